From an optimization exercise on the open Yosys and OpenROAD flow, aimed at small area; shortcuts taken in it are not production practice.
In this exercise RTL edits were held to simulation tests only and were not proved equivalent to the original.
Runs are listed by start time; runs that overlapped did not see each other's results, and the first one shown may already differ from the original design.
Not every run is shown, and edits may drop behaviour that the tests do not exercise.
Power figures rest on the tool's default switching activity, not on a simulated workload.

==> design.v <==
package mc_pkg;
  typedef enum logic [1:0] {
    ST_FETCH = 2'd0,
    ST_EXEC  = 2'd1,
    ST_MEM   = 2'd2,
    ST_WB    = 2'd3
  } mc_state_e;
  localparam logic [2:0] ALU_ADD   = 3'b000;
  localparam logic [2:0] ALU_SUB   = 3'b001;
  localparam logic [2:0] ALU_AND   = 3'b010;
  localparam logic [2:0] ALU_OR    = 3'b011;
  localparam logic [2:0] ALU_XOR   = 3'b100;
  localparam logic [2:0] ALU_SLT   = 3'b101;
  localparam logic [2:0] ALU_SHIFT = 3'b110;
  localparam logic [2:0] ALU_SLTU  = 3'b111;
  localparam logic [1:0] IMM_I = 2'b00;
  localparam logic [1:0] IMM_S = 2'b01;
  localparam logic [1:0] IMM_B = 2'b10;
  localparam logic [1:0] IMM_J = 2'b11;
  localparam logic [1:0] RES_ALU   = 2'b00;
  localparam logic [1:0] RES_MDR   = 2'b01;
  localparam logic [1:0] RES_PC4   = 2'b10;
  localparam logic [1:0] RES_UPPER = 2'b11;
  localparam logic [31:0] NOP = 32'h0000_0013;
endpackage
module mc_regfile #(
  parameter int unsigned XLEN = 32
) (
  input  logic            clk,
  input  logic            we,
  input  logic [4:0]      waddr,
  input  logic [XLEN-1:0] wdata,
  input  logic [4:0]      raddr1,
  input  logic [4:0]      raddr2,
  output logic [XLEN-1:0] rdata1,
  output logic [XLEN-1:0] rdata2
);
  logic [XLEN-1:0] regs [32];
  always_ff @(posedge clk) begin
    if (we && waddr != 5'd0) regs[waddr] <= wdata;
  end
  assign rdata1 = (raddr1 == 5'd0) ? '0 : regs[raddr1];
  assign rdata2 = (raddr2 == 5'd0) ? '0 : regs[raddr2];
endmodule
module mc_datapath #(
  parameter int unsigned     XLEN     = 32,
  parameter logic [XLEN-1:0] RESET_PC = '0
) (
  input  logic          clk,
  input  logic          reset,
  input  logic [1:0]    ResultSrc,
  input  logic          PCSrc,
  input  logic          ALUSrc,
  input  logic          RegWrite,
  input  logic [1:0]    ImmSrc,
  input  logic [2:0]    ALUControl,
  input  logic          Jalr,
  input  logic          MemRead,
  input  logic          MemWrite,
  output logic [31:0]   Instr,
  output logic          Zero,
  output logic          ALUR31,
  output logic          mem_req,
  output logic          mem_we,
  output logic [XLEN-1:0] mem_addr,
  output logic [XLEN-1:0] mem_wdata,
  input  logic [XLEN-1:0] mem_rdata,
  input  logic          mem_ready,
  output logic [1:0]    state
);
  localparam int SHW = $clog2(XLEN);
  mc_pkg::mc_state_e       cur_st, nxt_st;
  logic [XLEN-1:0] pc, alu_out, mdr;
  logic [XLEN-1:0] rs1_val, rs2_val, imm_ext, imm_upper, src_b, alu_res;
  logic [XLEN-1:0] pc_plus4, pc_next, result;
  mc_regfile #(.XLEN(XLEN)) u_regfile (
    .clk    (clk),
    .we     (cur_st == mc_pkg::ST_WB && RegWrite),
    .waddr  (Instr[11:7]),
    .wdata  (result),
    .raddr1 (Instr[19:15]),
    .raddr2 (Instr[24:20]),
    .rdata1 (rs1_val),
    .rdata2 (rs2_val)
  );
  assign state = cur_st;
  always_comb begin
    imm_ext = '0;
    case (ImmSrc)
      mc_pkg::IMM_I: imm_ext = XLEN'($signed(Instr[31:20]));
      mc_pkg::IMM_S: imm_ext = XLEN'($signed({Instr[31:25], Instr[11:7]}));
      mc_pkg::IMM_B: imm_ext = XLEN'($signed({Instr[31], Instr[7], Instr[30:25], Instr[11:8], 1'b0}));
      mc_pkg::IMM_J: imm_ext = XLEN'($signed({Instr[31], Instr[19:12], Instr[20], Instr[30:21], 1'b0}));
      default: imm_ext = '0;
    endcase
  end
  assign imm_upper = XLEN'($signed({Instr[31:12], 12'b0}));
  assign src_b     = ALUSrc ? imm_ext : rs2_val;
  always_comb begin
    alu_res = '0;
    case (ALUControl)
      mc_pkg::ALU_ADD:  alu_res = rs1_val + src_b;
      mc_pkg::ALU_SUB:  alu_res = rs1_val - src_b;
      mc_pkg::ALU_AND:  alu_res = rs1_val & src_b;
      mc_pkg::ALU_OR:   alu_res = rs1_val | src_b;
      mc_pkg::ALU_XOR:  alu_res = rs1_val ^ src_b;
      mc_pkg::ALU_SLT:  alu_res = {{(XLEN-1){1'b0}}, $signed(rs1_val) < $signed(src_b)};
      mc_pkg::ALU_SLTU: alu_res = {{(XLEN-1){1'b0}}, rs1_val < src_b};
      mc_pkg::ALU_SHIFT: begin
        if (Instr[14:12] == 3'b001)
          alu_res = rs1_val << src_b[SHW-1:0];
        else if (Instr[30])
          alu_res = $signed(rs1_val) >>> src_b[SHW-1:0];
        else
          alu_res = rs1_val >> src_b[SHW-1:0];
      end
      default: alu_res = '0;
    endcase
  end
  assign Zero   = (alu_res == '0);
  assign ALUR31 = alu_res[XLEN-1];
  assign pc_plus4 = pc + XLEN'(4);
  assign pc_next  = Jalr  ? {alu_out[XLEN-1:1], 1'b0} :
                    PCSrc ? pc + imm_ext : pc_plus4;
  always_comb begin
    result = alu_out;
    case (ResultSrc)
      mc_pkg::RES_ALU:   result = alu_out;
      mc_pkg::RES_MDR:   result = mdr;
      mc_pkg::RES_PC4:   result = pc_plus4;
      mc_pkg::RES_UPPER: result = Instr[5] ? imm_upper : pc + imm_upper;
      default:   result = alu_out;
    endcase
  end
  always_ff @(posedge clk or negedge reset) begin
    if (!reset) cur_st <= mc_pkg::ST_FETCH;
    else        cur_st <= nxt_st;
  end
  always_comb begin
    nxt_st        = cur_st;
    mem_req   = 1'b0;
    mem_we    = 1'b0;
    mem_addr  = pc;
    mem_wdata = rs2_val;
    case (cur_st)
      mc_pkg::ST_FETCH: begin
        mem_req = reset;
        if (mem_ready) nxt_st = mc_pkg::ST_EXEC;
      end
      mc_pkg::ST_EXEC: nxt_st = (MemRead || MemWrite) ? mc_pkg::ST_MEM : mc_pkg::ST_WB;
      mc_pkg::ST_MEM: begin
        mem_req  = reset;
        mem_we   = reset && MemWrite;
        mem_addr = alu_out;
        if (mem_ready) nxt_st = mc_pkg::ST_WB;
      end
      mc_pkg::ST_WB:   nxt_st = mc_pkg::ST_FETCH;
      default: nxt_st = mc_pkg::ST_FETCH;
    endcase
  end
  always_ff @(posedge clk or negedge reset) begin
    if (!reset) begin
      pc      <= RESET_PC;
      Instr   <= mc_pkg::NOP;
      alu_out <= '0;
      mdr     <= '0;
    end else begin
      case (cur_st)
        mc_pkg::ST_FETCH: if (mem_ready) Instr <= mem_rdata[31:0];
        mc_pkg::ST_EXEC:  alu_out <= alu_res;
        mc_pkg::ST_MEM:   if (mem_ready) mdr <= mem_rdata;
        mc_pkg::ST_WB:    pc <= pc_next;
        default:  ;
      endcase
    end
  end
endmodule
==> run.sh <==
#!/bin/bash
# synth_recipe.tcl (not shown) runs the flow's synth.tcl, then flattens the netlist and writes it again
# the make line also repeats each setting of config.mk as NAME=value (left out here)
make -C /OpenROAD-flow-scripts/flow DESIGN_CONFIG=/design/flow/config.mk WORK_HOME=/design/flow/orfs CLKGATE_MAP_FILE= SYNTH_SCRIPT=/design/flow/synth_recipe.tcl finish
==> config.mk <==
export PLATFORM = sky130hd
export DESIGN_NAME = mc_datapath
export DESIGN_NICKNAME = mc_datapath
export VERILOG_FILES = /design/flow/design.v
export SDC_FILE = /design/flow/constraint.sdc
export NUM_CORES = 4
export LEC_CHECK = 0
export CAP_MARGIN = 20
export CORE_MARGIN = 2
export CORE_UTILIZATION = 40
export SLEW_MARGIN = 20
==> constraint.sdc <==
create_clock -name core_clock -period 12.0 [get_ports {clk}]
set_input_delay 2.4000 -clock core_clock [delete_from_list [all_inputs] [get_ports {clk}]]
set_output_delay 2.4000 -clock core_clock [all_outputs]
set_load 0.01 [all_outputs]
==> out/metrics.csv, run 1 <==
metric,value,unit
pre-CTS setup slack,512.5,ps
multiplexer share of the synthesized area,22.57,%
DR pass1 iterations,7,
dpl hpwl,184600,um
Area Growth Syn to Fin,13.51,%
share of layout cells above drive strength 1,21.71,%
flop2flop setup slack,4080,ps
Yosys Warn Count,2,
port bufs,149,
Root Driver,clkbuf_16,
capturing point of the worst reg2reg path,alu_out[30]$_DFFE_PN0P_,
Worst Hold Launch,Instr[6]$_DFFE_PN0P_,
residual DRC count,0,
Max clock buf depth,3,
Final Critical Period,11620,ps
Reg2Reg Depth,22,
fin crit share,96.80,%
Hold Path Cell Cnt,1,
top sig layer,met5,
CTS tree,built,
synthesis-stage register bit count,1154,
hold_ws,504.6,ps
met2 wire length,126900,um
"Setup violations, final",0,
Max Clk Rate,0.08609,GHz
die area,0.1700,mm2
Mapped Cells,5006,
Compound-Gate Fraction of Synth Area,11.77,%
Routed WL,276200,um
share of synthesized flip-flops with an asynchronous set or reset,11.27,%
average wire per cell in the routed design,36.97,um
Post-DRT Antenna Nets,0,
startpoint types,flop,
largest net degree at the start of global routing,101,
Rows,149,
dominant synthesized flop cell,edfxtp_1,
RSZ-0062 raised after global routing,false,
Die Height,412.3,um
CTS resizes,0,
final setup margin,383.9,ps
adder-cell share of the synthesized area,3.009,%
clock latency on the worst-skew pair,800,ps
Starting Density,40.33,%
"Seq/Total Area, Yosys",50.99,%
initial DRC count,6721,
Final Hold Vio Count,0,
Die Wd,412.3,um
Critical Path Sink Type,output pin,
initial antenna violation count,12,
HP Class,reg -> reg,
Setup CP Type,reg -> out,
Crit Path Max Fanout,92,
FF-to-FF Start,Instr[20]$_DFFE_PN0P_,
Yosys top cell area share,46.11,%
core area,0.1654,mm2
postcts setup bufs,0,
num ports,150,
Post-synth top cells,"edfxtp_1 (1,024), mux4_2 (478), nor2_1 (313)",
Worst-path clk slew,60,ps
top cells by area in the synthesized netlist,"edfxtp_1 (46%), mux4_2 (16%), dfrtp_1 (4.8%)",
status,finished clean,
vias in the first global route,48092,
post-synthesis xor/xnor area fraction,0.9980,%
Worst Path Arrival,9220,ps
H-tree depth,4,
Slew @ Worst Pin,1209,ps
post-synthesis cell area,0.06669,mm2
hold endpoint,Instr[6]$_DFFE_PN0P_,
met3 WL,24520,um
TritonCTS Sinks,1154,
max_slew headroom,19.20,%
first-pass GRT wire length,381200,um
RD Place Congestion,1.068,
skew final,31.45,ps
post-route setup TNS,0,ps
gr ovfl total,0,
fillers,14567,
syn avg cell area,13.32,um2
post-synthesis simple-gate area fraction,7.033,%
CTS buffer count,130,
most common cell in the synthesized netlist,edfxtp_1,
Post-synth EDFFs,1024,
cts hold-fix bufs,0,
Nets,5376,
max_cap viols,0,
Total GRT Usage,32.04,%
largest family of logic cells by synthesized area,multiplexers,
Yosys top cell by area,edfxtp_1,
post-synthesis cell type count,108,
Worst EP required,9600,ps
Slew Limit Fails,0,
drt via density,6.675,
via count,49863,
met1 wire length,108300,um
## logic make-up (layout without fill, tap and decap cells)
kind of cell | after synthesis | in the layout
AO/OA/AOI/OAI | 1172 | 1172
flip-flops | 1154 | 1154
AND/OR/NAND/NOR | 1017 | 1017
multiplexers | 890 | 890
buffers and inverters | 538 | 775
adder cells (fa/ha/maj) | 158 | 158
XOR/XNOR | 76 | 76
other | 1 | 39
## cell usage in the layout (no fill, tap or decap), types with 24 or more instances in the layout
cell,netlist,final
o211ai_1,64,64
inv_1,165,164
o21ai_0,211,209
nand2b_1,26,26
clkbuf_16,0,132
conb_1,1,32
nand3_1,127,127
nand4_1,27,27
mux2_2,131,131
xor2_1,28,28
mux4_2,478,478
nor2_1,313,276
nor3_1,72,70
a21oi_1,276,274
a22oi_1,90,90
o22ai_1,77,77
nand2_1,282,282
nor2b_1,40,39
xnor2_1,48,48
and3_1,27,26
ha_1,154,152
a31oi_1,39,39
dfrtp_1,127,117
mux2i_1,279,279
o21a_1,26,24
buf_4,19,207
a21o_1,37,37
nor2_4,0,34
o221ai_1,31,30
clkdlybuf4s50_1,0,143
clkinv_1,4,35
edfxtp_1,1024,1024
a211oi_1,43,39
## layer usage
layer | vias to the layer above | global-route usage, %
met2 | 2989 | 50.12
met4 | 8 | 16.65
li1 | 20301 | -
met1 | 26008 | 42.54
met5 | - | 0
met3 | 557 | 6.008
## cell type report
cell class	count	area, um2	area share (%)
clock inverter	83	839.6	1.109
multi-input combinational	3345	30800	40.68
sequential	1154	34040	44.96
antenna	7	17.52	0.02314
inverter	174	653.1	0.8627
clock buffer	153	3422	4.520
timing repair buffer	365	3202	4.229
tap	2189	2739	3.618
## worst max-delay path, cell delays in order, from the launching register on
cell and delay [ps]:
dfrtp_4 1020, buf_12 490, mux4_2 420, mux4_2 510, mux2i_1 470, nor2_1 290
mux2i_1 360, ha_1 390, nand2_1 130, o41ai_1 530, o22ai_1 250, o311ai_0 630
a31oi_1 230, o21ai_0 300, nor4_1 130, o311a_1 410, a2111oi_4 300, a221oi_2 80
nor4_1 320, nand4_1 210, nor2_1 200, clkdlybuf4s50_1 550
## registers in the layout (all words and copies together), names as in the netlist
| name | cells |
|---|---|
| u_regfile.regs | 1024 |
| pc | 32 |
| mdr | 32 |
| Instr | 32 |
| alu_out | 32 |
| cur_st | 2 |
## through the flow
step	area [um2]	utilization (%)	std cells
2_1_floorplan	66810	-	5037
3_3_place_gp	71400	43.18	7226
3_5_place_dp	71410	43.18	7226
4_1_cts	75670	45.76	7462
5_1_grt	75690	45.77	7464
6_report	75710	45.78	7470
## how the worst max path moves through the flow
stage,from,end,slack (ps),depth (start not counted)
after floorplan,ImmSrc[0],Zero,2230,24
final,Instr[21]$_DFFE_PN0P_,Zero,380,21
after global placement,ImmSrc[0],Zero,540,23
after global routing,Instr[21]$_DFFE_PN0P_,Zero,0.2,21
after detailed placement,ImmSrc[0],Zero,510,22
after CTS,Instr[20]$_DFFE_PN0P_,Zero,280,22
Power of run 1 is not shown: the default activity estimate is doubtful for this run.
==> run 2, diff against run 1 <==
==> design.v (replaced) <==
package mc_pkg;
  typedef enum logic [1:0] {
    ST_FETCH = 2'd0,
    ST_EXEC  = 2'd1,
    ST_MEM   = 2'd2,
    ST_WB    = 2'd3
  } mc_state_e;
  localparam logic [2:0] ALU_ADD   = 3'b000;
  localparam logic [2:0] ALU_SUB   = 3'b001;
  localparam logic [2:0] ALU_AND   = 3'b010;
  localparam logic [2:0] ALU_OR    = 3'b011;
  localparam logic [2:0] ALU_XOR   = 3'b100;
  localparam logic [2:0] ALU_SLT   = 3'b101;
  localparam logic [2:0] ALU_SHIFT = 3'b110;
  localparam logic [2:0] ALU_SLTU  = 3'b111;
  localparam logic [1:0] IMM_I = 2'b00;
  localparam logic [1:0] IMM_S = 2'b01;
  localparam logic [1:0] IMM_B = 2'b10;
  localparam logic [1:0] IMM_J = 2'b11;
  localparam logic [1:0] RES_ALU   = 2'b00;
  localparam logic [1:0] RES_MDR   = 2'b01;
  localparam logic [1:0] RES_PC4   = 2'b10;
  localparam logic [1:0] RES_UPPER = 2'b11;
  localparam logic [31:0] NOP = 32'h0000_0013;
endpackage
module mc_hold #(
  parameter int unsigned W = 32
) (
  input  logic         we,
  input  logic         nwe,
  input  logic [W-1:0] wd,
  input  logic [W-1:0] q,
  output logic [W-1:0] d
);
  assign d = (wd & {W{we}}) | (q & {W{nwe}});
endmodule
module mc_rf_read #(
  parameter int unsigned XLEN = 32,
  parameter int unsigned N    = 31
) (
  input  logic [N-1:0]           sel,
  input  logic [N-1:0][XLEN-1:0] rows,
  output logic [XLEN-1:0]        rdata
);
  always_comb begin
    rdata = '0;
    for (int i = 0; i < N; i++) rdata = rdata | (rows[i] & {XLEN{sel[i]}});
  end
endmodule
module mc_rca #(
  parameter int unsigned W = 32
) (
  input  logic [W-1:0] a,
  input  logic [W-1:0] b,
  input  logic         ci,
  output logic [W-1:0] s,
  output logic         co
);
  logic [W:0] c;
  assign c[0] = ci;
  for (genvar i = 0; i < W; i++) begin : g_bit
    assign s[i]   = a[i] ^ b[i] ^ c[i];
    assign c[i+1] = (a[i] & b[i]) | (c[i] & (a[i] ^ b[i]));
  end
  assign co = c[W];
endmodule
module mc_csa #(
  parameter int unsigned W = 32,
  parameter int unsigned B = 11
) (
  input  logic [W-1:0] a,
  input  logic [W-1:0] b,
  input  logic         ci,
  output logic [W-1:0] s,
  output logic         co
);
  localparam int unsigned NB = (W + B - 1) / B;
  logic [NB:0] c;
  assign c[0] = ci;
  for (genvar k = 0; k < NB; k++) begin : g_blk
    localparam int unsigned LO = k * B;
    localparam int unsigned WB = (LO + B <= W) ? B : W - LO;
    if (k == 0) begin : g_first
      mc_rca #(.W(WB)) u_add (.a(a[LO +: WB]), .b(b[LO +: WB]), .ci(c[0]),
                              .s(s[LO +: WB]), .co(c[1]));
    end else begin : g_sel
      logic [WB-1:0] s0, s1;
      logic          c0, c1;
      mc_rca #(.W(WB)) u_add0 (.a(a[LO +: WB]), .b(b[LO +: WB]), .ci(1'b0), .s(s0), .co(c0));
      mc_rca #(.W(WB)) u_add1 (.a(a[LO +: WB]), .b(b[LO +: WB]), .ci(1'b1), .s(s1), .co(c1));
      assign s[LO +: WB] = c[k] ? s1 : s0;
      assign c[k+1]      = c[k] ? c1 : c0;
    end
  end
  assign co = c[NB];
endmodule
module mc_datapath #(
  parameter int unsigned     XLEN     = 32,
  parameter logic [XLEN-1:0] RESET_PC = '0
) (
  input  logic          clk,
  input  logic          reset,
  input  logic [1:0]    ResultSrc,
  input  logic          PCSrc,
  input  logic          ALUSrc,
  input  logic          RegWrite,
  input  logic [1:0]    ImmSrc,
  input  logic [2:0]    ALUControl,
  input  logic          Jalr,
  input  logic          MemRead,
  input  logic          MemWrite,
  output logic [31:0]   Instr,
  output logic          Zero,
  output logic          ALUR31,
  output logic          mem_req,
  output logic          mem_we,
  output logic [XLEN-1:0] mem_addr,
  output logic [XLEN-1:0] mem_wdata,
  input  logic [XLEN-1:0] mem_rdata,
  input  logic          mem_ready,
  output logic [1:0]    state
);
  localparam int SHW = $clog2(XLEN);
  mc_pkg::mc_state_e       cur_st, nxt_st;
  logic [XLEN-1:0] pc, opa, mdr;
  logic [XLEN-1:0] rf_rdata, imm_ext, src_b, alu_res;
  logic [XLEN-1:0] pc_plus4, pc_imm, pc_next, result;
  logic [19:0]     pc_upper;
  logic [4:0]      rf_raddr;
  wire st_fetch = (cur_st == mc_pkg::ST_FETCH);
  wire st_mem   = (cur_st == mc_pkg::ST_MEM);
  wire st_wb    = (cur_st == mc_pkg::ST_WB);
  assign state = cur_st;
  logic [30:0][XLEN-1:0] rf_q, rf_d;
  logic [30:0]           rf_we, rf_sel;
  for (genvar i = 0; i < 31; i++) begin : g_rf
    assign rf_we[i]  = st_wb && RegWrite && (Instr[11:7] == 5'(i + 1));
    assign rf_sel[i] = (rf_raddr == 5'(i + 1));
    mc_hold #(.W(XLEN)) u_hold (.we(rf_we[i]), .nwe(~rf_we[i]), .wd(result), .q(rf_q[i]), .d(rf_d[i]));
  end
  always_ff @(posedge clk) rf_q <= rf_d;
  assign rf_raddr = st_fetch ? mem_rdata[19:15] : Instr[24:20];
  mc_rf_read #(.XLEN(XLEN), .N(31)) u_rf_read (.sel(rf_sel), .rows(rf_q), .rdata(rf_rdata));
  always_comb begin
    imm_ext = '0;
    case (ImmSrc)
      mc_pkg::IMM_I: imm_ext = XLEN'($signed(Instr[31:20]));
      mc_pkg::IMM_S: imm_ext = XLEN'($signed({Instr[31:25], Instr[11:7]}));
      mc_pkg::IMM_B: imm_ext = XLEN'($signed({Instr[31], Instr[7], Instr[30:25], Instr[11:8], 1'b0}));
      mc_pkg::IMM_J: imm_ext = XLEN'($signed({Instr[31], Instr[19:12], Instr[20], Instr[30:21], 1'b0}));
      default: imm_ext = '0;
    endcase
  end
  assign src_b = ALUSrc ? imm_ext : rf_rdata;
  logic            alu_sub, cout, slt, sltu, sh_left, sh_fill;
  logic [XLEN-1:0] sum, sh_in, sh_out, sh_res;
  assign alu_sub = ALUControl[0];
  mc_csa #(.W(XLEN), .B(11)) u_alu_add (.a(opa), .b(src_b ^ {XLEN{alu_sub}}), .ci(alu_sub),
                                       .s(sum), .co(cout));
  assign sltu = ~cout;
  assign slt  = (opa[XLEN-1] ^ src_b[XLEN-1]) ? opa[XLEN-1] : sum[XLEN-1];
  assign sh_left = (Instr[14:12] == 3'b001);
  assign sh_fill = ~sh_left & Instr[30] & opa[XLEN-1];
  always_comb begin
    for (int i = 0; i < XLEN; i++) sh_in[i] = sh_left ? opa[XLEN-1-i] : opa[i];
  end
  assign sh_out = XLEN'($signed({sh_fill, sh_in}) >>> src_b[SHW-1:0]);
  always_comb begin
    for (int i = 0; i < XLEN; i++) sh_res[i] = sh_left ? sh_out[XLEN-1-i] : sh_out[i];
  end
  always_comb begin
    alu_res = '0;
    case (ALUControl)
      mc_pkg::ALU_ADD:   alu_res = sum;
      mc_pkg::ALU_SUB:   alu_res = sum;
      mc_pkg::ALU_AND:   alu_res = opa & src_b;
      mc_pkg::ALU_OR:    alu_res = opa | src_b;
      mc_pkg::ALU_XOR:   alu_res = opa ^ src_b;
      mc_pkg::ALU_SLT:   alu_res = {{(XLEN-1){1'b0}}, slt};
      mc_pkg::ALU_SLTU:  alu_res = {{(XLEN-1){1'b0}}, sltu};
      mc_pkg::ALU_SHIFT: alu_res = sh_res;
      default: alu_res = '0;
    endcase
  end
  assign Zero   = (alu_res == '0);
  assign ALUR31 = alu_res[XLEN-1];
  logic unused_co0, unused_co1;
  assign pc_plus4 = {pc[XLEN-1:2] + 30'd1, pc[1:0]};
  mc_csa #(.W(XLEN), .B(16)) u_pc_imm (.a(pc), .b(imm_ext), .ci(1'b0), .s(pc_imm), .co(unused_co0));
  mc_rca #(.W(20)) u_pc_upper (.a(pc[31:12]), .b(Instr[31:12]), .ci(1'b0), .s(pc_upper), .co(unused_co1));
  assign pc_next = Jalr  ? {alu_res[XLEN-1:1], 1'b0} :
                   PCSrc ? pc_imm : pc_plus4;
  always_comb begin
    result = alu_res;
    case (ResultSrc)
      mc_pkg::RES_ALU:   result = alu_res;
      mc_pkg::RES_MDR:   result = mdr;
      mc_pkg::RES_PC4:   result = pc_plus4;
      mc_pkg::RES_UPPER: result = Instr[5] ? {Instr[31:12], 12'b0} : {pc_upper, pc[11:0]};
      default:   result = alu_res;
    endcase
  end
  always_ff @(posedge clk or negedge reset) begin
    if (!reset) cur_st <= mc_pkg::ST_FETCH;
    else        cur_st <= nxt_st;
  end
  always_comb begin
    nxt_st = cur_st;
    case (cur_st)
      mc_pkg::ST_FETCH: if (mem_ready) nxt_st = mc_pkg::ST_EXEC;
      mc_pkg::ST_EXEC:  nxt_st = (MemRead || MemWrite) ? mc_pkg::ST_MEM : mc_pkg::ST_WB;
      mc_pkg::ST_MEM:   if (mem_ready) nxt_st = mc_pkg::ST_WB;
      mc_pkg::ST_WB:    nxt_st = mc_pkg::ST_FETCH;
      default:          nxt_st = mc_pkg::ST_FETCH;
    endcase
  end
  assign mem_req   = reset && (st_fetch || st_mem);
  assign mem_we    = reset && st_mem && MemWrite;
  assign mem_addr  = st_mem ? alu_res : pc;
  assign mem_wdata = rf_rdata;
  logic            ld_ir, ld_mdr;
  logic [XLEN-1:0] ir_d, mdr_d, pc_d, opa_d;
  assign ld_ir  = st_fetch && mem_ready;
  assign ld_mdr = st_mem && mem_ready;
  mc_hold #(.W(32))   u_hold_ir  (.we(ld_ir),  .nwe(~ld_ir),  .wd(mem_rdata[31:0]), .q(Instr), .d(ir_d));
  mc_hold #(.W(XLEN)) u_hold_mdr (.we(ld_mdr), .nwe(~ld_mdr), .wd(mem_rdata), .q(mdr), .d(mdr_d));
  mc_hold #(.W(XLEN)) u_hold_pc  (.we(st_wb),  .nwe(~st_wb),  .wd(pc_next),   .q(pc),  .d(pc_d));
  mc_hold #(.W(XLEN)) u_hold_opa (.we(ld_ir),  .nwe(~ld_ir),  .wd(rf_rdata),  .q(opa), .d(opa_d));
  always_ff @(posedge clk or negedge reset) begin
    if (!reset) begin
      pc    <= RESET_PC;
      Instr <= mc_pkg::NOP;
      mdr   <= '0;
    end else begin
      Instr <= ir_d;
      mdr   <= mdr_d;
      pc    <= pc_d;
    end
  end
  always_ff @(posedge clk) opa <= opa_d;
endmodule
--- a/config.mk
+++ b/config.mk
@@ -11 +11,2 @@
 export SLEW_MARGIN = 20
+export SYNTH_HIERARCHICAL = 1
==> out/metrics.csv, run 2 <==
metric,value,unit
Die Height,370.0,um
Yosys Warn Count,8,
Worst Path Arrival,10820,ps
CTS tree,built,
initial DRC count,6422,
max_slew headroom,22.69,%
TritonCTS Sinks,1122,
vias in the first global route,44093,
share of layout cells above drive strength 1,22.21,%
PD cells,292.9,mW/mm2
Critical Path Sink Type,output pin,
"commonest non-fill, non-tap cells in the layout","a22o_1 (1,082), dfxtp_1 (1,024), buf_4 (478)",
num ports,150,
Critical Path Max Stage Delay,630,ps
initial antenna violation count,20,
average wire per cell in the routed design,30.46,um
core area,0.1331,mm2
largest net degree at the start of global routing,66,
Crit path max-delay family,adder cells,
final core utilization,47.82,%
Crit Path Max Fanout,7,
H-tree depth,3,
skew final,88.07,ps
Failed Checks,setup timing,
syn avg cell area,10.82,um2
Worst-path clk slew,60,ps
Die Wd,370.0,um
maximum vdd drop,0.1584,mV
Top reg by flops,rf_q,
Final Critical Period,13220,ps
dpl hpwl,147800,um
Mapped Cells,4951,
final setup margin,-1218,ps
Leak,26.28,nW
Buf/Inv on CP,10,
"Setup violations, final",25,
Root Driver,clkbuf_16,
Max clock buf depth,3,
RSZ-0062 raised after global routing,true,
hold_ws,470.5,ps
Slew Limit Fails,0,
Starting Density,40.24,%
Routed WL,219500,um
Nets,5569,
critical path's slowest cell,or4_4,
clock latency on the worst-skew pair,770,ps
cts hold-fix bufs,0,
via count,46567,
Total GRT Usage,30.89,%
Post-DRT Antenna Nets,0,
post-route setup TNS,-14250,ps
Rows,134,
max FFs per register,992,
post-synthesis cell area,0.05357,mm2
DR pass1 iterations,9,
startpoint types,input pin,
port bufs,149,
HP Class,reg -> reg,
gr ovfl total,0,
Worst EP required,9600,ps
Area Growth Syn to Fin,18.84,%
die area,0.1369,mm2
drt via density,6.463,
RD Place Congestion,1.022,
Final Hold Vio Count,0,
"most used cell, CP",fa_2,
status,"complete, but fails checks",
CTS buffer count,115,
Max Clk Rate,0.07565,GHz
fin crit share,110.1,%
total power,18.65,mW
Slew @ Worst Pin,1155,ps
residual DRC count,0,
"most common cell after layout, fill and taps aside",a22o_1,
max_cap viols,0,
Setup CP Type,in -> out,
first-pass GRT wire length,315700,um
## run 2: per-stage QoR
step | setup slack [ps] | instance area (um2) | std cells
after floorplan | -369.0 | 53790 | 4954
after global placement | -2280 | 58490 | 6933
after detailed placement | -2330 | 58520 | 6934
after CTS | -1561 | 63210 | 7180
after global routing | -1351 | 63650 | 7199
final | -1218 | 63660 | 7205
## run 2: final timing paths
kind	to	slack, ps	cells after the start	from
setup / recovery	Zero	-1220	38	mem_rdata[16]
hold / removal	rf_q[28]$_DFF_P_	470	1	rf_q[28]$_DFF_P_
setup reg to reg	rf_q[446]$_DFF_P_	1990	43	cur_st[1]$_DFFE_PN0P_
hold reg to reg	rf_q[28]$_DFF_P_	470	1	rf_q[28]$_DFF_P_
max in group asynchronous	Instr[28]$_DFF_PN0_	9040	2	reset
min in group asynchronous	cur_st[1]$_DFFE_PN0P_	1660	1	reset
## run 2: per-layer routing
metal	part of all wire [%]	global-route usage, %	up-vias	wire, um
met2	44	47.11	2605	96400
met4	5.9	16.42	16	13030
met3	8.8	5.987	522	19350
met1	41	41.31	23469	90550
li1	-	-	19955	-
met5	0.052	0	-	115
## run 2: timing repair
item                                    in CTS  in global routing
endpoints found under the setup margin      27                 27
gates cloned                                 0                  0
gates resized for setup                    265                 81
pin swaps                                   57                 51
setup buffers                               39                 29
## run 2: cell type report
class,instances,area (um2)
Fill cell,12239,69460
Multi-Input combinational cell,3174,27480
Sequential cell,1122,22960
Timing Repair Buffer,705,6246
Clock buffer,163,3341
Tap cell,1768,2212
Inverter,213,802.0
Clock inverter,53,608.1
Antenna cell,7,17.52
## run 2: power breakdown
| part | internal [mW] | total (mW) | switching [mW] |
|---|---|---|---|
| Sequential | 4.92 | 5.90 | 0.984 |
| Combinational | 3.78 | 9.00 | 5.22 |
| Clock | 2.12 | 3.74 | 1.62 |
| Total | 10.8 | 18.6 | 7.83 |
==> run 3, diff against run 2 <==
--- a/design.v
+++ b/design.v
@@ -36,14 +36,35 @@
 endmodule
-module mc_rf_read #(
-  parameter int unsigned XLEN = 32,
-  parameter int unsigned N    = 31
-) (
-  input  logic [N-1:0]           sel,
-  input  logic [N-1:0][XLEN-1:0] rows,
-  output logic [XLEN-1:0]        rdata
-);
-  always_comb begin
-    rdata = '0;
-    for (int i = 0; i < N; i++) rdata = rdata | (rows[i] & {XLEN{sel[i]}});
-  end
+module mc_aoi3 #(
+  parameter int unsigned W = 32
+) (
+  input  logic         s0,
+  input  logic         s1,
+  input  logic         s2,
+  input  logic [W-1:0] a0,
+  input  logic [W-1:0] a1,
+  input  logic [W-1:0] a2,
+  output logic [W-1:0] y_n
+);
+  assign y_n = ~((a0 & {W{s0}}) | (a1 & {W{s1}}) | (a2 & {W{s2}}));
+endmodule
+module mc_aoi2 #(
+  parameter int unsigned W = 32
+) (
+  input  logic         s0,
+  input  logic         s1,
+  input  logic [W-1:0] a0,
+  input  logic [W-1:0] a1,
+  output logic [W-1:0] y_n
+);
+  assign y_n = ~((a0 & {W{s0}}) | (a1 & {W{s1}}));
+endmodule
+module mc_mux2i #(
+  parameter int unsigned W = 32
+) (
+  input  logic         s,
+  input  logic [W-1:0] a,
+  input  logic [W-1:0] b,
+  output logic [W-1:0] y_n
+);
+  assign y_n = ~(s ? b : a);
 endmodule
@@ -95,2 +116,45 @@
   assign co = c[NB];
+endmodule
+module mc_csa32 (
+  input  logic [31:0] a,
+  input  logic [31:0] b,
+  input  logic        ci,
+  output logic [31:0] s,
+  output logic        co
+);
+  localparam int unsigned NB = 6;
+  localparam logic [NB*6-1:0] LOS = {6'd26, 6'd20, 6'd14, 6'd9, 6'd4, 6'd0};
+  localparam logic [NB*6-1:0] WBS = {6'd6,  6'd6,  6'd6,  6'd5, 6'd5, 6'd4};
+  logic [NB:0] c;
+  assign c[0] = ci;
+  for (genvar k = 0; k < NB; k++) begin : g_blk
+    localparam int unsigned LO = LOS[6*k +: 6];
+    localparam int unsigned WB = WBS[6*k +: 6];
+    if (k == 0) begin : g_first
+      mc_rca #(.W(WB)) u_add (.a(a[LO +: WB]), .b(b[LO +: WB]), .ci(c[0]),
+                              .s(s[LO +: WB]), .co(c[1]));
+    end else begin : g_sel
+      logic [WB-1:0] s0, s1;
+      logic          c0, c1;
+      mc_rca #(.W(WB)) u_add0 (.a(a[LO +: WB]), .b(b[LO +: WB]), .ci(1'b0), .s(s0), .co(c0));
+      mc_rca #(.W(WB)) u_add1 (.a(a[LO +: WB]), .b(b[LO +: WB]), .ci(1'b1), .s(s1), .co(c1));
+      assign s[LO +: WB] = c[k] ? s1 : s0;
+      assign c[k+1]      = c0 | (c1 & c[k]);    
+    end
+  end
+  assign co = c[NB];
+endmodule
+module mc_zero (
+  input  logic        op_sum,
+  input  logic        sum_zero,
+  input  logic        op_slt,
+  input  logic        slt,
+  input  logic        op_sltu,
+  input  logic        sltu,
+  input  logic [31:0] oth_res,
+  output logic        zero
+);
+  assign zero = op_sum  ? sum_zero :
+                op_slt  ? ~slt :
+                op_sltu ? ~sltu : (oth_res == '0);
 endmodule
@@ -125,4 +189,4 @@
   logic [XLEN-1:0] pc, opa, mdr;
-  logic [XLEN-1:0] rf_rdata, imm_ext, src_b, alu_res;
-  logic [XLEN-1:0] pc_plus4, pc_imm, pc_next, result;
+  logic [XLEN-1:0] port, imm_ext, alu_a, alu_res;
+  logic [XLEN-1:0] pc_plus4, pc_next, result;
   logic [19:0]     pc_upper;
@@ -130,2 +194,3 @@
   wire st_fetch = (cur_st == mc_pkg::ST_FETCH);
+  wire st_exec  = (cur_st == mc_pkg::ST_EXEC);
   wire st_mem   = (cur_st == mc_pkg::ST_MEM);
@@ -133,12 +198,2 @@
   assign state = cur_st;
-  logic [30:0][XLEN-1:0] rf_q, rf_d;
-  logic [30:0]           rf_we, rf_sel;
-  for (genvar i = 0; i < 31; i++) begin : g_rf
-    assign rf_we[i]  = st_wb && RegWrite && (Instr[11:7] == 5'(i + 1));
-    assign rf_sel[i] = (rf_raddr == 5'(i + 1));
-    mc_hold #(.W(XLEN)) u_hold (.we(rf_we[i]), .nwe(~rf_we[i]), .wd(result), .q(rf_q[i]), .d(rf_d[i]));
-  end
-  always_ff @(posedge clk) rf_q <= rf_d;
-  assign rf_raddr = st_fetch ? mem_rdata[19:15] : Instr[24:20];
-  mc_rf_read #(.XLEN(XLEN), .N(31)) u_rf_read (.sel(rf_sel), .rows(rf_q), .rdata(rf_rdata));
   always_comb begin
@@ -153,45 +208,90 @@
   end
-  assign src_b = ALUSrc ? imm_ext : rf_rdata;
-  logic            alu_sub, cout, slt, sltu, sh_left, sh_fill;
-  logic [XLEN-1:0] sum, sh_in, sh_out, sh_res;
-  assign alu_sub = ALUControl[0];
-  mc_csa #(.W(XLEN), .B(11)) u_alu_add (.a(opa), .b(src_b ^ {XLEN{alu_sub}}), .ci(alu_sub),
-                                       .s(sum), .co(cout));
+  logic [30:0][XLEN-1:0] rf_q, rf_d;
+  logic [30:0]           rf_we;
+  logic [31:0]           tsel;      
+  logic [31:0][XLEN-1:0] term;
+  logic [10:0][XLEN-1:0] part_n;
+  logic                  sel_imm;
+  assign rf_raddr = st_fetch ? mem_rdata[19:15] : Instr[24:20];
+  assign sel_imm  = (st_exec && ALUSrc) || st_wb;
+  for (genvar i = 0; i < 31; i++) begin : g_rf
+    assign rf_we[i] = st_wb && RegWrite && (Instr[11:7] == 5'(i + 1));
+    mc_hold #(.W(XLEN)) u_hold (.we(rf_we[i]), .nwe(~rf_we[i]), .wd(result), .q(rf_q[i]), .d(rf_d[i]));
+    assign tsel[i] = !sel_imm && (rf_raddr == 5'(i + 1));
+    assign term[i] = rf_q[i];
+  end
+  assign tsel[31] = sel_imm;
+  assign term[31] = imm_ext;
+  always_ff @(posedge clk) rf_q <= rf_d;
+  for (genvar g = 0; g < 10; g++) begin : g_rd
+    mc_aoi3 #(.W(XLEN)) u_aoi (.s0(tsel[3*g]), .s1(tsel[3*g+1]), .s2(tsel[3*g+2]),
+                               .a0(term[3*g]), .a1(term[3*g+1]), .a2(term[3*g+2]),
+                               .y_n(part_n[g]));
+  end
+  mc_aoi2 #(.W(XLEN)) u_aoi_last (.s0(tsel[30]), .s1(tsel[31]), .a0(term[30]), .a1(term[31]),
+                                  .y_n(part_n[10]));
+  always_comb begin
+    port = '0;
+    for (int g = 0; g < 11; g++) port = port | ~part_n[g];
+  end
+  logic            alu_sub, cout, slt, sltu;
+  logic [XLEN-1:0] sum;
+  assign alu_a   = st_wb ? pc : opa;
+  assign alu_sub = ALUControl[0] && !st_wb;
+  mc_csa32 u_alu_add (.a(alu_a), .b(add_y), .ci(alu_sub), .s(sum), .co(cout));
   assign sltu = ~cout;
-  assign slt  = (opa[XLEN-1] ^ src_b[XLEN-1]) ? opa[XLEN-1] : sum[XLEN-1];
+  assign slt  = (opa[XLEN-1] ^ port[XLEN-1]) ? opa[XLEN-1] : sum[XLEN-1];
+  logic            sh_left, sh_fill;
+  logic [SHW-1:0]  sh_amt, rot_amt;
+  logic [XLEN-1:0] rot1_n, rot2, rot3_n, rot4, rot5_n, sh_mask, sh_res;
   assign sh_left = (Instr[14:12] == 3'b001);
   assign sh_fill = ~sh_left & Instr[30] & opa[XLEN-1];
-  always_comb begin
-    for (int i = 0; i < XLEN; i++) sh_in[i] = sh_left ? opa[XLEN-1-i] : opa[i];
-  end
-  assign sh_out = XLEN'($signed({sh_fill, sh_in}) >>> src_b[SHW-1:0]);
-  always_comb begin
-    for (int i = 0; i < XLEN; i++) sh_res[i] = sh_left ? sh_out[XLEN-1-i] : sh_out[i];
-  end
-  always_comb begin
-    alu_res = '0;
+  assign sh_amt  = port[SHW-1:0];
+  assign rot_amt = sh_left ? SHW'(-sh_amt) : sh_amt;
+  mc_mux2i #(.W(XLEN)) u_rot1 (.s(rot_amt[0]), .a(opa),    .b({opa[0],      opa[31:1]}),      .y_n(rot1_n));
+  mc_mux2i #(.W(XLEN)) u_rot2 (.s(rot_amt[1]), .a(rot1_n), .b({rot1_n[1:0], rot1_n[31:2]}),   .y_n(rot2));
+  mc_mux2i #(.W(XLEN)) u_rot3 (.s(rot_amt[2]), .a(rot2),   .b({rot2[3:0],   rot2[31:4]}),     .y_n(rot3_n));
+  mc_mux2i #(.W(XLEN)) u_rot4 (.s(rot_amt[3]), .a(rot3_n), .b({rot3_n[7:0], rot3_n[31:8]}),   .y_n(rot4));
+  mc_mux2i #(.W(XLEN)) u_rot5 (.s(rot_amt[4]), .a(rot4),   .b({rot4[15:0],  rot4[31:16]}),    .y_n(rot5_n));
+  always_comb begin
+    for (int i = 0; i < XLEN; i++)
+      sh_mask[i] = sh_left ? (sh_amt <= SHW'(i)) : (sh_amt <= SHW'(XLEN - 1 - i));
+  end
+  assign sh_res = (~rot5_n & sh_mask) | ({XLEN{sh_fill}} & ~sh_mask);
+  logic            op_sum, op_slt, op_sltu;
+  logic [XLEN-1:0] oth_res;
+  assign op_sum  = (ALUControl[2:1] == 2'b00);
+  assign op_slt  = (ALUControl == mc_pkg::ALU_SLT);
+  assign op_sltu = (ALUControl == mc_pkg::ALU_SLTU);
+  always_comb begin
+    oth_res = '0;
     case (ALUControl)
-      mc_pkg::ALU_ADD:   alu_res = sum;
-      mc_pkg::ALU_SUB:   alu_res = sum;
-      mc_pkg::ALU_AND:   alu_res = opa & src_b;
-      mc_pkg::ALU_OR:    alu_res = opa | src_b;
-      mc_pkg::ALU_XOR:   alu_res = opa ^ src_b;
-      mc_pkg::ALU_SLT:   alu_res = {{(XLEN-1){1'b0}}, slt};
-      mc_pkg::ALU_SLTU:  alu_res = {{(XLEN-1){1'b0}}, sltu};
-      mc_pkg::ALU_SHIFT: alu_res = sh_res;
-      default: alu_res = '0;
+      mc_pkg::ALU_AND:   oth_res = opa & port;
+      mc_pkg::ALU_OR:    oth_res = opa | port;
+      mc_pkg::ALU_XOR:   oth_res = opa ^ port;
+      mc_pkg::ALU_SHIFT: oth_res = sh_res;
+      default:           oth_res = '0;
     endcase
   end
-  assign Zero   = (alu_res == '0);
-  assign ALUR31 = alu_res[XLEN-1];
-  logic unused_co0, unused_co1;
+  assign alu_res = op_sum  ? sum :
+                   op_slt  ? {{(XLEN-1){1'b0}}, slt} :
+                   op_sltu ? {{(XLEN-1){1'b0}}, sltu} : oth_res;
+  logic [XLEN-1:0] add_y, add_p, add_z;
+  logic            sum_zero;
+  assign add_y = port ^ {XLEN{alu_sub}};
+  assign add_p = alu_a ^ add_y;
+  assign add_z = ~(add_p ^ {alu_a[XLEN-2:0] | add_y[XLEN-2:0], alu_sub});
+  assign sum_zero = &add_z;
+  mc_zero u_zero (.op_sum(op_sum), .sum_zero(sum_zero), .op_slt(op_slt), .slt(slt),
+                  .op_sltu(op_sltu), .sltu(sltu), .oth_res(oth_res), .zero(Zero));
+  assign ALUR31  = op_sum ? sum[XLEN-1] : oth_res[XLEN-1];
+  logic unused_co;
   assign pc_plus4 = {pc[XLEN-1:2] + 30'd1, pc[1:0]};
-  mc_csa #(.W(XLEN), .B(16)) u_pc_imm (.a(pc), .b(imm_ext), .ci(1'b0), .s(pc_imm), .co(unused_co0));
-  mc_rca #(.W(20)) u_pc_upper (.a(pc[31:12]), .b(Instr[31:12]), .ci(1'b0), .s(pc_upper), .co(unused_co1));
-  assign pc_next = Jalr  ? {alu_res[XLEN-1:1], 1'b0} :
-                   PCSrc ? pc_imm : pc_plus4;
-  always_comb begin
-    result = alu_res;
+  mc_rca #(.W(20)) u_pc_upper (.a(pc[31:12]), .b(Instr[31:12]), .ci(1'b0), .s(pc_upper), .co(unused_co));
+  assign pc_next = Jalr  ? {opa[XLEN-1:1], 1'b0} :
+                   PCSrc ? sum : pc_plus4;
+  always_comb begin
+    result = opa;
     case (ResultSrc)
-      mc_pkg::RES_ALU:   result = alu_res;
+      mc_pkg::RES_ALU:   result = opa;
       mc_pkg::RES_MDR:   result = mdr;
@@ -199,3 +299,3 @@
       mc_pkg::RES_UPPER: result = Instr[5] ? {Instr[31:12], 12'b0} : {pc_upper, pc[11:0]};
-      default:   result = alu_res;
+      default:   result = opa;
     endcase
@@ -218,6 +318,6 @@
   assign mem_we    = reset && st_mem && MemWrite;
-  assign mem_addr  = st_mem ? alu_res : pc;
-  assign mem_wdata = rf_rdata;
+  assign mem_addr  = st_mem ? opa : pc;
+  assign mem_wdata = port;
   logic            ld_ir, ld_mdr;
-  logic [XLEN-1:0] ir_d, mdr_d, pc_d, opa_d;
+  logic [XLEN-1:0] ir_d, mdr_d;
   assign ld_ir  = st_fetch && mem_ready;
@@ -226,4 +326,2 @@
   mc_hold #(.W(XLEN)) u_hold_mdr (.we(ld_mdr), .nwe(~ld_mdr), .wd(mem_rdata), .q(mdr), .d(mdr_d));
-  mc_hold #(.W(XLEN)) u_hold_pc  (.we(st_wb),  .nwe(~st_wb),  .wd(pc_next),   .q(pc),  .d(pc_d));
-  mc_hold #(.W(XLEN)) u_hold_opa (.we(ld_ir),  .nwe(~ld_ir),  .wd(rf_rdata),  .q(opa), .d(opa_d));
   always_ff @(posedge clk or negedge reset) begin
@@ -236,6 +334,9 @@
       mdr   <= mdr_d;
-      pc    <= pc_d;
+      if (st_wb) pc <= pc_next;
     end
   end
-  always_ff @(posedge clk) opa <= opa_d;
-endmodule
+  always_ff @(posedge clk) begin
+    if (ld_ir)        opa <= port;
+    else if (st_exec) opa <= alu_res;
+  end
+endmodule
--- a/config.mk
+++ b/config.mk
@@ -9,3 +9,4 @@
 export CORE_MARGIN = 2
-export CORE_UTILIZATION = 40
+export CORE_UTILIZATION = 65
+export PLACE_DENSITY = 0.75
 export SLEW_MARGIN = 20
==> out/metrics.csv, run 3 <==
metric,value,unit
initial DRC count,9398,
pre-CTS setup slack,-584.6,ps
final core utilization,73.65,%
"commonest non-fill, non-tap cells in the layout","a22o_1 (1,005), dfxtp_1 (992), buf_4 (411)",
Top reg by flops,rf_q,
Worst Setup SP,mem_rdata[19],
Worst EP required,9600,ps
Setup CP Type,in -> out,
Worst-path clk slew,60,ps
port bufs,149,
share of layout cells above drive strength 1,17.58,%
Critical Path Max Stage Delay,530,ps
Yosys Warn Count,7,
largest net degree at the start of global routing,81,
DR pass1 iterations,11,
Final Cell Area,0.06047,mm2
Slew Limit Fails,0,
syn avg cell area,11.11,um2
Critical Path Sink Type,output pin,
max FFs per register,992,
core area,0.08211,mm2
Die Wd,292.0,um
Crit Path Max Fanout,4,
clock latency on the worst-skew pair,710,ps
Post-DRT Antenna Nets,0,
Buf/Inv on CP,10,
hold endpoint,rf_q[201]$_DFF_P_,
dpl hpwl,138800,um
cts hold-fix bufs,0,
residual DRC count,0,
Root Driver,clkbuf_16,
H-tree depth,3,
Final Critical Period,11720,ps
Hold Path Cell Cnt,1,
post-place instance area,0.05640,mm2
Final Hold Vio Count,0,
initial antenna violation count,15,
Slew @ Worst Pin,1276,ps
Total GRT Usage,46.36,%
Multi-input gate area,0.02596,mm2
via count,47030,
hold_ws,471.9,ps
drt via density,7.488,
"most common cell after layout, fill and taps aside",a22o_1,
fin crit share,97.64,%
num ports,150,
vias in the first global route,43941,
Reg2Reg Depth,27,
storage element area,0.02328,mm2
Area Growth Syn to Fin,12.13,%
Worst Hold Launch,rf_q[201]$_DFF_P_,
Max Clk Rate,0.08535,GHz
Worst Path Arrival,9320,ps
"Setup violations, final",0,
post-synthesis cell area,0.05393,mm2
skew final,42.15,ps
Mapped Cells,4856,
Starting Density,65.68,%
Routed WL,205600,um
Crit path max-delay family,adder cells,
RD Place Congestion,1.060,
startpoint types,input pin,
RSZ-0062 raised after global routing,false,
flop2flop setup slack,1680,ps
Nets,5355,
max_cap viols,0,
first-pass GRT wire length,297000,um
capturing point of the worst reg2reg path,rf_q[671]$_DFF_P_,
die area,0.08529,mm2
fillers,5931,
status,finished clean,
TritonCTS Sinks,1122,
gr ovfl total,0,
CTS tree,built,
critical path's slowest cell,clkdlybuf4s50_1,
average wire per cell in the routed design,32.73,um
FF-to-FF Start,pc[12]$_DFFE_PN0P_,
Max clock buf depth,3,
final setup margin,283.3,ps
"most used cell, CP",fa_1,
Rows,105,
HP Class,reg -> reg,
CTS buffer count,107,
Die Height,292.0,um
max_slew headroom,14.94,%
-- run 3: worst max-delay path by stage --
stage          endpoint  slack, ps  cells after the start
3_3_place_gp       Zero       -520                     30
6_report           Zero        280                     31
4_1_cts            Zero         30                     31
3_5_place_dp       Zero       -580                     30
2_1_floorplan      Zero       1380                     28
5_1_grt            Zero        180                     31
-- run 3: stage by stage --
step	cells	setup TNS, ps
finish	6281	0
detailed placement	6071	-584.6
floorplan	4864	0
global route	6279	0
CTS	6268	0
global placement	6070	-516.9
-- run 3: per-layer routing --
layer | vias up | GRT usage (%) | share of wire (%) | routed length, um
met5 | - | 0 | 0.040 | 82
met4 | 12 | 24.50 | 6.1 | 12560
met3 | 696 | 14.33 | 15 | 30020
met2 | 3956 | 65.05 | 41 | 84470
met1 | 22946 | 63.84 | 38 | 78430
li1 | 19420 | - | - | -
-- run 3: area by class of cell --
class / instances / share of cell area [%]
Clock buffer: 145 / 5.148
Multi-Input combinational cell: 2991 / 42.93
Timing Repair Buffer: 585 / 8.330
Clock inverter: 51 / 0.9208
Antenna cell: 2 / 0.008276
Sequential cell: 1122 / 38.49
Tap cell: 1070 / 2.214
Inverter: 315 / 1.955
-- run 3: what timing repair did --
action | CTS | global route
pin swaps | 8 | 23
gates cloned | 0 | 0
resized for setup | 20 | 33
setup endpoints to repair | 1 | 1
setup buffers | 1 | 7
endpoints found under the hold margin | 0 | 0
Power of run 3 is not shown: the default activity estimate is doubtful for this run.
==> run 4, diff against run 3 <==
==> flow/run.sh (new file) <==
#!/bin/bash
# Standard layout with a lighter clock tree and port buffers:
# - CTS without dummy loads, with small clock buffers
# - each input and output port gets a buf_1 instead of the default buffer
set -e
export CTS_ARGS="-sink_clustering_enable -repair_clock_nets -dont_use_dummy_load -buf_list {sky130_fd_sc_hd__clkbuf_4 sky130_fd_sc_hd__clkbuf_8}"
export BUFFER_PORTS_ARGS="-buffer_cell sky130_fd_sc_hd__buf_1"
bash standard.sh > standard.log 2>&1
==> standard.sh (new file) <==
#!/bin/bash
# synth_recipe.tcl (not shown) runs the flow's synth.tcl, then flattens the netlist and writes it again
# the make line also repeats each setting of config.mk as NAME=value (left out here)
make -C /OpenROAD-flow-scripts/flow DESIGN_CONFIG=/design/flow/config.mk WORK_HOME=/design/flow/orfs CLKGATE_MAP_FILE= SYNTH_SCRIPT=/design/flow/synth_recipe.tcl "${@:-finish}"
removed: run.sh
==> out/metrics.csv, run 4 <==
metric,value,unit
flop2flop setup slack,1770,ps
vias in the first global route,42951,
HP Class,reg -> reg,
RSZ-0062 raised after global routing,false,
RD Place Congestion,1.042,
post-synthesis cell area,0.05393,mm2
Post-DRT Antenna Nets,0,
Crit Path Max Fanout,20,
Slew @ Worst Pin,1255,ps
Root Driver,clkbuf_8,
Rows,105,
Final Critical Period,11810,ps
Worst EP required,9600,ps
Top reg by flops,rf_q,
"commonest non-fill, non-tap cells in the layout","a22o_1 (1,005), dfxtp_1 (992), a222oi_1 (320)",
share of layout cells above drive strength 1,13.28,%
post-route setup TNS,0,ps
Starting Density,65.68,%
Final Hold Vio Count,0,
startpoint types,input pin,
Slew Limit Fails,0,
H-tree depth,4,
skew final,97.63,ps
Area Growth Syn to Fin,4.399,%
residual DRC count,0,
via count,45768,
Yosys Warn Count,7,
CTS buffer count,177,
Mapped Cells,4856,
clock latency on the worst-skew pair,870,ps
Max clock buf depth,3,
"Setup violations, final",0,
core area,0.08211,mm2
Worst Path Arrival,9410,ps
Nets,5198,
average wire per cell in the routed design,33.44,um
TritonCTS Sinks,1122,
cts hold-fix bufs,0,
gr ovfl total,0,
initial antenna violation count,12,
Total GRT Usage,45.74,%
Max Clk Rate,0.08465,GHz
status,finished clean,
Routed WL,201900,um
Worst Hold Launch,rf_q[163]$_DFF_P_,
port bufs,149,
drt via density,7.580,
Critical Path Sink Type,output pin,
first-pass GRT wire length,292100,um
Worst-path clk slew,50,ps
Die Height,292.0,um
max_slew headroom,16.36,%
DR pass1 iterations,11,
"most common cell after layout, fill and taps aside",a22o_1,
max_cap viols,0,
final setup margin,186.1,ps
largest net degree at the start of global routing,60,
initial DRC count,8557,
dpl hpwl,134200,um
syn avg cell area,11.11,um2
fin crit share,98.45,%
die area,0.08529,mm2
FF-to-FF Start,pc[12]$_DFFE_PN0P_,
pre-CTS setup slack,350.9,ps
Worst Setup SP,mem_rdata[17],
Setup CP Type,in -> out,
CTS tree,built,
num ports,150,
Die Wd,292.0,um
max FFs per register,992,
## run 4: worst paths after layout
check / cells past startpoint / to
worst min register to register: 1 / rf_q[163]$_DFF_P_
worst max-delay path: 27 / Zero
worst max register to register: 27 / rf_q[831]$_DFF_P_
max in group asynchronous: 2 / pc[28]$_DFFE_PN0P_
min in group asynchronous: 1 / Instr[13]$_DFF_PN0_
worst min-delay path: 1 / rf_q[163]$_DFF_P_
## run 4: what timing repair did
item	4_1_cts	5_1_grt
setup buffers	0	0
resized for setup	0	12
setup endpoints to repair	0	1
## run 4: routing by layer
layer	wire [um]	vias up	global-route usage [%]
li1	-	18993	-
met3	29870	656	16.04
met1	77120	22437	61.91
met4	13190	14	26.89
met2	81670	3668	62.77
met5	90	-	0
## run 4: layout make-up
| class | count | area (um2) |
|---|---|---|
| flip-flops and latches | 1122 | 23280 |
| inverters | 315 | 1182 |
| clock buffers | 177 | 2436 |
| repair buffers | 358 | 2213 |
| well taps | 1070 | 1339 |
| multi-input cells | 2991 | 25840 |
| fillers | 6377 | 25810 |
| diodes | 5 | 12.51 |
## run 4: critical path, cell delays in order
cell,delay (ps)
buf_1,310
nand2b_1,200
o32ai_1,100
nand2_1,340
nor2_4,170
buf_4,280
a222oi_1,680
nand4_1,610
nor3_1,360
buf_4,180
xnor2_1,150
fa_1,440
fa_1,410
fa_1,390
inv_1,80
fa_1,160
inv_1,50
fa_1,350
inv_1,90
fa_1,160
inv_1,40
mux2_2,290
mux2_2,330
a211oi_1,210
nand2_1,70
o31ai_1,370
buf_1,200
## run 4: per-stage QoR
stage                     cell area [um2]  util [%]  hold WS, ps  instances
final                               56300     68.57        469.6       6038
after global routing                56290     68.56        477.3       6035
after CTS                           56230     68.48        470.0       6033
after detailed placement            53790     65.51        452.1       5856
after global placement              53790     65.51        451.2       5856
after floorplan                     53960         -        439.0       4864
Power of run 4 is not shown: the default activity estimate is doubtful for this run.
==> run 5, diff against run 4 <==
--- a/design.v
+++ b/design.v
@@ -160,2 +160,15 @@
 endmodule
+module mc_inc #(
+  parameter int unsigned W = 30
+) (
+  input  logic [W-1:0] a,
+  output logic [W-1:0] s
+);
+  logic [W:0] c;
+  assign c[0] = 1'b1;
+  for (genvar i = 0; i < W; i++) begin : g_bit
+    assign s[i]   = a[i] ^ c[i];
+    assign c[i+1] = a[i] & c[i];
+  end
+endmodule
 module mc_datapath #(
@@ -189,6 +202,5 @@
   logic [XLEN-1:0] pc, opa, mdr;
-  logic [XLEN-1:0] port, imm_ext, alu_a, alu_res;
+  logic [XLEN-1:0] port, imm_ext, alu_res;
   logic [XLEN-1:0] pc_plus4, pc_next, result;
   logic [19:0]     pc_upper;
-  logic [4:0]      rf_raddr;
   wire st_fetch = (cur_st == mc_pkg::ST_FETCH);
@@ -214,3 +226,2 @@
   logic                  sel_imm;
-  assign rf_raddr = st_fetch ? mem_rdata[19:15] : Instr[24:20];
   assign sel_imm  = (st_exec && ALUSrc) || st_wb;
@@ -219,3 +230,4 @@
     mc_hold #(.W(XLEN)) u_hold (.we(rf_we[i]), .nwe(~rf_we[i]), .wd(result), .q(rf_q[i]), .d(rf_d[i]));
-    assign tsel[i] = !sel_imm && (rf_raddr == 5'(i + 1));
+    assign tsel[i] = st_fetch ? (mem_rdata[19:15] == 5'(i + 1))
+                              : (!sel_imm && (Instr[24:20] == 5'(i + 1)));
     assign term[i] = rf_q[i];
@@ -238,5 +250,4 @@
   logic [XLEN-1:0] sum;
-  assign alu_a   = st_wb ? pc : opa;
   assign alu_sub = ALUControl[0] && !st_wb;
-  mc_csa32 u_alu_add (.a(alu_a), .b(add_y), .ci(alu_sub), .s(sum), .co(cout));
+  mc_csa32 u_alu_add (.a(opa), .b(add_y), .ci(alu_sub), .s(sum), .co(cout));
   assign sltu = ~cout;
@@ -249,3 +260,7 @@
   assign sh_amt  = port[SHW-1:0];
-  assign rot_amt = sh_left ? SHW'(-sh_amt) : sh_amt;
+  logic [SHW-1:0]  neg_amt;
+  always_comb begin
+    for (int i = 0; i < SHW; i++) neg_amt[i] = sh_amt[i] ^ (|(sh_amt & SHW'((1 << i) - 1)));
+  end
+  assign rot_amt = sh_left ? neg_amt : sh_amt;
   mc_mux2i #(.W(XLEN)) u_rot1 (.s(rot_amt[0]), .a(opa),    .b({opa[0],      opa[31:1]}),      .y_n(rot1_n));
@@ -255,5 +270,6 @@
   mc_mux2i #(.W(XLEN)) u_rot5 (.s(rot_amt[4]), .a(rot4),   .b({rot4[15:0],  rot4[31:16]}),    .y_n(rot5_n));
+  logic [XLEN-1:0] sh_keep;
+  assign sh_keep = {XLEN{1'b1}} << sh_amt;
   always_comb begin
-    for (int i = 0; i < XLEN; i++)
-      sh_mask[i] = sh_left ? (sh_amt <= SHW'(i)) : (sh_amt <= SHW'(XLEN - 1 - i));
+    for (int i = 0; i < XLEN; i++) sh_mask[i] = sh_left ? sh_keep[i] : sh_keep[XLEN-1-i];
   end
@@ -281,4 +297,4 @@
   assign add_y = port ^ {XLEN{alu_sub}};
-  assign add_p = alu_a ^ add_y;
-  assign add_z = ~(add_p ^ {alu_a[XLEN-2:0] | add_y[XLEN-2:0], alu_sub});
+  assign add_p = opa ^ add_y;
+  assign add_z = ~(add_p ^ {opa[XLEN-2:0] | add_y[XLEN-2:0], alu_sub});
   assign sum_zero = &add_z;
@@ -288,14 +304,15 @@
   logic unused_co;
-  assign pc_plus4 = {pc[XLEN-1:2] + 30'd1, pc[1:0]};
-  mc_rca #(.W(20)) u_pc_upper (.a(pc[31:12]), .b(Instr[31:12]), .ci(1'b0), .s(pc_upper), .co(unused_co));
-  assign pc_next = Jalr  ? {opa[XLEN-1:1], 1'b0} :
+  mc_inc #(.W(XLEN-2)) u_pc_inc (.a(opa[XLEN-1:2]), .s(pc_plus4[XLEN-1:2]));
+  assign pc_plus4[1:0] = opa[1:0];
+  mc_rca #(.W(20)) u_pc_upper (.a(opa[31:12]), .b(Instr[31:12]), .ci(1'b0), .s(pc_upper), .co(unused_co));
+  assign pc_next = Jalr  ? {pc[XLEN-1:1], 1'b0} :
                    PCSrc ? sum : pc_plus4;
   always_comb begin
-    result = opa;
+    result = pc;
     case (ResultSrc)
-      mc_pkg::RES_ALU:   result = opa;
+      mc_pkg::RES_ALU:   result = pc;
       mc_pkg::RES_MDR:   result = mdr;
       mc_pkg::RES_PC4:   result = pc_plus4;
-      mc_pkg::RES_UPPER: result = Instr[5] ? {Instr[31:12], 12'b0} : {pc_upper, pc[11:0]};
-      default:   result = opa;
+      mc_pkg::RES_UPPER: result = Instr[5] ? {Instr[31:12], 12'b0} : {pc_upper, opa[11:0]};
+      default:   result = pc;
     endcase
@@ -318,3 +335,3 @@
   assign mem_we    = reset && st_mem && MemWrite;
-  assign mem_addr  = st_mem ? opa : pc;
+  assign mem_addr  = pc;
   assign mem_wdata = port;
@@ -334,3 +351,4 @@
       mdr   <= mdr_d;
-      if (st_wb) pc <= pc_next;
+      if (st_exec)    pc <= alu_res;
+      else if (st_wb) pc <= pc_next;
     end
@@ -339,3 +357,3 @@
     if (ld_ir)        opa <= port;
-    else if (st_exec) opa <= alu_res;
+    else if (st_exec) opa <= pc;
   end
==> flow/run.sh (replaced) <==
#!/bin/bash
# The standard layout (standard.sh, the standard flow's own ORFS flow, synthesis included)
# with a lighter clock tree and lighter port buffers:
# - CTS builds the tree from clkbuf_4 cells and adds no dummy loads
# - buffer_ports gives every input and output port a buf_1
# All of the flow's output goes to standard.log in this folder.
set -e
export CTS_ARGS="-sink_clustering_enable -repair_clock_nets -dont_use_dummy_load -buf_list {sky130_fd_sc_hd__clkbuf_4}"
export BUFFER_PORTS_ARGS="-buffer_cell sky130_fd_sc_hd__buf_1"
bash standard.sh > standard.log 2>&1
==> out/metrics.csv, run 5 <==
metric,value,unit
Worst EP required,9600,ps
Die Height,288.7,um
Top reg by flops,rf_q,
fillers,6240,
clock latency on the worst-skew pair,1240,ps
Starting Density,65.50,%
post-synthesis cell area,0.05268,mm2
average wire per cell in the routed design,33.24,um
cell total after placement,5598,
max_cap viols,0,
num ports,150,
CTS tree,built,
Max Clk Rate,0.08502,GHz
Rows,104,
Post-DRT Antenna Nets,0,
post-place instance area,0.05268,mm2
Setup CP Type,in -> out,
Final Cell Area,0.05498,mm2
Slew Limit Fails,0,
RSZ-0062 raised after global routing,false,
skew final,124.3,ps
Slew @ Worst Pin,1278,ps
first-pass GRT wire length,282300,um
Max clock buf depth,4,
critical path's slowest cell,a222oi_1,
"most common cell after layout, fill and taps aside",a22o_1,
initial DRC count,8767,
Total GRT Usage,45.64,%
post-route insts no fill,5907,
Routed WL,196400,um
Worst Hold Launch,rf_q[749]$_DFF_P_,
CTS buffer count,302,
max_slew headroom,14.78,%
dpl hpwl,130200,um
Area Growth Syn to Fin,4.368,%
largest net degree at the start of global routing,61,
HP Class,reg -> reg,
"commonest non-fill, non-tap cells in the layout","a22o_1 (997), dfxtp_1 (992), a222oi_1 (322)",
port bufs,149,
fin crit share,98.01,%
total power,17.77,mW
vias in the first global route,42099,
Critical Path Sink Type,output pin,
core area,0.08042,mm2
initial antenna violation count,8,
post-route setup TNS,0,ps
PD cells,323.1,mW/mm2
Leak,22.76,nW
startpoint types,input pin,
maximum vdd drop,0.1839,mV
H-tree depth,5,
gr ovfl total,0,
TritonCTS Sinks,1122,
drt via density,7.620,
Worst Setup SP,ALUSrc,
via count,45013,
postcts setup bufs,0,
final core utilization,68.36,%
die area,0.08333,mm2
Final Critical Period,11760,ps
Worst Path Arrival,9360,ps
"Setup violations, final",0,
DR pass1 iterations,10,
Die Wd,288.7,um
Buf/Inv on CP,6,
Yosys Warn Count,7,
max FFs per register,992,
Worst-path clk slew,50,ps
Root Driver,clkbuf_4,
"most used cell, CP",fa_1,
residual DRC count,0,
Mapped Cells,4592,
RD Place Congestion,1.047,
FF-to-FF Start,opa[12]$_DFFE_PP_,
status,finished clean,
Crit path max-delay family,compound AO/OA/AOI/OAI gates,
Critical Path Max Stage Delay,610,ps
share of layout cells above drive strength 1,15.45,%
Nets,5099,
cts hold-fix bufs,0,
Final Hold Vio Count,0,
syn avg cell area,11.47,um2
Crit Path Max Fanout,11,
-- run 5: cell types whose count changed in the layout (fill, tap and decap cells not counted), sizes merged, moves of 30 or more --
cell and change:
inv -43, o22ai +30, clkbuf +127, nand2 -59, mux2 -31, a21oi -36
nor2 -33
-- run 5: worst register-to-register path: cells and delay by family (launching register included) --
family,cells,cell delay [ps]
multiplexers,2,1110
buffers and inverters,4,250
flip-flops,1,620
adder cells (fa/ha/maj),20,7660
AO/OA/AOI/OAI,1,460
-- run 5: layout make-up --
cell class                      instances  area, um2  area share [%]
Clock buffer                          302       2267           4.124
Multi-Input combinational cell       2794      24970           45.43
Timing Repair Buffer                  346       2076           3.776
Tap cell                             1060       1326           2.412
Sequential cell                      1122      23280           42.34
Antenna cell                            7      17.52         0.03186
Inverter                              276       1039           1.889
-- run 5: through the flow --
| step | worst slack, ps | hold slack [ps] |
|---|---|---|
| after floorplan | 1352 | 439.0 |
| after global placement | 396.7 | 451.0 |
| after detailed placement | 394.0 | 452.1 |
| after CTS | 367.3 | 469.7 |
| after global routing | 6.877 | 479.6 |
| final | 238.3 | 471.0 |
-- run 5: path summary, 6_finish.rpt --
check / endpoint / slack [ps] / cells after the start
max in group asynchronous: pc[24]$_DFFE_PN0P_ / 9210 / 3
min in group asynchronous: mdr[18]$_DFF_PN0_ / 1140 / 1
hold / removal: rf_q[749]$_DFF_P_ / 470 / 1
setup reg to reg: rf_q[671]$_DFF_P_ / 1730 / 27
hold reg to reg: rf_q[749]$_DFF_P_ / 470 / 1
setup / recovery: Zero / 240 / 27
-- run 5: power by group --
group	total, mW	internal, mW	switching, mW
logic	9.13	3.37	5.77
clock network	2.56	1.15	1.42
registers	6.07	4.97	1.10
-- run 5: what timing repair did --
action                     in CTS  in global routing
hold endpoints to repair        0                  0
setup endpoints to repair       0                  1
gates resized for setup         0                  4
-- run 5: routing by layer --
layer / GRT usage [%] / vias up / share of wire (%)
li1: - / 18562 / -
met1: 62.67 / 21890 / 38
met2: 61.54 / 3867 / 40
met3: 15.81 / 686 / 15
met4: 27.51 / 8 / 6.4
met5: 0 / - / 0.029
==> run 6, diff against run 5 <==
--- a/design.v
+++ b/design.v
@@ -148,3 +148,3 @@
   input  logic        op_sum,
-  input  logic        sum_zero,
+  input  logic [31:0] sum,
   input  logic        op_slt,
@@ -156,3 +156,3 @@
 );
-  assign zero = op_sum  ? sum_zero :
+  assign zero = op_sum  ? (sum == '0) :
                 op_slt  ? ~slt :
@@ -203,3 +203,3 @@
   logic [XLEN-1:0] port, imm_ext, alu_res;
-  logic [XLEN-1:0] pc_plus4, pc_next, result;
+  logic [XLEN-1:0] pc_plus4, result;
   logic [19:0]     pc_upper;
@@ -250,3 +250,5 @@
   logic [XLEN-1:0] sum;
+  logic [XLEN-1:0] add_y;
   assign alu_sub = ALUControl[0] && !st_wb;
+  assign add_y   = port ^ {XLEN{alu_sub}};
   mc_csa32 u_alu_add (.a(opa), .b(add_y), .ci(alu_sub), .s(sum), .co(cout));
@@ -291,12 +293,6 @@
   end
-  assign alu_res = op_sum  ? sum :
+  assign alu_res = (op_sum || st_wb) ? sum :
                    op_slt  ? {{(XLEN-1){1'b0}}, slt} :
                    op_sltu ? {{(XLEN-1){1'b0}}, sltu} : oth_res;
-  logic [XLEN-1:0] add_y, add_p, add_z;
-  logic            sum_zero;
-  assign add_y = port ^ {XLEN{alu_sub}};
-  assign add_p = opa ^ add_y;
-  assign add_z = ~(add_p ^ {opa[XLEN-2:0] | add_y[XLEN-2:0], alu_sub});
-  assign sum_zero = &add_z;
-  mc_zero u_zero (.op_sum(op_sum), .sum_zero(sum_zero), .op_slt(op_slt), .slt(slt),
+  mc_zero u_zero (.op_sum(op_sum), .sum(sum), .op_slt(op_slt), .slt(slt),
                   .op_sltu(op_sltu), .sltu(sltu), .oth_res(oth_res), .zero(Zero));
@@ -307,4 +303,13 @@
   mc_rca #(.W(20)) u_pc_upper (.a(opa[31:12]), .b(Instr[31:12]), .ci(1'b0), .s(pc_upper), .co(unused_co));
-  assign pc_next = Jalr  ? {pc[XLEN-1:1], 1'b0} :
-                   PCSrc ? sum : pc_plus4;
+  logic            pc_sel_alu, pc_sel_pc4, pc_sel_hold, pc_sel_hold0;
+  logic [XLEN-1:0] pc_d_n;
+  assign pc_sel_alu   = st_exec || (st_wb && !Jalr && PCSrc);
+  assign pc_sel_pc4   = st_wb && !Jalr && !PCSrc;
+  assign pc_sel_hold0 = !(st_exec || st_wb);
+  assign pc_sel_hold  = pc_sel_hold0 || (st_wb && Jalr);
+  mc_aoi3 #(.W(XLEN-1)) u_pc_d (.s0(pc_sel_alu), .s1(pc_sel_pc4), .s2(pc_sel_hold),
+                                .a0(alu_res[XLEN-1:1]), .a1(pc_plus4[XLEN-1:1]), .a2(pc[XLEN-1:1]),
+                                .y_n(pc_d_n[XLEN-1:1]));
+  mc_aoi3 #(.W(1)) u_pc_d0 (.s0(pc_sel_alu), .s1(pc_sel_pc4), .s2(pc_sel_hold0),
+                            .a0(alu_res[0]), .a1(pc_plus4[0]), .a2(pc[0]), .y_n(pc_d_n[0]));
   always_comb begin
@@ -351,10 +356,11 @@
       mdr   <= mdr_d;
-      if (st_exec)    pc <= alu_res;
-      else if (st_wb) pc <= pc_next;
+      pc    <= ~pc_d_n;
     end
   end
-  always_ff @(posedge clk) begin
-    if (ld_ir)        opa <= port;
-    else if (st_exec) opa <= pc;
-  end
+  logic            opa_hold;
+  logic [XLEN-1:0] opa_d_n;
+  assign opa_hold = !(ld_ir || st_exec);
+  mc_aoi3 #(.W(XLEN)) u_opa_d (.s0(ld_ir), .s1(st_exec), .s2(opa_hold), .a0(port), .a1(pc), .a2(opa),
+                               .y_n(opa_d_n));
+  always_ff @(posedge clk) opa <= ~opa_d_n;
 endmodule
==> flow/run.sh (replaced) <==
#!/bin/bash
# The standard layout (standard.sh, the standard flow's own ORFS flow, synthesis included)
# with a lighter clock tree and lighter port buffers:
# - CTS builds the tree from clkbuf_8 cells, in clusters of up to 16 sinks,
#   and adds no dummy loads
# - buffer_ports gives every input and output port a buf_1
# All of the flow's output goes to standard.log in this folder.
set -e
export CTS_ARGS="-sink_clustering_enable -repair_clock_nets -dont_use_dummy_load -buf_list {sky130_fd_sc_hd__clkbuf_8} -sink_clustering_size 16 -sink_clustering_max_diameter 80"
export BUFFER_PORTS_ARGS="-buffer_cell sky130_fd_sc_hd__buf_1"
bash standard.sh > standard.log 2>&1
--- a/config.mk
+++ b/config.mk
@@ -11,2 +11,3 @@
 export PLACE_DENSITY = 0.75
+export SETUP_SLACK_MARGIN = 0.15
 export SLEW_MARGIN = 20
==> out/metrics.csv, run 6 <==
metric,value,unit
status,finished clean,
"most common cell after layout, fill and taps aside",dfxtp_1,
Post-DRT Antenna Nets,0,
total power,15.05,mW
Slew @ Worst Pin,1178,ps
skew final,110.9,ps
hold_ws,478.7,ps
port bufs,149,
vias in the first global route,40334,
Final Hold Vio Count,0,
cell total after placement,5471,
Worst-path clk slew,90,ps
Final Critical Period,11800,ps
RD Place Congestion,1.018,
Routed WL,186400,um
critical path's slowest cell,nor3_1,
Critical Path Max Stage Delay,490,ps
DR pass1 iterations,11,
Comb power frac,48.1,%
Slew Limit Fails,0,
internal power,8.232,mW
core area,0.07874,mm2
drt via density,7.699,
Leak,21.74,nW
Clock Power Share,11.9,%
dpl hpwl,124300,um
fin crit share,98.32,%
Seq pwr share,39.9,%
first-pass GRT wire length,270000,um
Crit Path Max Fanout,12,
Hold Path Cell Cnt,1,
Root Driver,clkbuf_8,
post-route setup TNS,0,ps
Area Growth Syn to Fin,2.034,%
max_cap viols,0,
Die Height,285.8,um
cts hold-fix bufs,0,
Max clock buf depth,3,
Rows,103,
CTS buffer count,81,
die area,0.08166,mm2
clock latency on the worst-skew pair,770,ps
Yosys Warn Count,7,
largest net degree at the start of global routing,66,
via count,42805,
average wire per cell in the routed design,33.52,um
Multi-input gate area,0.02399,mm2
Net Sw Power,6.818,mW
num ports,150,
Critical Path Sink Type,output pin,
Starting Density,65.53,%
residual DRC count,0,
Crit path max-delay family,simple AND/OR/NAND/NOR gates,
hold endpoint,rf_q[267]$_DFF_P_,
Die Wd,285.8,um
post-synthesis cell area,0.05160,mm2
Worst Path Arrival,9400,ps
Worst EP required,9600,ps
max FFs per register,992,
storage element area,0.02296,mm2
Nets,4733,
Buf/Inv on CP,8,
RSZ-0062 raised after global routing,false,
FF-to-FF Start,Instr[12]$_DFF_PN0_,
"commonest non-fill, non-tap cells in the layout","dfxtp_1 (1,024), a22o_1 (990), a222oi_1 (384)",
Sw Share,45.30,%
Top reg by flops,rf_q,
post-route insts no fill,5560,
gr ovfl total,0,
"Setup violations, final",0,
Reg2Reg Depth,27,
max_slew headroom,21.44,%
initial antenna violation count,13,
H-tree depth,3,
Setup CP Type,in -> out,
initial DRC count,8468,
"most used cell, CP",fa_1,
Worst Hold Launch,rf_q[267]$_DFF_P_,
share of layout cells above drive strength 1,11.83,%
HP Class,reg -> reg,
PD cells,285.8,mW/mm2
syn avg cell area,11.54,um2
CTS tree,built,
fillers,6231,
Max Clk Rate,0.08476,GHz
Mapped Cells,4472,
capturing point of the worst reg2reg path,rf_q[639]$_DFF_P_,
startpoint types,input pin,
Total GRT Usage,43.95,%
TritonCTS Sinks,1122,
maximum vdd drop,0.3766,mV
flop2flop setup slack,1700,ps
run 6: per-stage QoR:
stage / util (%) / setup slack, ps / cell area, um2
2_1_floorplan: - / 1386 / 51630
3_5_place_dp: 65.38 / 234.2 / 51480
5_1_grt: 66.86 / 121.1 / 52640
3_3_place_gp: 65.38 / 247.1 / 51480
4_1_cts: 66.80 / 232.0 / 52600
6_report: 66.87 / 202.2 / 52650
run 6: area by class of cell:
| type | instances | share of cell area [%] |
|---|---|---|
| Tap cell | 1050 | 2.495 |
| Clock buffer | 81 | 2.117 |
| Inverter | 301 | 2.155 |
| Antenna cell | 6 | 0.02852 |
| Sequential cell | 1122 | 43.60 |
| Timing Repair Buffer | 355 | 4.042 |
| Multi-Input combinational cell | 2645 | 45.56 |
run 6: how the worst max path moves through the flow:
stage	from	end	slack [ps]	depth (start not counted)
global route	ALUSrc	Zero	120	29
floorplan	ALUSrc	Zero	1390	31
finish	ALUSrc	Zero	200	28
global placement	ALUSrc	Zero	250	28
CTS	ALUSrc	Zero	230	28
detailed placement	ALUSrc	Zero	230	28
run 6: worst reg2reg max path, cell delays in order (launching register included):
cell,delay [ps]
dfrtp_1,600
fa_1,510
fa_1,390
fa_1,460
fa_1,420
fa_1,410
fa_1,390
fa_1,380
fa_1,450
fa_1,420
fa_1,400
fa_1,390
fa_1,390
fa_1,410
fa_1,400
fa_1,390
fa_1,420
fa_1,370
inv_1,70
fa_1,150
inv_1,50
fa_1,370
inv_1,80
fa_1,400
inv_1,60
mux2_2,130
mux4_2,1000
a22o_2,310
run 6: power by group through the flow:
stage               Combinational, mW  Clock [mW]  Sequential (mW)
CTS                              6.93        1.80             5.93
global route                     7.62        1.93             6.09
floorplan                        4.83           0             5.64
finish                           7.24        1.80             6.01
detailed placement               6.91           0             5.98
global placement                 6.79           0             5.99
run 6: repair_timing:
action	CTS	global route
setup buffers	0	2
resized for setup	0	7
endpoints found under the setup margin	0	1
run 6: metal layers:
layer | global-route usage [%] | wire length [um]
met1 | 59.24 | 70520
met2 | 63.38 | 78230
met3 | 12.91 | 26020
met4 | 24.31 | 11510
met5 | 0 | 78
==> run 7, diff against run 6 <==
--- a/design.v
+++ b/design.v
@@ -83,3 +83,3 @@
     assign s[i]   = a[i] ^ b[i] ^ c[i];
-    assign c[i+1] = (a[i] & b[i]) | (c[i] & (a[i] ^ b[i]));
+    assign c[i+1] = (a[i] & b[i]) | (a[i] & c[i]) | (b[i] & c[i]);
   end
@@ -87,33 +87,3 @@
 endmodule
-module mc_csa #(
-  parameter int unsigned W = 32,
-  parameter int unsigned B = 11
-) (
-  input  logic [W-1:0] a,
-  input  logic [W-1:0] b,
-  input  logic         ci,
-  output logic [W-1:0] s,
-  output logic         co
-);
-  localparam int unsigned NB = (W + B - 1) / B;
-  logic [NB:0] c;
-  assign c[0] = ci;
-  for (genvar k = 0; k < NB; k++) begin : g_blk
-    localparam int unsigned LO = k * B;
-    localparam int unsigned WB = (LO + B <= W) ? B : W - LO;
-    if (k == 0) begin : g_first
-      mc_rca #(.W(WB)) u_add (.a(a[LO +: WB]), .b(b[LO +: WB]), .ci(c[0]),
-                              .s(s[LO +: WB]), .co(c[1]));
-    end else begin : g_sel
-      logic [WB-1:0] s0, s1;
-      logic          c0, c1;
-      mc_rca #(.W(WB)) u_add0 (.a(a[LO +: WB]), .b(b[LO +: WB]), .ci(1'b0), .s(s0), .co(c0));
-      mc_rca #(.W(WB)) u_add1 (.a(a[LO +: WB]), .b(b[LO +: WB]), .ci(1'b1), .s(s1), .co(c1));
-      assign s[LO +: WB] = c[k] ? s1 : s0;
-      assign c[k+1]      = c[k] ? c1 : c0;
-    end
-  end
-  assign co = c[NB];
-endmodule
-module mc_csa32 (
+module mc_cia32 (
   input  logic [31:0] a,
@@ -135,9 +105,14 @@
                               .s(s[LO +: WB]), .co(c[1]));
-    end else begin : g_sel
-      logic [WB-1:0] s0, s1;
-      logic          c0, c1;
-      mc_rca #(.W(WB)) u_add0 (.a(a[LO +: WB]), .b(b[LO +: WB]), .ci(1'b0), .s(s0), .co(c0));
-      mc_rca #(.W(WB)) u_add1 (.a(a[LO +: WB]), .b(b[LO +: WB]), .ci(1'b1), .s(s1), .co(c1));
-      assign s[LO +: WB] = c[k] ? s1 : s0;
-      assign c[k+1]      = c0 | (c1 & c[k]);    
+    end else begin : g_inc
+      logic [WB-1:0] s0, ones;    
+      logic          c0;
+      mc_rca0 #(.W(WB)) u_add (.a(a[LO +: WB]), .b(b[LO +: WB]), .s(s0), .co(c0));
+      assign ones[0] = 1'b1;
+      for (genvar i = 1; i < WB; i++) begin : g_ones
+        assign ones[i] = ones[i-1] & s0[i-1];
+      end
+      logic [WB-1:0] flip;
+      mc_and_bc #(.W(WB)) u_flip (.s(c[k]), .a(ones), .y(flip));
+      mc_xor    #(.W(WB)) u_sum  (.a(s0), .b(flip), .y(s[LO +: WB]));
+      assign c[k+1]      = c0 | (c[k] & ones[WB-1] & s0[WB-1]);
     end
@@ -146,2 +121,18 @@
 endmodule
+module mc_rca0 #(
+  parameter int unsigned W = 32
+) (
+  input  logic [W-1:0] a,
+  input  logic [W-1:0] b,
+  output logic [W-1:0] s,
+  output logic         co
+);
+  logic [W:0] c;
+  assign c[0] = 1'b0;
+  for (genvar i = 0; i < W; i++) begin : g_bit
+    assign s[i]   = a[i] ^ b[i] ^ c[i];
+    assign c[i+1] = (a[i] & b[i]) | (a[i] & c[i]) | (b[i] & c[i]);
+  end
+  assign co = c[W];
+endmodule
 module mc_zero (
@@ -173,2 +164,20 @@
 endmodule
+module mc_and_bc #(
+  parameter int unsigned W = 32
+) (
+  input  logic         s,
+  input  logic [W-1:0] a,
+  output logic [W-1:0] y
+);
+  assign y = a & {W{s}};
+endmodule
+module mc_xor #(
+  parameter int unsigned W = 32
+) (
+  input  logic [W-1:0] a,
+  input  logic [W-1:0] b,
+  output logic [W-1:0] y
+);
+  assign y = a ^ b;
+endmodule
 module mc_datapath #(
@@ -253,3 +262,3 @@
   assign add_y   = port ^ {XLEN{alu_sub}};
-  mc_csa32 u_alu_add (.a(opa), .b(add_y), .ci(alu_sub), .s(sum), .co(cout));
+  mc_cia32 u_alu_add (.a(opa), .b(add_y), .ci(alu_sub), .s(sum), .co(cout));
   assign sltu = ~cout;
==> flow/run.sh (replaced) <==
#!/bin/bash
# The standard layout (standard.sh, the standard flow's own ORFS flow, synthesis included)
# with a lighter clock tree and lighter port buffers:
# - CTS builds the tree from clkbuf_8 cells, in clusters of up to 14 sinks,
#   and adds no dummy loads
# - buffer_ports gives every input and output port a buf_1
# All of the flow's output goes to standard.log in this folder.
set -e
export CTS_ARGS="-sink_clustering_enable -repair_clock_nets -dont_use_dummy_load -buf_list {sky130_fd_sc_hd__clkbuf_8} -sink_clustering_size 14 -sink_clustering_max_diameter 80"
export BUFFER_PORTS_ARGS="-buffer_cell sky130_fd_sc_hd__buf_1"
bash standard.sh > standard.log 2>&1
==> out/metrics.csv, run 7 <==
metric,value,unit
Worst EP required,9600,ps
pre-CTS setup slack,298.9,ps
cell total after placement,5370,
final core utilization,67.30,%
Worst Path Arrival,9280,ps
storage element area,0.02296,mm2
hold endpoint,rf_q[669]$_DFF_P_,
fillers,6007,
skew final,125.0,ps
Final Critical Period,11680,ps
Multi-input gate area,0.02354,mm2
die area,0.08050,mm2
Worst Setup SP,ALUSrc,
Slew @ Worst Pin,1176,ps
Leak,21.46,nW
TritonCTS Sinks,1122,
Crit Path Max Fanout,20,
RD Place Congestion,1.035,
Hold Path Cell Cnt,1,
post-route setup TNS,0,ps
gr ovfl total,0,
final setup margin,317.7,ps
initial DRC count,8224,
average wire per cell in the routed design,33.65,um
"commonest non-fill, non-tap cells in the layout","dfxtp_1 (1,024), a22o_1 (990), a222oi_1 (386)",
"Setup violations, final",0,
PD cells,282.5,mW/mm2
Worst-path clk slew,70,ps
CTS tree,built,
max_cap viols,0,
initial antenna violation count,5,
Die Wd,283.7,um
CTS buffer count,91,
first-pass GRT wire length,266600,um
Mapped Cells,4394,
core area,0.07747,mm2
H-tree depth,3,
HP Class,reg -> reg,
capturing point of the worst reg2reg path,rf_q[799]$_DFF_P_,
largest net degree at the start of global routing,65,
total power,14.73,mW
clock latency on the worst-skew pair,780,ps
Rows,102,
Slew Limit Fails,0,
flop2flop setup slack,1790,ps
Nets,4635,
Root Driver,clkbuf_8,
Area Growth Syn to Fin,2.502,%
Routed WL,184300,um
RSZ-0062 raised after global routing,false,
Die Height,283.7,um
Top reg by flops,rf_q,
Starting Density,65.66,%
post-synthesis cell area,0.05086,mm2
share of layout cells above drive strength 1,11.91,%
syn avg cell area,11.58,um2
Reg2Reg Depth,27,
status,finished clean,
dpl hpwl,119500,um
"most common cell after layout, fill and taps aside",dfxtp_1,
cts hold-fix bufs,0,
max_slew headroom,20.99,%
DR pass1 iterations,15,
drt via density,7.752,
fin crit share,97.35,%
Critical Path Sink Type,output pin,
post-route insts no fill,5477,
Total GRT Usage,43.66,%
Post-DRT Antenna Nets,0,
Max clock buf depth,3,
port bufs,149,
Yosys Warn Count,7,
Max Clk Rate,0.08560,GHz
vias in the first global route,39818,
FF-to-FF Start,opa[12]$_DFF_P_,
Final Hold Vio Count,0,
startpoint types,input pin,
Worst Hold Launch,rf_q[669]$_DFF_P_,
Setup CP Type,in -> out,
num ports,150,
maximum vdd drop,0.2335,mV
residual DRC count,0,
max FFs per register,992,
via count,42459,
## run 7: worst max path at each step
| stage | end | slack [ps] | cells past startpoint |
|---|---|---|---|
| finish | Zero | 320 | 28 |
| global route | Zero | 160 | 29 |
| CTS | Zero | 300 | 29 |
| detailed placement | Zero | 300 | 29 |
| global placement | Zero | 400 | 29 |
| floorplan | Zero | 1420 | 29 |
## run 7: metrics by stage
| stage | hold WS [ps] | instance area [um2] |
|---|---|---|
| final | 473.5 | 52130 |
| after global routing | 482.9 | 52130 |
| after CTS | 477.0 | 51970 |
| after detailed placement | 452.2 | 50720 |
| after global placement | 451.2 | 50720 |
| after floorplan | 439.0 | 50880 |
## run 7: where the power goes
part,total (mW),switching (mW),internal (mW)
sequential,5.90,0.977,4.93
combinational,6.94,4.40,2.54
clock,1.88,1.21,0.677
## run 7: worst max-delay path: stages
cell	delay (ps)
buf_1	150
a21o_1	270
or4_1	660
o22ai_2	430
buf_4	380
a222oi_1	180
nand4_1	310
nor3_1	150
buf_4	190
xnor2_1	130
ha_1	210
fa_1	420
fa_1	400
fa_1	360
inv_1	70
fa_1	410
inv_1	120
nand4_1	120
o21ai_2	180
a31o_1	240
and2_1	160
xor2_1	100
mux2_2	310
a211oi_1	240
nand2_1	70
nor3_1	180
a211o_1	240
buf_1	180
## run 7: area by class of cell
type                            instances  share of cell area (%)
Timing Repair Buffer                  358                   4.241
Sequential cell                      1122                   44.03
Tap cell                             1040                   2.496
Inverter                              229                   1.661
Antenna cell                            3                 0.01440
Clock buffer                           91                   2.402
Multi-Input combinational cell       2634                   45.15
## run 7: routing by layer
layer | GRT usage [%] | vias to the layer above | wire length [um]
met4 | 28.58 | 2 | 13440
met5 | 0 | - | 14
li1 | - | 17525 | -
met3 | 12.41 | 669 | 24420
met1 | 57.47 | 20792 | 69390
met2 | 62.70 | 3471 | 77020
## run 7: timing repair
item                       4_1_cts  5_1_grt
setup buffers                    0       13
setup endpoints to repair        0        1
resized for setup                0        9
==> run 8, diff against run 7 <==
==> flow/run.sh (replaced) <==
#!/bin/bash
set -e
rm -rf orfs_scripts
cp -r "$FLOW_HOME/scripts" orfs_scripts
cp flow/abc_area_delay.script orfs_scripts/abc_speed.script
export SCRIPTS_DIR="$PWD/orfs_scripts"
export CTS_ARGS="-sink_clustering_enable -repair_clock_nets -dont_use_dummy_load -buf_list {sky130_fd_sc_hd__clkbuf_8} -sink_clustering_size 14 -sink_clustering_max_diameter 80"
export BUFFER_PORTS_ARGS="-buffer_cell sky130_fd_sc_hd__buf_1"
bash standard.sh > standard.log 2>&1
==> flow/abc_area_delay.script (new file) <==
strash
&get -n
&fraig -x
&put
scorr
dc2
strash
&get -n
&dch -f
&nf -D 12000
&put
buffer
upsize -D 12000
dnsize -D 12000
==> out/metrics.csv, run 8 <==
metric,value,unit
status,finished clean,
Critical Path Sink Type,output pin,
maximum vdd drop,0.2640,mV
Multi-input gate area,0.02303,mm2
Rows,99,
capturing point of the worst reg2reg path,rf_q[414]$_DFF_P_,
port bufs,149,
gr ovfl total,0,
syn avg cell area,10.83,um2
residual DRC count,0,
die area,0.07592,mm2
H-tree depth,3,
initial DRC count,9270,
startpoint types,input pin,
skew final,84.30,ps
Top reg by flops,rf_q,
average wire per cell in the routed design,34.74,um
fillers,5468,
max FFs per register,992,
share of layout cells above drive strength 1,9.816,%
Worst-path clk slew,70,ps
Die Height,275.5,um
drt via density,7.915,
Root Driver,clkbuf_8,
clock latency on the worst-skew pair,760,ps
final core utilization,71.08,%
HP Class,reg -> reg,
most crowded layer after global routing,met2,
max_cap viols,0,
Area Growth Syn to Fin,8.200,%
core area,0.07296,mm2
Leak,21.32,nW
flop2flop setup slack,1810,ps
DR pass1 iterations,15,
Max clock buf depth,3,
Max Clk Rate,0.08594,GHz
Routed WL,190200,um
FF-to-FF Start,opa[12]$_DFF_P_,
Crit Path Max Fanout,7,
"commonest non-fill, non-tap cells in the layout","a22o_1 (1,057), dfxtp_1 (1,024), a222oi_1 (408)",
largest net degree at the start of global routing,66,
post-synthesis cell area,0.04793,mm2
Post-DRT Antenna Nets,0,
CTS buffer count,91,
first-pass GRT wire length,271300,um
Die Wd,275.5,um
Final Hold Vio Count,0,
storage element area,0.02296,mm2
Total GRT Usage,48.18,%
vias in the first global route,39851,
max_slew headroom,21.76,%
"Setup violations, final",0,
Yosys Warn Count,7,
Worst EP required,9600,ps
Starting Density,65.69,%
RD Place Congestion,1.089,
cts hold-fix bufs,0,
met2 Usage GRT,67.35,%
RSZ-0062 raised after global routing,false,
initial antenna violation count,8,
fin crit share,96.97,%
CTS tree,built,
Slew Limit Fails,0,
Final Critical Period,11640,ps
via count,43335,
num ports,150,
Worst Path Arrival,9240,ps
Setup CP Type,in -> out,
met3 Use GR,15.68,%
Slew @ Worst Pin,1174,ps
met1 GRT Util,62.64,%
Worst Setup SP,mem_rdata[16],
PD cells,266.0,mW/mm2
TritonCTS Sinks,1122,
"most common cell after layout, fill and taps aside",a22o_1,
dpl hpwl,124100,um
CP endpoint,Zero,
Nets,4714,
Mapped Cells,4426,
Reg2Reg Depth,25,
post-route setup TNS,0,ps
[run 8: area by class of cell]
type	count	area share (%)
Inverter	233	1.687
Antenna cell	3	0.01448
Tap cell	959	2.314
Timing Repair Buffer	393	4.896
Multi-Input combinational cell	2674	44.40
Clock buffer	91	2.415
Sequential cell	1122	44.27
[run 8: metrics by stage]
stage	hold WS, ps	setup slack [ps]	total power, mW	instances	area, um2
floorplan	439.0	496.2	9.047	4430	47940
global placement	451.1	482.5	11.47	5379	50540
detailed placement	452.2	432.6	11.60	5380	50560
CTS	475.4	408.0	13.42	5471	51810
global route	484.9	192.8	14.24	5474	51850
finish	473.4	363.8	13.79	5475	51860
[run 8: routing by layer]
metal / share of wire, % / wire length [um] / up-vias
met5: 0.022 / 42 / -
met1: 37 / 69870 / 21132
li1: - / - / 17803
met3: 14 / 26920 / 701
met4: 8.3 / 15690 / 6
met2: 41 / 77660 / 3693
[run 8: how the worst min path moves through the flow]
stage | startpoint | end | depth (start not counted)
final | rf_q[569]$_DFF_P_ | rf_q[569]$_DFF_P_ | 1
after global routing | rf_q[186]$_DFF_P_ | rf_q[186]$_DFF_P_ | 1
after CTS | rf_q[905]$_DFF_P_ | rf_q[905]$_DFF_P_ | 1
after detailed placement | rf_q[146]$_DFF_P_ | rf_q[146]$_DFF_P_ | 1
after global placement | rf_q[53]$_DFF_P_ | rf_q[53]$_DFF_P_ | 1
after floorplan | rf_q[128]$_DFF_P_ | rf_q[128]$_DFF_P_ | 1
[run 8: power breakdown]
part           switching (mW)  total [mW]  internal [mW]  leakage, nW
sequential              0.877        5.64           4.76         9.53
combinational            4.04        6.28           2.24         11.1
clock                    1.20        1.88          0.677        0.654
[run 8: critical path, cell delays in order]
cell	delay, ps
buf_1	400
nor2b_1	230
nand3_1	210
o22ai_2	140
a222oi_1	610
nand4_1	190
or3_1	500
inv_1	130
xnor2_1	80
ha_1	230
fa_1	390
fa_1	390
fa_1	470
and4_1	240
a31o_2	290
a31o_2	300
a31o_2	300
and2_1	160
xor2_1	170
nor4_1	250
nand4_1	190
or4_1	440
o21ai_1	300
buf_1	200
[run 8: timing repair]
| action | 4_1_cts | 5_1_grt |
|---|---|---|
| resized for setup | 0 | 3 |
| setup buffers | 0 | 0 |
| setup endpoints to repair | 0 | 1 |
==> run 9, diff against run 8 <==
--- a/config.mk
+++ b/config.mk
@@ -11,3 +11,3 @@
 export PLACE_DENSITY = 0.75
-export SETUP_SLACK_MARGIN = 0.15
+export SETUP_SLACK_MARGIN = 0.05
 export SLEW_MARGIN = 20
==> out/metrics.csv, run 9 <==
metric,value,unit
"Setup violations, final",0,
Yosys Warn Count,7,
met3 WL,26570,um
Final Critical Period,11640,ps
final setup margin,358.8,ps
Post-DRT Antenna Nets,0,
Mapped Cells,4426,
top sig layer,met5,
Die Wd,275.5,um
met1 wire length,69950,um
die area,0.07592,mm2
Final Hold Vio Count,0,
Crit path max-delay family,simple AND/OR/NAND/NOR gates,
Routed WL,190000,um
capturing point of the worst reg2reg path,rf_q[414]$_DFF_P_,
hold_ws,473.4,ps
gr ovfl total,0,
Max Clk Rate,0.08590,GHz
average wire per cell in the routed design,34.71,um
skew final,83.46,ps
final core utilization,71.07,%
Starting Density,65.69,%
pre-CTS setup slack,432.6,ps
via count,43273,
maximum vdd drop,0.2641,mV
"most common cell after layout, fill and taps aside",a22o_1,
syn avg cell area,10.83,um2
Critical Path Sink Type,output pin,
max FFs per register,992,
crit path cell chain,"buf_1, nor2b_1, nand3_1, o22ai_2, a222oi_1, nand4_1, or3_1, inv_1, xnor2_1, ha_1, fa_1, fa_1, fa_1, and4_1, a31o_2, a31o_2, a31o_2, and2_1, xor2_1, nor4_1, nand4_1, or4_1, o21ai_1, buf_1",
initial DRC count,9275,
RD Place Congestion,1.089,
largest net degree at the start of global routing,66,
startpoint types,input pin,
TritonCTS Sinks,1122,
Worst-path clk slew,70,ps
Net Sw Power,6.116,mW
HP Class,reg -> reg,
post-place instance area,0.05056,mm2
post-route insts no fill,5474,
max_slew headroom,22.27,%
Total GRT Usage,48.18,%
met2 wire length,77460,um
Root Driver,clkbuf_8,
residual DRC count,0,
core area,0.07296,mm2
flop2flop setup slack,1780,ps
status,finished clean,
cts hold-fix bufs,0,
hold endpoint,rf_q[569]$_DFF_P_,
Comb power frac,45.5,%
port bufs,149,
Hold Path Cell Cnt,1,
Worst Path Arrival,9240,ps
Leak,21.32,nW
"commonest non-fill, non-tap cells in the layout","a22o_1 (1,057), dfxtp_1 (1,024), a222oi_1 (408)",
Seq pwr share,40.9,%
PD cells,266.0,mW/mm2
Max clock buf depth,3,
Crit Path Max Fanout,7,
fin crit share,97.01,%
share of layout cells above drive strength 1,9.816,%
drt via density,7.905,
H-tree depth,3,
initial antenna violation count,8,
Slew Limit Fails,0,
Area Growth Syn to Fin,8.187,%
Rows,99,
Worst EP required,9600,ps
vias in the first global route,39851,
max_cap viols,0,
num ports,150,
Sw Share,44.34,%
CTS buffer count,91,
total power,13.79,mW
Critical Path Max Stage Delay,610,ps
CTS tree,built,
Final Cell Area,0.05185,mm2
Clock Power Share,13.6,%
Buf/Inv on CP,3,
post-synthesis cell area,0.04793,mm2
internal power,7.676,mW
first-pass GRT wire length,271300,um
Slew @ Worst Pin,1166,ps
Reg2Reg Depth,25,
Nets,4714,
Worst Hold Launch,rf_q[569]$_DFF_P_,
post-route setup TNS,0,ps
Top reg by flops,rf_q,
Die Height,275.5,um
cell total after placement,5380,
critical path's slowest cell,a222oi_1,
RSZ-0062 raised after global routing,false,
clock latency on the worst-skew pair,760,ps
dpl hpwl,124100,um
DR pass1 iterations,14,
Setup CP Type,in -> out,
FF-to-FF Start,opa[12]$_DFF_P_,
-- run 9: how the worst max path moves through the flow --
stage / start / endpoint / slack, ps / cells past startpoint
floorplan: ALUSrc / Zero / 500 / 28
global placement: ALUSrc / Zero / 480 / 32
detailed placement: ALUSrc / Zero / 430 / 27
CTS: ALUSrc / Zero / 410 / 27
global route: ALUSrc / Zero / 120 / 27
finish: mem_rdata[16] / Zero / 360 / 24
-- run 9: repair_timing --
action | 4_1_cts | 5_1_grt
setup endpoints to repair | 0 | 1
endpoints found under the hold margin | 0 | 0
setup buffers | 0 | 0
gates resized for setup | 0 | 2
-- run 9: worst register-to-register path: cells and delay by family (launching register included) --
| family | cells | cell delay, ps |
|---|---|---|
| compound gates | 2 | 430 |
| fa+ha+maj | 19 | 7750 |
| buf+inv | 3 | 770 |
| flops | 1 | 540 |
| simple gates | 1 | 670 |
-- run 9: metal layers --
layer,GRT usage (%),vias to the layer above
met5,0,-
met4,34.25,6
met1,62.64,21148
met3,15.68,731
met2,67.35,3582
li1,-,17806
-- run 9: cell type report --
| type | count | area (um2) |
|---|---|---|
| clock buffer | 91 | 1252 |
| timing repair buffer | 393 | 2535 |
| inverter | 233 | 874.6 |
| fill | 5469 | 21110 |
| multi-input combinational | 2674 | 23030 |
| sequential | 1122 | 22960 |
| antenna | 2 | 5.005 |
| tap | 959 | 1200 |
-- run 9: power groups by stage --
stage / Combinational (mW) / Clock, mW / Sequential (mW)
after CTS: 5.98 / 1.87 / 5.57
final: 6.28 / 1.87 / 5.64
after global routing: 6.53 / 2.00 / 5.70
after floorplan: 3.67 / 0 / 5.38
after detailed placement: 5.97 / 0 / 5.63
after global placement: 5.84 / 0 / 5.63

[static timing again, ports no longer ideal]
How much do the figures lean on ideal ports? The routed layouts below were timed once more, with nothing changed but the port constraints. Step 1 sets driving cells, clkbuf_16 on the clock port and buf_2 on the other inputs (assumed; they add their load-dependent delay and slew). Step 2, shift: input delay + t, output delay - t, t = (earliest + latest rising clock arrival at the registers) / 2. This alone moves slack from input paths to output paths. a / b / c = ideal / step 1 / step 2; a / b = the first two.
run | t, ns | setup slack, ns | worst hold slack (ns) | latest minus earliest clock arrival (ns) | pins driven straight from the clock port
run 1 | 0.863 | 0.384 / 0.300 / 0.300 | 0.505 / 0.505 / 0.505 | 0.036 / 0.035 | 1
run 2 | 0.804 | -1.218 / -1.266 / -1.266 | 0.470 / 0.470 / 0.470 | 0.088 / 0.088 | 1
run 3 | 0.761 | 0.283 / 0.250 / 0.250 | 0.472 / 0.472 / 0.472 | 0.043 / 0.044 | 1
run 4 | 0.891 | 0.186 / 0.159 / 0.159 | 0.470 / 0.470 / 0.470 | 0.098 / 0.098 | 1
run 5 | 1.244 | 0.238 / 0.213 / 0.213 | 0.471 / 0.471 / 0.471 | 0.129 / 0.129 | 1
run 6 | 0.790 | 0.202 / 0.160 / 0.160 | 0.479 / 0.479 / 0.479 | 0.111 / 0.111 | 1
run 7 | 0.786 | 0.318 / 0.296 / 0.296 | 0.474 / 0.474 / 0.474 | 0.125 / 0.125 | 1
run 8 | 0.787 | 0.364 / 0.309 / 0.309 | 0.473 / 0.473 / 0.473 | 0.084 / 0.085 | 1
run 9 | 0.786 | 0.359 / 0.304 / 0.304 | 0.473 / 0.473 / 0.473 | 0.083 / 0.083 | 1
For run 1, which loses most, drivers alone change the setup slack by -0.084 ns; drivers and shift together by -0.084 ns.
